This design comes from an exercise in tuning for small area, a short achievable clock period and few clock cycles per item on the open sky130 flow, not from production work.
The RTL was checked by simulation tests, not by an equivalence proof against the original design.
Order is by start time. A run may have started before the one above it ended, and the first run may already hold edits.
Some runs may be left out. An edit can pass the tests and still lose a function that they never use.
Power figures rest on the tool's default switching activity, not on a simulated workload.

--- flow/design.v ---
`default_nettype none
package isq_pkg;
  localparam int ReqW = 3;
  localparam int PosW = 6;
  localparam int ValW = 32;
  typedef enum logic [ReqW-1:0] {
    REQ_PUSH_HEAD = 3'd0,
    REQ_PUSH_TAIL = 3'd1,
    REQ_POP_HEAD  = 3'd2,
    REQ_POP_TAIL  = 3'd3,
    REQ_INSERT    = 3'd4,
    REQ_REMOVE    = 3'd5,
    REQ_FIND      = 3'd6
  } req_type_e;
  typedef enum logic [1:0] {
    ST_OK     = 2'd0,
    ST_EMPTY  = 2'd1,
    ST_FULL   = 2'd2,
    ST_BADPOS = 2'd3
  } status_e;
endpackage
`default_nettype wire
`default_nettype none
module isq_mem #(
  parameter int DEPTH = 16,
  parameter int WIDTH = 32
) (
  input  wire logic                   clk_i,
  input  wire logic [DEPTH-1:0]       sel_new_i,
  input  wire logic [DEPTH-1:0]       sel_left_i,
  input  wire logic [DEPTH-1:0]       sel_right_i,
  input  wire logic [WIDTH-1:0]       wdata_i,
  output logic      [DEPTH*WIDTH-1:0] data_o
);
  logic [DEPTH*WIDTH-1:0] mem_q;
  logic [DEPTH*WIDTH-1:0] left, right;
  assign left  = {mem_q[(DEPTH-1)*WIDTH-1:0], wdata_i};
  assign right = {mem_q[DEPTH*WIDTH-1 -: WIDTH], mem_q[DEPTH*WIDTH-1:WIDTH]};
  always_ff @(posedge clk_i) begin
    for (int i = 0; i < DEPTH; i++) begin
      if (sel_new_i[i] || sel_left_i[i] || sel_right_i[i]) begin
        mem_q[i*WIDTH +: WIDTH] <= ({WIDTH{sel_new_i[i]}}   & wdata_i)
                                 | ({WIDTH{sel_left_i[i]}}  & left[i*WIDTH +: WIDTH])
                                 | ({WIDTH{sel_right_i[i]}} & right[i*WIDTH +: WIDTH]);
      end
    end
  end
  assign data_o = mem_q;
endmodule
`default_nettype wire
`default_nettype none
import isq_pkg::*;
module isq_ctrl #(
  parameter int LIST_DEPTH = 16
) (
  input  wire logic [ReqW-1:0]       req_type_i,
  input  wire logic [PosW-1:0]       position_i,
  output logic                       ins_o,
  output logic                       pop_o,
  output logic                       rmv_o,
  output logic                       find_o,
  output logic      [LIST_DEPTH-1:0] mask_o
);
  always_comb begin
    ins_o  = 1'b0;
    pop_o  = 1'b0;
    rmv_o  = 1'b0;
    find_o = 1'b0;
    mask_o = '1;
    unique case (req_type_i)
      REQ_PUSH_HEAD: begin
        ins_o  = 1'b1;
        mask_o = LIST_DEPTH'(1);
      end
      REQ_PUSH_TAIL: begin
        ins_o = 1'b1;
      end
      REQ_INSERT: begin
        ins_o = 1'b1;
        for (int i = 0; i < LIST_DEPTH; i++) mask_o[i] = (PosW'(i) <= position_i);
      end
      REQ_POP_HEAD: begin
        pop_o  = 1'b1;
        mask_o = '0;
      end
      REQ_POP_TAIL: begin
        pop_o = 1'b1;
      end
      REQ_REMOVE: begin
        rmv_o = 1'b1;
        for (int i = 0; i < LIST_DEPTH; i++) mask_o[i] = (PosW'(i) < position_i);
      end
      REQ_FIND: begin
        find_o = 1'b1;
      end
      default: begin
      end
    endcase
  end
endmodule
`default_nettype wire
`default_nettype none
import isq_pkg::*;
module indexed_sequence_store_core (
  input  wire logic            clk_i,
  input  wire logic            rst_ni,
  input  wire logic            req_valid_i,
  output logic                 req_ready_o,
  input  wire logic [2:0]      req_type_i,
  input  wire logic [31:0]     req_value_i,
  input  wire logic [5:0]      req_position_i,
  output logic                 rsp_valid_o,
  input  wire logic            rsp_ready_i,
  output logic [1:0]           rsp_status_o,
  output logic [4:0]           rsp_found_position_o,
  output logic [31:0]          rsp_front_value_o,
  output logic [31:0]          rsp_back_value_o,
  output logic [4:0]           rsp_length_o,
  output logic                 rsp_is_empty_o
);
  localparam int LIST_DEPTH = 16;
  localparam int VALUE_BITS = 32;
  localparam int CntW  = $clog2(LIST_DEPTH + 1);
  logic                  skid_v_q;
  logic [ReqW-1:0]       skid_type_q;
  logic [VALUE_BITS-1:0] skid_value_q;
  logic [PosW-1:0]       skid_pos_q;
  logic                  req_v_q;
  logic                  ins_q, pop_q, rmv_q, find_q;
  logic [LIST_DEPTH-1:0] mask_q;
  logic [VALUE_BITS-1:0] value_q;
  logic [ReqW-1:0]       src_type;
  logic [VALUE_BITS-1:0] src_value;
  logic [PosW-1:0]       src_pos;
  logic                  dec_ins, dec_pop, dec_rmv, dec_find;
  logic [LIST_DEPTH-1:0] dec_mask;
  logic [LIST_DEPTH-1:0] len_q;
  logic [LIST_DEPTH*VALUE_BITS-1:0] ent;
  logic [LIST_DEPTH-1:0] sel_new, sel_left, sel_right;
  logic                  rsp_valid_q;
  isq_pkg::status_e      status_q, status_d;
  logic [CntW-1:0]       found_q, found_d;
  logic                  apply;
  logic                  req_free;
  logic                  in_take;
  assign req_ready_o = !skid_v_q;
  assign in_take     = req_valid_i && !skid_v_q;
  assign apply       = req_v_q && (!rsp_valid_q || rsp_ready_i);
  assign req_free    = !req_v_q || apply;
  assign src_type  = skid_v_q ? skid_type_q  : req_type_i;
  assign src_value = skid_v_q ? skid_value_q : req_value_i;
  assign src_pos   = skid_v_q ? skid_pos_q   : req_position_i;
  isq_ctrl #(
    .LIST_DEPTH (LIST_DEPTH)
  ) u_dec (
    .req_type_i (src_type),
    .position_i (src_pos),
    .ins_o      (dec_ins),
    .pop_o      (dec_pop),
    .rmv_o      (dec_rmv),
    .find_o     (dec_find),
    .mask_o     (dec_mask)
  );
  always_ff @(posedge clk_i or negedge rst_ni) begin
    if (!rst_ni) begin
      skid_v_q <= 1'b0;
      req_v_q  <= 1'b0;
    end else begin
      skid_v_q <= skid_v_q ? !req_free : (in_take && !req_free);
      if (req_free) begin
        req_v_q <= skid_v_q || req_valid_i;
      end
    end
  end
  always_ff @(posedge clk_i) begin
    if (!skid_v_q) begin
      skid_type_q  <= req_type_i;
      skid_value_q <= req_value_i;
      skid_pos_q   <= req_position_i;
    end
    if (req_free) begin
      ins_q   <= dec_ins;
      pop_q   <= dec_pop;
      rmv_q   <= dec_rmv;
      find_q  <= dec_find;
      mask_q  <= dec_mask;
      value_q <= src_value;
    end
  end
  logic                  full, rem_ok, rmv_in, ins_ok;
  logic [LIST_DEPTH:0]   at;      
  logic [LIST_DEPTH:0]   hitv;    
  assign full   = len_q[LIST_DEPTH-1];
  assign ins_ok = ins_q && !full;
  assign rmv_in = |(len_q & ~mask_q);
  assign rem_ok = pop_q ? len_q[0] : (rmv_q && rmv_in);
  always_comb begin
    for (int i = 0; i < LIST_DEPTH; i++) begin
      at[i] = mask_q[i] && ((i == 0) || len_q[(i == 0) ? 0 : i-1]);
    end
    at[LIST_DEPTH] = 1'b0;
    for (int i = 0; i < LIST_DEPTH; i++) begin
      sel_new[i]   = apply && ins_q && !full && at[i] && !at[i+1];
      sel_left[i]  = apply && ins_q && !full && !at[i];
      sel_right[i] = apply && (pop_q || rmv_q) && !mask_q[i] && (i != LIST_DEPTH-1);
    end
  end
  isq_mem #(
    .DEPTH (LIST_DEPTH),
    .WIDTH (VALUE_BITS)
  ) u_mem (
    .clk_i       (clk_i),
    .sel_new_i   (sel_new),
    .sel_left_i  (sel_left),
    .sel_right_i (sel_right),
    .wdata_i     (value_q),
    .data_o      (ent)
  );
  always_comb begin
    for (int i = 0; i < LIST_DEPTH; i++) begin
      hitv[i] = (ent[i*VALUE_BITS +: VALUE_BITS] == value_q) || !len_q[i];
    end
    hitv[LIST_DEPTH] = 1'b1;
    found_d = CntW'(LIST_DEPTH);
    for (int i = LIST_DEPTH-1; i >= 0; i--) begin
      if (hitv[i]) found_d = CntW'(i);
    end
    if (!find_q) found_d = '0;
  end
  always_comb begin
    status_d = ST_OK;
    if (ins_q && full) status_d = ST_FULL;
    else if (pop_q && !len_q[0]) status_d = ST_EMPTY;
    else if (rmv_q && !rmv_in) status_d = ST_BADPOS;
  end
  always_ff @(posedge clk_i or negedge rst_ni) begin
    if (!rst_ni) begin
      len_q       <= '0;
      rsp_valid_q <= 1'b0;
    end else begin
      if (apply) begin
        rsp_valid_q <= 1'b1;
      end else if (rsp_ready_i) begin
        rsp_valid_q <= 1'b0;
      end
      if (apply && ins_ok) begin
        len_q <= {len_q[LIST_DEPTH-2:0], 1'b1};
      end else if (apply && rem_ok) begin
        len_q <= {1'b0, len_q[LIST_DEPTH-1:1]};
      end
    end
  end
  always_ff @(posedge clk_i) begin
    if (apply) begin
      status_q <= status_d;
      found_q  <= found_d;
    end
  end
  logic [VALUE_BITS-1:0] back;
  logic [CntW-1:0]       length;
  always_comb begin
    back   = '0;
    length = '0;
    for (int i = 0; i < LIST_DEPTH; i++) begin
      if (len_q[i] && ((i == LIST_DEPTH-1) || !len_q[(i == LIST_DEPTH-1) ? i : i+1])) begin
        back   = back | ent[i*VALUE_BITS +: VALUE_BITS];
        length = length | CntW'(i + 1);
      end
    end
  end
  assign rsp_valid_o          = rsp_valid_q;
  assign rsp_status_o         = status_q;
  assign rsp_found_position_o = found_q;
  assign rsp_front_value_o    = ent[VALUE_BITS-1:0] & {VALUE_BITS{len_q[0]}};
  assign rsp_back_value_o     = back;
  assign rsp_length_o         = length;
  assign rsp_is_empty_o       = !len_q[0];
endmodule
`default_nettype wire
--- flow/run.sh ---
#!/bin/bash
# synth_recipe.tcl (not shown) runs the flow's synth.tcl, then flattens the netlist and writes it again
# the make line also repeats each setting of config.mk as NAME=value (left out here)
make -C /OpenROAD-flow-scripts/flow DESIGN_CONFIG=/design/flow/config.mk WORK_HOME=/design/flow/orfs CLKGATE_MAP_FILE= SYNTH_SCRIPT=/design/flow/synth_recipe.tcl finish
--- flow/config.mk ---
export PLATFORM = sky130hd
export DESIGN_NAME = indexed_sequence_store_core
export DESIGN_NICKNAME = indexed_sequence_store_core
export VERILOG_FILES = /design/flow/design.v
export SDC_FILE = /design/flow/constraint.sdc
export NUM_CORES = 4
export LEC_CHECK = 0
export CAP_MARGIN = 20
export CORE_MARGIN = 2
export CORE_UTILIZATION = 40
export SLEW_MARGIN = 20
--- flow/constraint.sdc ---
create_clock -name core_clock -period 6.0 [get_ports {clk_i}]
set_input_delay 1.2000 -clock core_clock [delete_from_list [all_inputs] [get_ports {clk_i}]]
set_output_delay 1.2000 -clock core_clock [all_outputs]
set_load 0.01 [all_outputs]
==> results of run 1 <==
[cell usage after synthesis, drive strengths merged (3+ instances only)]
cell,number,area [um2]
edfxtp,571,17150
inv,462,1734
a222oi,448,4484
xor2,440,3854
clkbuf,232,870.8
a22oi,153,1149
buf,141,905.9
nor4,122,775.7
a22o,115,1007
nand2,87,326.6
xnor2,72,630.6
nand4,67,419.2
a221oi,42,367.9
o21ai,42,210.2
dfxtp,41,820.8
nor2,39,148.9
and2,34,212.7
mux2,34,382.9
a21oi,33,165.2
and3,32,200.2
nor2b,22,137.6
mux2i,20,203.9
dfrtp,19,475.5
or3,14,87.58
nand2b,10,62.56
nor3,10,50.05
or4,7,52.55
nand3,6,35.03
o41ai,6,67.56
and4,5,43.79
a211oi,4,30.03
a221o,4,40.04
a21boi,3,22.52
nand4b,3,26.28
o211ai,3,22.52
o41a,3,33.78
or2,3,18.77
[cell type report]
type                            instances  area, um2
Antenna cell                            1      2.502
Clock buffer                          103       2076
Clock inverter                         36      372.9
Fill cell                            8699      50700
Inverter                              463       1738
Multi-Input combinational cell       1904      15700
Sequential cell                       631      18450
Tap cell                             1254       1569
Timing Repair Buffer                  276       2450
[critical path, stage by stage (launching register included)]
cell and delay (ns):
dfrtp_2 0.60, nor2b_2 0.77, buf_12 0.25, a22o_1 0.16
a221oi_1 0.05, and3_1 0.29, nand4_1 0.25, clkdlybuf4s50_1 0.60
[through the flow]
step	worst slack (ns)	total power [W]	util	area, um2
4_1_cts	1.225	0.01873	0.4551	42350
6_report	1.165	0.01909	0.4551	42350
3_3_place_gp	1.875	0.01409	0.4288	39900
5_1_grt	1.112	0.01949	0.4551	42350
3_5_place_dp	1.830	0.01414	0.4288	39900
2_1_floorplan	2.174	0.01039	-	37410
[final timing paths]
check / from / to / slack (ns) / depth (start not counted)
max: len_q[15] / rsp_back_value_o[18] / 1.17 / 7
min: skid_value_q[9] / skid_value_q[9] / 0.47 / 1
max reg2reg: value_q[30] / found_q[1] / 1.87 / 8
min reg2reg: skid_value_q[9] / skid_value_q[9] / 0.47 / 1
max in group asynchronous: rst_ni / len_q[15] / 5.07 / 1
min in group asynchronous: rst_ni / req_v_q / 0.53 / 1
[power by group]
group,switching (W),internal (W),total [W]
Clock,0.00197,0.00266,0.00463
Combinational,0.00415,0.00251,0.00666
Sequential,0.00182,0.00597,0.00780
Total,0.00794,0.0111,0.0191
[cell families (layout without fill, tap and decap cells)]
family / after synthesis / count (layout) / share of synthesized area
other: 0 / 1 / 0
flip-flops: 631 / 631 / 0.4930
buffers and inverters: 836 / 878 / 0.09395
multiplexers: 54 / 54 / 0.01569
AND/OR/NAND/NOR: 463 / 463 / 0.06983
AO/OA/AOI/OAI: 875 / 875 / 0.2077
XOR/XNOR: 512 / 512 / 0.1199
[state kept, by name, summed over array words and instances (netlist names)]
| register | cells |
|---|---|
| u_mem.mem_q | 512 |
| skid_v_q | 1 |
| len_q | 16 |
| status_q | 2 |
| rsp_valid_q | 1 |
| skid_value_q | 32 |
| rmv_q | 1 |
| find_q | 1 |
| ins_q | 1 |
| req_v_q | 1 |
| skid_type_q | 3 |
| pop_q | 1 |
| skid_pos_q | 6 |
| value_q | 32 |
| mask_q | 16 |
| found_q | 5 |
[layer usage]
metal / track usage / share of wire / vias to the layer above / wire [um]
li1: - / - / 13110 / -
met4: 0.1874 / 0.065 / 10 / 10750
met2: 0.4608 / 0.40 / 2984 / 66380
met1: 0.4613 / 0.36 / 15906 / 60440
met3: 0.1139 / 0.17 / 411 / 28470
met5: 0 / 0.00040 / - / 66
==> out/qor.csv, run 1 <==
stage,metric,value,unit
outcome,status,finished clean,
sta,slew_viol_final,0,
power,power_density,450.7,mW/mm2
drt,drt_pass1_iterations,15,
clock_network,clock_latency,0.65,ns
final_layout,area_growth_syn_to_layout,13.20,%
floorplan,die-width,309.8,um
sta,tightestPinTransition,1.235,ns
clock_network,cts_resized,0,
drt,wl_per_cell,35.58,um
clock_network,cts.sinks,631,
critical_path,crit_arrival,3.63,ns
final_layout,drive_above_1_share,0.1046,
clock_network,numCtsBuffers,77,
placement,place_congestion,1.087,
drt,via_per_inst,6.945,
placement,dp_cells,4528,
final_layout,finalNonFillerCells,4668,
grt,grt_first_pass_wirelength,228600,um
critical_path,worst-path-max-fanout,28,
clock_network,post_cts_buffers,0,
run,cap_violations,0,
synthesis,yosysUniqueCellTypes,65,
drt,routed_wl,166100,um
final_layout,nets,3398,
final_layout,final_common_cell,edfxtp_1,
clock_network,root_buffer,clkbuf_16,
sta,hold_viol,0,
floorplan,io_pins,124,
sta,rsz0062_at_grt,false,
sta,fin_crit_sh,0.8058,
grt,antenna_found_initial,9,
synthesis,syn_avg_cell_area,11.10,um2
sta,fin_tns_setup,0,ns
synthesis,synth-edff-count,571,
floorplan,start_util,0.4020,
synthesis,synthCells,3371,
power,leakage,17.53,nW
synthesis,yosys_warnings,3,
floorplan,core_area,0.09305,mm2
sta,max_freq,0.2068,GHz
drt,drt_iter0_drc,9460,
hold_path,hp-class,reg -> reg,
floorplan,die-area,0.09599,mm2
placement,port_buffers,123,
drt,drc,0,
synthesis,synthArstFlopShare,0.03011,
synthesis,seq_area_frac_synth,0.4930,
floorplan,num_rows,112,
clock_network,clock_path_buffers,3,
clock_network,cts_hold_buf,0,
critical_path,path_class,reg -> out,
sta,whs,0.4727,ns
drt,num_vias,32421,
synthesis,synth_ff_type,edfxtp_1,
grt,grt.total_usage,0.3362,
sta,skew,0.02406,ns
critical_path,required,4.80,ns
synthesis,ys_ff_latch,631,
clock_network,clk_pin_slew,0.06,ns
sta,relSlewSlack,0.1692,
grt,overflow,0,
critical_path,cp-start-kind,flop,
clock_network,h-tree-depth,3,
grt,first_global_vias,29621,
drt,drtAntennaViolNets,0,
synthesis,synthesis.area,0.03741,mm2
sta,setup_viol,0,
critical_path,cp-end-kind,primary output,
final_layout,layout_common_cells,"edfxtp_1, inv_1, a222oi_1",
clock_network,cts_tree,built,
placement,dp_hpwl,128700,um
sta,layout_min_cycle_time,4.835,ns
floorplan,chipHeight,309.8,um
power,vdd_drop_max,0.2586,mV
synthesis,synth_nets,3416,
grt,grt_max_degree,55,
Testbench counts, summed over its fixed seeds: cycles 6,416, items 6,400.
==> inputs of run 2 (changes only) <==
--- a/flow/design.v
+++ b/flow/design.v
@@ -34,15 +34,16 @@
 );
   logic [DEPTH*WIDTH-1:0] mem_q;
   logic [DEPTH*WIDTH-1:0] left, right;
+  logic [DEPTH-1:0]       sel_hold;
+  assign sel_hold = ~(sel_new_i | sel_left_i | sel_right_i);
   assign left  = {mem_q[(DEPTH-1)*WIDTH-1:0], wdata_i};
   assign right = {mem_q[DEPTH*WIDTH-1 -: WIDTH], mem_q[DEPTH*WIDTH-1:WIDTH]};
   always_ff @(posedge clk_i) begin
     for (int i = 0; i < DEPTH; i++) begin
-      if (sel_new_i[i] || sel_left_i[i] || sel_right_i[i]) begin
-        mem_q[i*WIDTH +: WIDTH] <= ({WIDTH{sel_new_i[i]}}   & wdata_i)
-                                 | ({WIDTH{sel_left_i[i]}}  & left[i*WIDTH +: WIDTH])
-                                 | ({WIDTH{sel_right_i[i]}} & right[i*WIDTH +: WIDTH]);
-      end
+      mem_q[i*WIDTH +: WIDTH] <= ({WIDTH{sel_hold[i]}}    & mem_q[i*WIDTH +: WIDTH])
+                               | ({WIDTH{sel_new_i[i]}}   & wdata_i)
+                               | ({WIDTH{sel_left_i[i]}}  & left[i*WIDTH +: WIDTH])
+                               | ({WIDTH{sel_right_i[i]}} & right[i*WIDTH +: WIDTH]);
     end
   end
   assign data_o = mem_q;
==> out/qor.csv, run 2 <==
stage,metric,value,unit,change
grt,grt_first_pass_wirelength,240100,um,+5.0%
synthesis,synth_ff_type,dfxtp_1,,
sta,rsz0062_at_grt,false,,
sta,fin_crit_sh,0.8560,,+0.05023
drt,drt_iter0_drc,8105,,-14%
clock_network,numCtsBuffers,76,,-1.3%
drt,wl_per_cell,33.22,um,-6.6%
clock_network,clock_path_buffers,3,,unchanged
placement,pre_cts_ws,1.415,ns,-0.4143 ns
clock_network,cts_hold_buf,0,,unchanged
clock_network,cts.sinks,631,,unchanged
final_layout,top_regs,"u_mem.mem_q: 512 flops, skid_value_q: 32 flops, value_q: 32 flops",,
clock_network,clock_latency,0.64,ns,about the same
critical_path,cp-start-kind,flop,,
power,leakage,16.39,nW,-6.5%
sta,skew,0.02537,ns,+0.001312 ns
final_layout,fill_cells,8460,,-2.7%
synthesis,synth_top_area_share,0.3185,,-0.1399
critical_path,worstPathCellList,nor2b_4 > buf_4 > a22o_1 > a221oi_1 > and3_1 > nand4_1 > clkdlybuf4s50_1,,
synthesis,synth-edff-count,59,,-90%
hold_path,hp-class,reg -> reg,,
synthesis,seq_area_frac_synth,0.3831,,-0.1099
floorplan,io_pins,124,,unchanged
critical_path,crit_buf_inv,2,,unchanged
sta,layout_setup_ws,0.8639,ns,-0.3014 ns
grt,grt.total_usage,0.3666,,+0.03042
final_layout,layout_common_cells,"nand2_1, dfxtp_1, a222oi_1",,
final_layout,multi_input_area,0.01970,mm2,+26%
synthesis,synth.most_common_cell,nand2_1,,
drt,num_vias,34922,,+7.7%
final_layout,area_growth_syn_to_layout,13.07,%,
synthesis,synthCells,3988,,+18%
critical_path,required,4.80,ns,about the same
placement,place_congestion,1.049,,-3.5%
placement,port_buffers,123,,unchanged
sta,whs,0.4699,ns,-0.002755 ns
clock_network,cts_resized,0,,unchanged
grt,grt_max_degree,81,,+47%
synthesis,synthArstFlopShare,0.03011,,unchanged
sta,relSlewSlack,0.2123,,+0.04312
floorplan,chipHeight,298.8,um,-3.6%
floorplan,die-area,0.08927,mm2,-7.0%
grt,antenna_found_initial,5,,-4
critical_path,worst-path-max-fanout,19,,-32%
final_layout,drive_above_1_share,0.09199,,-0.01261
power,power_density,514.3,mW/mm2,+14%
final_layout,final_common_cell,nand2_1,,
floorplan,start_util,0.4019,,about the same
run,cap_violations,0,,unchanged
drt,drt_pass1_iterations,14,,-1
critical_path,cp-end-kind,primary output,,
sta,slew_viol_final,0,,unchanged
floorplan,die-width,298.8,um,-3.6%
grt,first_global_vias,31605,,+6.7%
critical_path,crit_arrival,3.94,ns,+0.31 ns
sta,hold_viol,0,,unchanged
critical_path,crit_family,simple AND/OR/NAND/NOR gates,,
final_layout,nets,3948,,+16%
sta,max_freq,0.1947,GHz,-5.9%
clock_network,post_cts_buffers,0,,unchanged
final_layout,seq_area,0.01332,mm2,-28%
clock_network,root_buffer,clkbuf_16,,
drt,drtAntennaViolNets,0,,unchanged
clock_network,cts_tree,built,,
synthesis,syn_avg_cell_area,8.716,um2,-21%
synthesis,yosys-top-cells-area,"dfxtp_1, a222oi_1, nand2_1",,
power,vdd_drop_max,0.2993,mV,+16%
sta,fin_tns_setup,0,ns,unchanged
synthesis,synthesis.area,0.03476,mm2,-7.1%
critical_path,slowest_delay,0.75,ns,-0.02 ns
drt,routed_wl,170000,um,+2.3%
placement,dp_hpwl,128000,um,-0.53%
synthesis,synth_top_area_cell,dfxtp_1,,
sta,layout_min_cycle_time,5.136,ns,+0.3014 ns
sta,setup_viol,0,,unchanged
grt,overflow,0,,unchanged
synthesis,yosys_warnings,3,,unchanged
synthesis,yosys-top-cells-count,"nand2_1, dfxtp_1, a222oi_1",,
final_layout,largest_reg_flops,512,,unchanged
sta,tightestPinTransition,1.171,ns,-0.06409 ns
critical_path,path_class,reg -> out,,
outcome,status,finished clean,,
drt,via_per_inst,6.826,,-1.7%
synthesis,yosysUniqueCellTypes,70,,+7.7%
floorplan,num_rows,108,,-3.6%
final_layout,top_register,u_mem.mem_q,,
drt,drc,0,,unchanged
synthesis,synth_nets,4033,,+18%
clock_network,h-tree-depth,3,,unchanged
floorplan,core_area,0.08648,mm2,-7.1%
critical_path,cpMaxStageDelayCell,nor2b_4,,
clock_network,clk_pin_slew,0.06,ns,about the same
synthesis,ys_ff_latch,631,,unchanged
-- run 2: cell count changes after synthesis, moves of 27 or more --
| cell | before | now |
|---|---|---|
| dfxtp_1 | 41 | 553 |
| a22oi_1 | 153 | 194 |
| edfxtp_1 | 571 | 59 |
| o21ai_0 | 33 | 60 |
| mux2i_1 | 19 | 50 |
| nand2_1 | 87 | 1070 |
| inv_1 | 461 | 10 |
| a22o_1 | 115 | 48 |
-- run 2: per-stage QoR --
step,util,std cells,instance area (um2),power (W)
final,0.4545,5116,39300,0.02022
after global routing,0.4544,5113,39300,0.02070
after CTS,0.4544,5112,39290,0.01974
after detailed placement,0.4256,4980,36810,0.01506
after global placement,0.4256,4980,36810,0.01505
after floorplan,-,3988,34760,0.01075
-- run 2: worst register-to-register path, delay by kind of cell, from the launching register on --
family                 cells  cell delay, ns
AND/OR/NAND/NOR            3            0.76
AO/OA/AOI/OAI              3            1.34
flip-flops                 1            0.97
buffers and inverters      1            0.39
XOR/XNOR                   1            0.28
-- run 2: power by group --
group	switching, W	internal [W]	total [W]
combinational	0.00481	0.00265	0.00746
clock	0.00196	0.00275	0.00471
sequential	0.00260	0.00544	0.00804
total	0.00937	0.0108	0.0202
-- run 2: cell families (layout without fill, tap and decap cells) --
family	after synthesis	count (layout)	share of synthesized area
buffers and inverters	438	407	0.06037
AO/OA/AOI/OAI	868	868	0.2185
flip-flops	631	631	0.3831
XOR/XNOR	512	512	0.1290
multiplexers	87	87	0.02646
other	0	4	0
AND/OR/NAND/NOR	1452	1452	0.1825
-- run 2: final timing paths --
check | from | end | slack (ns) | cells past startpoint
worst max-delay path | len_q[12] | rsp_back_value_o[25] | 0.86 | 7
worst min-delay path | skid_value_q[12] | skid_value_q[12] | 0.47 | 1
worst max register to register | value_q[24] | found_q[1] | 2.02 | 8
worst min register to register | skid_value_q[12] | skid_value_q[12] | 0.47 | 1
max in group asynchronous | rst_ni | len_q[15] | 4.19 | 1
min in group asynchronous | rst_ni | skid_v_q | 1.12 | 1
-- run 2: layout make-up --
cell class	instances	share of cell area
timing repair buffer	263	0.05838
antenna	4	0.0002547
clock inverter	31	0.008054
tap	1155	0.03677
sequential	631	0.3389
multi-input combinational	2919	0.5013
clock buffer	101	0.05520
inverter	12	0.001146
-- run 2: metal layers --
metal | vias up | share of wire | track usage
met2 | 2698 | 0.42 | 0.5346
met1 | 17017 | 0.38 | 0.4832
met5 | - | 0 | 0
met3 | 452 | 0.13 | 0.09931
met4 | 0 | 0.074 | 0.2196
li1 | 14755 | - | -
Testbench counts for the RTL of run 2, summed over its fixed seeds: cycles 6,416, items 6,400.
==> inputs of run 3 (changes only) <==
--- a/flow/design.v
+++ b/flow/design.v
@@ -26,6 +26,7 @@
   parameter int WIDTH = 32
 ) (
   input  wire logic                   clk_i,
+  input  wire logic [DEPTH-1:0]       sel_hold_i,
   input  wire logic [DEPTH-1:0]       sel_new_i,
   input  wire logic [DEPTH-1:0]       sel_left_i,
   input  wire logic [DEPTH-1:0]       sel_right_i,
@@ -34,13 +35,11 @@
 );
   logic [DEPTH*WIDTH-1:0] mem_q;
   logic [DEPTH*WIDTH-1:0] left, right;
-  logic [DEPTH-1:0]       sel_hold;
-  assign sel_hold = ~(sel_new_i | sel_left_i | sel_right_i);
   assign left  = {mem_q[(DEPTH-1)*WIDTH-1:0], wdata_i};
   assign right = {mem_q[DEPTH*WIDTH-1 -: WIDTH], mem_q[DEPTH*WIDTH-1:WIDTH]};
   always_ff @(posedge clk_i) begin
     for (int i = 0; i < DEPTH; i++) begin
-      mem_q[i*WIDTH +: WIDTH] <= ({WIDTH{sel_hold[i]}}    & mem_q[i*WIDTH +: WIDTH])
+      mem_q[i*WIDTH +: WIDTH] <= ({WIDTH{sel_hold_i[i]}}    & mem_q[i*WIDTH +: WIDTH])
                                | ({WIDTH{sel_new_i[i]}}   & wdata_i)
                                | ({WIDTH{sel_left_i[i]}}  & left[i*WIDTH +: WIDTH])
                                | ({WIDTH{sel_right_i[i]}} & right[i*WIDTH +: WIDTH]);
@@ -136,18 +135,22 @@
   logic                  dec_ins, dec_pop, dec_rmv, dec_find;
   logic [LIST_DEPTH-1:0] dec_mask;
   logic [LIST_DEPTH-1:0] len_q;
+  logic [CntW-1:0]       len_bin_q;
+  logic [VALUE_BITS-1:0] back_q;
   logic [LIST_DEPTH*VALUE_BITS-1:0] ent;
-  logic [LIST_DEPTH-1:0] sel_new, sel_left, sel_right;
+  logic [LIST_DEPTH-1:0] sel_hold, sel_new, sel_left, sel_right;
   logic                  rsp_valid_q;
   isq_pkg::status_e      status_q, status_d;
   logic [CntW-1:0]       found_q, found_d;
+  logic                  go;
   logic                  apply;
   logic                  req_free;
   logic                  in_take;
   assign req_ready_o = !skid_v_q;
   assign in_take     = req_valid_i && !skid_v_q;
-  assign apply       = req_v_q && (!rsp_valid_q || rsp_ready_i);
-  assign req_free    = !req_v_q || apply;
+  assign go          = rsp_ready_i || !rsp_valid_q;
+  assign apply       = req_v_q && go;
+  assign req_free    = !req_v_q || go;
   assign src_type  = skid_v_q ? skid_type_q  : req_type_i;
   assign src_value = skid_v_q ? skid_value_q : req_value_i;
   assign src_pos   = skid_v_q ? skid_pos_q   : req_position_i;
@@ -189,28 +192,59 @@
     end
   end
   logic                  full, rem_ok, rmv_in, ins_ok;
+  logic                  at_end, rm_last, clear0;
   logic [LIST_DEPTH:0]   at;      
   logic [LIST_DEPTH:0]   hitv;    
+  logic [LIST_DEPTH-1:0] oh_len;  
+  logic [LIST_DEPTH-1:0] oh_m2;   
+  logic [VALUE_BITS-1:0] rd_m2;   
+  logic [LIST_DEPTH-1:0] p_hold, p_new, p_left, p_right;
+  logic [LIST_DEPTH-1:0] len_nx;
+  logic [CntW-1:0]       len_bin_nx;
+  logic [VALUE_BITS-1:0] back_nx;
   assign full   = len_q[LIST_DEPTH-1];
   assign ins_ok = ins_q && !full;
   assign rmv_in = |(len_q & ~mask_q);
   assign rem_ok = pop_q ? len_q[0] : (rmv_q && rmv_in);
+  assign clear0 = (!len_q[0] && !ins_q) ||
+                  (len_q[0] && !len_q[1] && (pop_q || (rmv_q && !mask_q[0])));
   always_comb begin
     for (int i = 0; i < LIST_DEPTH; i++) begin
+      oh_len[i] = ((i == 0) || len_q[(i == 0) ? 0 : i-1]) && !len_q[i];
+      oh_m2[i]  = (i + 1 < LIST_DEPTH) && len_q[(i + 1 < LIST_DEPTH) ? i+1 : 0] &&
+                  !((i + 2 < LIST_DEPTH) && len_q[(i + 2 < LIST_DEPTH) ? i+2 : 0]);
+    end
+    at_end  = |(oh_len & mask_q);
+    rm_last = (len_q[0] && !len_q[1]) || |(oh_m2 & mask_q);
+    rd_m2   = '0;
+    for (int i = 0; i < LIST_DEPTH; i++) begin
+      rd_m2 = rd_m2 | ({VALUE_BITS{oh_m2[i]}} & ent[i*VALUE_BITS +: VALUE_BITS]);
+    end
+    for (int i = 0; i < LIST_DEPTH; i++) begin
       at[i] = mask_q[i] && ((i == 0) || len_q[(i == 0) ? 0 : i-1]);
     end
     at[LIST_DEPTH] = 1'b0;
     for (int i = 0; i < LIST_DEPTH; i++) begin
-      sel_new[i]   = apply && ins_q && !full && at[i] && !at[i+1];
-      sel_left[i]  = apply && ins_q && !full && !at[i];
-      sel_right[i] = apply && (pop_q || rmv_q) && !mask_q[i] && (i != LIST_DEPTH-1);
-    end
+      p_new[i]   = req_v_q && ins_q && !full && at[i] && !at[i+1];
+      p_left[i]  = req_v_q && ins_q && !full && !at[i];
+      p_right[i] = req_v_q && (pop_q || rmv_q) && !mask_q[i] && (i != LIST_DEPTH-1);
+      p_hold[i]  = !(p_new[i] || p_left[i] || p_right[i]);
+    end
+    if (req_v_q && clear0) begin
+      p_right[0] = 1'b0;
+      p_hold[0]  = 1'b0;
+    end
+    sel_new   = p_new   & {LIST_DEPTH{go}};
+    sel_left  = p_left  & {LIST_DEPTH{go}};
+    sel_right = p_right & {LIST_DEPTH{go}};
+    sel_hold  = p_hold  | {LIST_DEPTH{!go}};
   end
   isq_mem #(
     .DEPTH (LIST_DEPTH),
     .WIDTH (VALUE_BITS)
   ) u_mem (
     .clk_i       (clk_i),
+    .sel_hold_i  (sel_hold),
     .sel_new_i   (sel_new),
     .sel_left_i  (sel_left),
     .sel_right_i (sel_right),
@@ -234,47 +268,53 @@
     else if (pop_q && !len_q[0]) status_d = ST_EMPTY;
     else if (rmv_q && !rmv_in) status_d = ST_BADPOS;
   end
+  always_comb begin
+    len_nx     = len_q;
+    len_bin_nx = len_bin_q;
+    back_nx    = back_q;
+    if (req_v_q && ins_ok) begin
+      len_nx     = {len_q[LIST_DEPTH-2:0], 1'b1};
+      len_bin_nx = len_bin_q + CntW'(1);
+    end else if (req_v_q && rem_ok) begin
+      len_nx     = {1'b0, len_q[LIST_DEPTH-1:1]};
+      len_bin_nx = len_bin_q - CntW'(1);
+    end
+    if (req_v_q) begin
+      if (ins_ok && at_end) begin
+        back_nx = value_q;
+      end else if (rem_ok && rm_last) begin
+        back_nx = rd_m2;
+      end else if (!len_q[0]) begin
+        back_nx = '0;
+      end
+    end
+  end
   always_ff @(posedge clk_i or negedge rst_ni) begin
     if (!rst_ni) begin
       len_q       <= '0;
+      len_bin_q   <= '0;
       rsp_valid_q <= 1'b0;
-    end else begin
-      if (apply) begin
-        rsp_valid_q <= 1'b1;
-      end else if (rsp_ready_i) begin
-        rsp_valid_q <= 1'b0;
-      end
-      if (apply && ins_ok) begin
-        len_q <= {len_q[LIST_DEPTH-2:0], 1'b1};
-      end else if (apply && rem_ok) begin
-        len_q <= {1'b0, len_q[LIST_DEPTH-1:1]};
-      end
+    end else if (go) begin
+      rsp_valid_q <= req_v_q;
+      len_q       <= len_nx;
+      len_bin_q   <= len_bin_nx;
     end
   end
   always_ff @(posedge clk_i) begin
+    if (go) begin
+      back_q <= back_nx;
+    end
     if (apply) begin
       status_q <= status_d;
       found_q  <= found_d;
     end
   end
-  logic [VALUE_BITS-1:0] back;
-  logic [CntW-1:0]       length;
-  always_comb begin
-    back   = '0;
-    length = '0;
-    for (int i = 0; i < LIST_DEPTH; i++) begin
-      if (len_q[i] && ((i == LIST_DEPTH-1) || !len_q[(i == LIST_DEPTH-1) ? i : i+1])) begin
-        back   = back | ent[i*VALUE_BITS +: VALUE_BITS];
-        length = length | CntW'(i + 1);
-      end
-    end
-  end
   assign rsp_valid_o          = rsp_valid_q;
   assign rsp_status_o         = status_q;
   assign rsp_found_position_o = found_q;
-  assign rsp_front_value_o    = ent[VALUE_BITS-1:0] & {VALUE_BITS{len_q[0]}};
-  assign rsp_back_value_o     = back;
-  assign rsp_length_o         = length;
+  assign rsp_front_value_o    = ent[VALUE_BITS-1:0];
+  assign rsp_back_value_o     = back_q;
+  assign rsp_length_o         = len_bin_q;
   assign rsp_is_empty_o       = !len_q[0];
 endmodule
 `default_nettype wire
--- a/flow/config.mk
+++ b/flow/config.mk
@@ -8,4 +8,5 @@
 export CAP_MARGIN = 20
 export CORE_MARGIN = 2
 export CORE_UTILIZATION = 40
+export SETUP_SLACK_MARGIN = 3.5
 export SLEW_MARGIN = 20
==> out/qor.csv, run 3 <==
stage,metric,value,unit,change
outcome,status,finished clean,,
drt,drc,0,,unchanged
drt,num_vias,39009,,+12%
grt,grt_first_pass_wirelength,272400,um,+13%
final_layout,area_growth_syn_to_layout,25.34,%,
critical_path,slowest_delay,0.60,ns,-0.15 ns
placement,dp_hpwl,127200,um,-0.63%
drt,drt_iter0_drc,9776,,+21%
final_layout,largest_reg_flops,512,,unchanged
final_layout,seq_area,0.01456,mm2,+9.3%
floorplan,chipHeight,304.8,um,+2.0%
power,leakage,18.86,nW,+15%
critical_path,worst-path-max-fanout,5,,-14
floorplan,num_rows,110,,+1.9%
sta,slew_viol_final,0,,unchanged
synthesis,yosys-top-cells-count,"nand2_1, dfxtp_1, a222oi_1",,
synthesis,ys_ff_latch,668,,+5.9%
synthesis,yosys-top-cells-area,"dfxtp_1, a222oi_1, nand2_1",,
final_layout,drive_above_1_share,0.1983,,+0.1063
clock_network,clock_path_buffers,3,,unchanged
drt,routed_wl,195900,um,+15%
grt,overflow,0,,unchanged
drt,wl_per_cell,35.54,um,+7.0%
critical_path,cp-start-kind,flop,,
final_layout,layout_common_cells,"nand2_1, dfxtp_1, a222oi_1",,
synthesis,yosysUniqueCellTypes,67,,-4.3%
critical_path,worstPathCellList,buf_6 > buf_12 > xor2_2 > nor4_4 > nand4_1 > o21ai_4 > inv_2 > a21oi_2 > o32ai_2,,
hold_path,whs_endpoint,skid_value_q[11],,
synthesis,syn_avg_cell_area,8.740,um2,+0.28%
critical_path,crit_arrival,3.37,ns,-0.57 ns
synthesis,synthCells,4141,,+3.8%
synthesis,synth_top_area_share,0.3059,,-0.01262
synthesis,synth_nets,4190,,+3.9%
synthesis,synth_ff_type,dfxtp_1,,
drt,drtAntennaViolNets,0,,unchanged
final_layout,top_register,u_mem.mem_q,,
run,cap_violations,0,,unchanged
grt,grt_max_degree,65,,-20%
final_layout,nets,4317,,+9.3%
synthesis,synth.most_common_cell,nand2_1,,
sta,setup_viol,0,,unchanged
critical_path,cp-end-kind,flop,,
drt,via_per_inst,7.077,,+3.7%
final_layout,fill_cells,8230,,-2.7%
sta,tightestPinTransition,0.9260,ns,-0.2447 ns
synthesis,yosys_warnings,3,,unchanged
hold_path,hp-class,reg -> reg,,
final_layout,multi_input_area,0.02124,mm2,+7.8%
sta,relSlewSlack,0.3826,,+0.1704
drt,drt_pass1_iterations,14,,unchanged
critical_path,path_class,reg -> reg,,
clock_network,numCtsBuffers,78,,+2.6%
grt,grt.total_usage,0.4036,,+0.03705
clock_network,root_buffer,clkbuf_16,,
clock_network,cts.sinks,668,,+5.9%
critical_path,r2r_setup_slack,3.03,ns,+1.01 ns
floorplan,start_util,0.4027,,+0.0007906
final_layout,final_common_cell,nand2_1,,
sta,layout_min_cycle_time,2.972,ns,-2.164 ns
sta,fin_tns_setup,0,ns,unchanged
clock_network,h-tree-depth,3,,unchanged
power,vdd_drop_max,0.2248,mV,-25%
critical_path,reg2reg_from,value_q[1],,
clock_network,cts_hold_buf,0,,unchanged
power,power.total,0.01690,W,-16%
critical_path,cpMaxStageDelayCell,nor4_4,,
hold_path,holdPathStages,1,,unchanged
sta,layout_setup_ws,3.028,ns,+2.164 ns
sta,fin_crit_sh,0.4954,,-0.3607
placement,place_congestion,1.061,,+1.1%
grt,antenna_found_initial,9,,+4
clock_network,cts_tree,built,,
hold_path,min_from,skid_value_q[11],,
critical_path,r2r_end,found_q[0],,
critical_path,required,6.40,ns,+1.60 ns
synthesis,synthesis.area,0.03619,mm2,+4.1%
placement,dp_cells,5119,,+2.8%
final_layout,finalNonFillerCells,5512,,+7.7%
synthesis,synth-edff-count,91,,+54%
grt,first_global_vias,35168,,+11%
floorplan,die-area,0.09291,mm2,+4.1%
critical_path,r2r_cells,9,,+1
synthesis,seq_area_frac_synth,0.3980,,+0.01483
synthesis,synthArstFlopShare,0.03593,,+0.005817
clock_network,clk_pin_slew,0.06,ns,about the same
sta,hold_viol,0,,unchanged
synthesis,synth_top_area_cell,dfxtp_1,,
clock_network,clock_latency,0.69,ns,+0.05 ns
floorplan,die-width,304.8,um,+2.0%
placement,port_buffers,123,,unchanged
placement,pre_cts_ws,1.561,ns,+0.1462 ns
power,power_density,372.5,mW/mm2,-28%
sta,max_freq,0.3365,GHz,+73%
sta,skew,0.04987,ns,+0.02450 ns
floorplan,io_pins,124,,unchanged
sta,rsz0062_at_grt,true,,
floorplan,core_area,0.08987,mm2,+3.9%
[run 3: cell count changes after synthesis, sizes merged, moves of 30 or more]
cell    before  now
a222oi     448  512
a22o        48    1
a22oi      194  135
and2        33    1
clkbuf     255  287
edfxtp      59   91
inv         10   49
nand3        4   73
o21ai       73  103
o31ai        0   34
[run 3: report_power, final]
part | leakage, nW | internal (W) | switching [W] | total, W
clock network | 1.25 | 0.00283 | 0.00209 | 0.00492
registers | 5.70 | 0.00529 | 0.00128 | 0.00657
logic | 11.9 | 0.00191 | 0.00350 | 0.00541
[run 3: logic make-up after synthesis]
group           synth area share
xor+xnor                  0.1251
simple gates              0.1711
mux                      0.02499
flops                     0.3980
compound gates            0.2147
buf+inv                  0.06454
fa+ha+maj               0.001590
[run 3: what timing repair did]
item / CTS / global route
resized for setup: 585 / 195
setup buffers: 171 / 45
setup endpoints to repair: 694 / 404
pin swaps: 36 / 56
cloned: 17 / 8
[run 3: metal layers]
layer  routed length (um)  GRT usage
met3                30550     0.1608
met2                78210     0.5731
met1                68830     0.5001
met5                   33          0
met4                18280     0.2743
[run 3: area by class of cell]
cell class,instances,share of cell area
Clock inverter,35,0.007447
Tap cell,1176,0.03244
Clock buffer,108,0.04871
Antenna cell,5,0.0002758
Timing Repair Buffer,498,0.1177
Multi-Input combinational cell,2972,0.4682
Sequential cell,668,0.3208
Inverter,50,0.004413
[run 3: per-stage QoR]
step                instance area (um2)    util  hold WS (ns)
floorplan                         36420       -        0.4461
global route                      45350  0.5047        0.4869
detailed placement                38190  0.4249        0.4569
finish                            45360  0.5048        0.4692
global placement                  38190  0.4249        0.4547
CTS                               43900  0.4885        0.4722
[run 3: worst max-delay path, delay by kind of cell (launching register included)]
family / cells / cell delay, ns
buffers and inverters: 3 / 0.39
flip-flops: 1 / 0.37
AO/OA/AOI/OAI: 3 / 0.66
AND/OR/NAND/NOR: 2 / 1.11
XOR/XNOR: 1 / 0.18
[run 3: how the worst max path moves through the flow]
stage,startpoint,to,slack (ns),depth (start not counted)
floorplan,rsp_ready_i,find_q,2.78,1
global placement,rsp_ready_i,u_mem.mem_q[106],1.58,10
detailed placement,rsp_ready_i,u_mem.mem_q[99],1.56,10
CTS,value_q[13],found_q[1],3.23,9
global route,value_q[22],found_q[1],3.11,9
finish,value_q[1],found_q[0],3.03,9
Testbench counts for the RTL of run 3, summed over its fixed seeds: cycles 6,416, items 6,400.
==> inputs of run 4 (changes only) <==
--- a/flow/design.v
+++ b/flow/design.v
@@ -100,6 +100,26 @@
 endmodule
 `default_nettype wire
 `default_nettype none
+module isq_gate #(
+  parameter int DEPTH = 16
+) (
+  input  wire logic             go_i,
+  input  wire logic [DEPTH-1:0] p_hold_i,
+  input  wire logic [DEPTH-1:0] p_new_i,
+  input  wire logic [DEPTH-1:0] p_left_i,
+  input  wire logic [DEPTH-1:0] p_right_i,
+  output logic      [DEPTH-1:0] sel_hold_o,
+  output logic      [DEPTH-1:0] sel_new_o,
+  output logic      [DEPTH-1:0] sel_left_o,
+  output logic      [DEPTH-1:0] sel_right_o
+);
+  assign sel_hold_o  = p_hold_i  | {DEPTH{!go_i}};
+  assign sel_new_o   = p_new_i   & {DEPTH{go_i}};
+  assign sel_left_o  = p_left_i  & {DEPTH{go_i}};
+  assign sel_right_o = p_right_i & {DEPTH{go_i}};
+endmodule
+`default_nettype wire
+`default_nettype none
 import isq_pkg::*;
 module indexed_sequence_store_core (
   input  wire logic            clk_i,
@@ -234,11 +254,20 @@
       p_right[0] = 1'b0;
       p_hold[0]  = 1'b0;
     end
-    sel_new   = p_new   & {LIST_DEPTH{go}};
-    sel_left  = p_left  & {LIST_DEPTH{go}};
-    sel_right = p_right & {LIST_DEPTH{go}};
-    sel_hold  = p_hold  | {LIST_DEPTH{!go}};
   end
+  isq_gate #(
+    .DEPTH (LIST_DEPTH)
+  ) u_gate (
+    .go_i        (go),
+    .p_hold_i    (p_hold),
+    .p_new_i     (p_new),
+    .p_left_i    (p_left),
+    .p_right_i   (p_right),
+    .sel_hold_o  (sel_hold),
+    .sel_new_o   (sel_new),
+    .sel_left_o  (sel_left),
+    .sel_right_o (sel_right)
+  );
   isq_mem #(
     .DEPTH (LIST_DEPTH),
     .WIDTH (VALUE_BITS)
==> flow/flow/run.sh (new file) <==
#!/bin/bash
# The standard layout (standard.sh, standard synthesis included), with
# plain buf_2 cells as the port buffers instead of the flow's default choice.
set -euo pipefail
bash standard.sh "BUFFER_PORTS_ARGS=-buffer_cell sky130_fd_sc_hd__buf_2" finish > standard_flow.log 2>&1
==> flow/standard.sh (new file) <==
#!/bin/bash
# synth_recipe.tcl (not shown) runs the flow's synth.tcl, then flattens the netlist and writes it again
# the make line also repeats each setting of config.mk as NAME=value (left out here)
make -C /OpenROAD-flow-scripts/flow DESIGN_CONFIG=/design/flow/config.mk WORK_HOME=/design/flow/orfs CLKGATE_MAP_FILE= SYNTH_SCRIPT=/design/flow/synth_recipe.tcl "${@:-finish}"
--- a/flow/config.mk
+++ b/flow/config.mk
@@ -10,3 +10,6 @@
 export CORE_UTILIZATION = 40
 export SETUP_SLACK_MARGIN = 3.5
 export SLEW_MARGIN = 20
+export SYNTH_HIERARCHICAL = 1
+export SYNTH_MINIMUM_KEEP_SIZE = 0
+export TNS_END_PERCENT = 0
removed: flow/run.sh
==> out/qor.csv, run 4 <==
stage,metric,value,unit,change
grt,antenna_found_initial,15,,+6
power,power_density,408.8,mW/mm2,+9.7%
final_layout,final_core_util,0.4712,,-0.03356
floorplan,chipHeight,309.1,um,+1.4%
drt,via_per_inst,6.975,,-1.4%
synthesis,synth_nets,4154,,-0.86%
critical_path,cp-start-kind,flop,,
floorplan,die-area,0.09553,mm2,+2.8%
drt,drc,0,,unchanged
clock_network,clk_pin_slew,0.06,ns,about the same
floorplan,io_pins,124,,unchanged
final_layout,drive_above_1_share,0.1771,,-0.02125
drt,wl_per_cell,35.53,um,about the same
power,leakage,17.80,nW,-5.6%
sta,hold_viol,0,,unchanged
sta,relSlewSlack,0.2048,,-0.1778
synthesis,synth-edff-count,91,,unchanged
floorplan,start_util,0.4049,,+0.002201
clock_network,clock_latency,0.67,ns,-0.02 ns
synthesis,synth_ff_type,dfxtp_1,,
floorplan,num_rows,111,,+0.91%
outcome,status,finished clean,,
placement,port_buffers,123,,unchanged
final_layout,top_register,u_mem.mem_q,,
drt,drtAntennaViolNets,0,,unchanged
floorplan,core_area,0.09194,mm2,+2.3%
sta,rsz0062_at_grt,true,,
synthesis,ys_ff_latch,668,,unchanged
synthesis,synth_top_area_share,0.2974,,-0.008502
critical_path,cp-end-kind,flop,,
drt,routed_wl,194400,um,-0.78%
sta,fin_tns_setup,0,ns,unchanged
power,intPower,0.01013,W,+0.93%
clock_network,root_buffer,clkbuf_16,,
critical_path,crit_arrival,3.25,ns,-0.12 ns
final_layout,nets,4210,,-2.5%
grt,grt.total_usage,0.3985,,-0.005166
synthesis,yosys-top-cells-count,"a22oi_1, nand2_1, dfxtp_1",,
power,clkPwrFrac,0.287,,-0.004
synthesis,synthesis.area,0.03723,mm2,+2.9%
sta,layout_min_cycle_time,2.857,ns,-0.1148 ns
power,swShare,0.4280,,+0.02196
clock_network,cts_hold_buf,0,,unchanged
floorplan,die-width,309.1,um,+1.4%
final_layout,layout_common_cells,"a22oi_1, nand2_1, dfxtp_1",,
drt,drt_iter0_drc,7292,,-25%
power,p_comb_frac,0.293,,-0.027
power,p_sw,0.007581,W,+10%
synthesis,synth.most_common_cell,a22oi_1,,
final_layout,final_common_cell,a22oi_1,,
synthesis,synth_top_area_cell,dfxtp_1,,
sta,setup_viol,0,,unchanged
hold_path,hp-class,reg -> reg,,
synthesis,syn_avg_cell_area,9.069,um2,+3.8%
power,seqPwrFrac,0.420,,+0.031
sta,slew_viol_final,0,,unchanged
synthesis,yosys_warnings,9,,+6
critical_path,required,6.39,ns,about the same
critical_path,path_class,reg -> reg,,
grt,overflow,0,,unchanged
grt,grt_max_degree,65,,unchanged
clock_network,cts.sinks,668,,unchanged
sta,fin_crit_sh,0.4762,,-0.01913
synthesis,yosysUniqueCellTypes,70,,+4.5%
final_layout,fin_area,0.04332,mm2,-4.5%
clock_network,numCtsBuffers,78,,unchanged
clock_network,cts_tree,built,,
grt,first_global_vias,34731,,-1.2%
placement,dpl_cell_area,0.03801,mm2,-0.47%
grt,grt_first_pass_wirelength,272700,um,about the same
sta,max_freq,0.3500,GHz,+4.0%
clock_network,clock_path_buffers,3,,unchanged
clock_network,h-tree-depth,3,,unchanged
final_layout,area_growth_syn_to_layout,16.37,%,
synthesis,synthCells,4105,,-0.87%
final_layout,largest_reg_flops,512,,unchanged
run,cap_violations,0,,unchanged
placement,place_congestion,1.069,,+0.79%
synthesis,synthArstFlopShare,0.03593,,unchanged
synthesis,yosys-top-cells-area,"dfxtp_1, a22oi_1, xor2_1",,
drt,drt_pass1_iterations,13,,-1
critical_path,worst-path-max-fanout,14,,+9
placement,dp_hpwl,128900,um,+1.4%
sta,tightestPinTransition,1.193,ns,+0.2667 ns
drt,num_vias,38162,,-2.2%
sta,skew,0.03917,ns,-0.01070 ns
synthesis,seq_area_frac_synth,0.3869,,-0.01106
power,vdd_drop_max,0.2221,mV,-1.2%
run 4: cell count changes after synthesis, sizes merged, moves of 37 or more:
cell | before | now
a22oi | 135 | 1164
nand2 | 1083 | 593
a222oi | 512 | 29
clkbuf | 287 | 89
buf | 167 | 330
o21ai | 103 | 156
and2 | 1 | 50
nor2 | 72 | 29
mux2i | 51 | 12
nand3 | 73 | 34
nand4 | 51 | 90
inv | 49 | 12
run 4: worst max-delay path, cell delays in order, from the launching register on:
cell	delay (ns)
edfxtp_1	0.56
buf_6	0.27
xor2_1	0.68
nor4_1	0.10
nand4_1	0.14
o21ai_2	0.13
nor4_1	0.57
a21oi_1	0.14
run 4: cell type report:
cell class	count	area, um2
fillers	8963	48620
multi-input cells	3014	21420
flip-flops and latches	668	14470
repair buffers	386	3151
clock buffers	111	2313
well taps	1243	1555
clock inverters	32	344.1
inverters	12	56.30
diodes	4	10.01
repair inverters	1	7.507
run 4: per-layer routing:
metal	vias to the layer above	GRT usage	share of wire
li1	15539	-	-
met1	18397	0.5231	0.37
met2	3415	0.5392	0.39
met3	801	0.1474	0.15
met4	10	0.2688	0.089
met5	-	0.0005056	0.00035
run 4: path summary, 6_finish.rpt:
check,start,endpoint,slack (ns),cells after the start
max reg2reg,value_q[16],found_q[2],3.14,7
max in group asynchronous,rst_ni,len_q[10],4.96,1
min reg2reg,skid_value_q[19],skid_value_q[19],0.47,1
min in group asynchronous,rst_ni,len_q[7],0.57,1
max,value_q[16],found_q[2],3.14,7
min,skid_value_q[19],skid_value_q[19],0.47,1
run 4: timing repair:
| item | 4_1_cts | 5_1_grt |
|---|---|---|
| gates cloned | 12 | 1 |
| setup buffers | 118 | 12 |
| resized for setup | 237 | 76 |
| pin swaps | 37 | 16 |
| endpoints found under the setup margin | 664 | 643 |
run 4: logic make-up after synthesis:
| kind of cell | after synthesis | share of synthesized area |
|---|---|---|
| buf+inv | 431 | 0.06890 |
| flops | 668 | 0.3869 |
| mux | 54 | 0.01593 |
| simple gates | 1003 | 0.1264 |
| xor+xnor | 517 | 0.1216 |
| fa+ha+maj | 4 | 0.001546 |
| other cells | 1 | 0.0001007 |
| compound gates | 1427 | 0.2786 |
run 4: metrics by stage:
stage	power, W	std cells	hold slack, ns	setup slack, ns
after floorplan	0.009025	4105	0.4461	2.782
after global placement	0.01155	5180	0.4520	2.251
after detailed placement	0.01156	5181	0.4579	2.167
after CTS	0.01708	5454	0.4717	3.368
after global routing	0.01795	5468	0.4842	3.122
final	0.01771	5471	0.4703	3.143
run 4: power by group through the flow:
stage               clock network (W)  registers, W  logic (W)
global placement                    0       0.00734    0.00421
CTS                           0.00508       0.00719    0.00481
detailed placement                  0       0.00732    0.00424
finish                        0.00508       0.00744    0.00519
floorplan                           0       0.00633    0.00270
global route                  0.00524       0.00737    0.00533
Testbench counts for the RTL of run 4, summed over its fixed seeds: cycles 6,416, items 6,400.
==> inputs of run 5 (changes only) <==
==> flow/run.sh (new file) <==
#!/bin/bash
# synth_recipe.tcl (not shown) runs the flow's synth.tcl, then flattens the netlist and writes it again
# the make line also repeats each setting of config.mk as NAME=value (left out here)
make -C /OpenROAD-flow-scripts/flow DESIGN_CONFIG=/design/flow/config.mk WORK_HOME=/design/flow/orfs CLKGATE_MAP_FILE= SYNTH_SCRIPT=/design/flow/synth_recipe.tcl finish
removed: flow/flow/run.sh
removed: flow/standard.sh
==> out/qor.csv, run 5 <==
stage,metric,value,unit,change
outcome,status,finished clean,,
synthesis,synthCells,4105,,unchanged
synthesis,yosys-top-cells-count,"a22oi_1, nand2_1, dfxtp_1",,
floorplan,start_util,0.4049,,unchanged
drt,drt_iter0_drc,7063,,-3.1%
final_layout,largest_reg_flops,512,,unchanged
final_layout,area_growth_syn_to_layout,16.24,%,
grt,overflow,0,,unchanged
synthesis,ys_ff_latch,668,,unchanged
synthesis,synth-simple-area-share,0.1264,,unchanged
synthesis,syn_avg_cell_area,9.069,um2,unchanged
power,power_density,414.4,mW/mm2,+1.4%
synthesis,synth_top_area_share,0.2974,,unchanged
run,cap_violations,0,,unchanged
grt,grt_max_degree,66,,+1.5%
final_layout,nets,4184,,-0.62%
synthesis,yosys_warnings,9,,unchanged
grt,grt.total_usage,0.4031,,+0.004619
drt,num_vias,37690,,-1.2%
final_layout,drive_above_1_share,0.1384,,-0.03864
synthesis,synth_compound_area_frac,0.2786,,unchanged
synthesis,synth_comb_area_leader,compound AO/OA/AOI/OAI gates,,
clock_network,clk_pin_slew,0.06,ns,about the same
floorplan,num_rows,111,,unchanged
final_layout,multi_input_area,0.02091,mm2,-2.4%
floorplan,die-width,309.1,um,unchanged
placement,port_buffers,123,,unchanged
critical_path,crit_arrival,3.41,ns,+0.16 ns
sta,skew,0.02921,ns,-0.009963 ns
synthesis,synth_nets,4154,,unchanged
sta,layout_min_cycle_time,3.013,ns,+0.1553 ns
sta,slew_viol_final,0,,unchanged
synthesis,synth_top_area_cell,dfxtp_1,,
final_layout,fill_cells,8900,,-0.70%
drt,drt_pass1_iterations,8,,-5
drt,routed_wl,198400,um,+2.1%
drt,drtAntennaViolNets,0,,unchanged
sta,tightestPinTransition,1.256,ns,+0.06361 ns
floorplan,io_pins,124,,unchanged
placement,dp_hpwl,133400,um,+3.5%
clock_network,numCtsBuffers,81,,+3.8%
synthesis,synth.most_common_cell,a22oi_1,,
critical_path,required,6.39,ns,about the same
synthesis,synthesis.area,0.03723,mm2,unchanged
power,vdd_drop_max,0.2410,mV,+8.5%
placement,place_congestion,1.057,,-1.1%
clock_network,cts_tree,built,,
clock_network,clock_path_buffers,3,,unchanged
clock_network,root_buffer,clkbuf_16,,
critical_path,path_class,reg -> reg,,
clock_network,cts.sinks,668,,unchanged
sta,relSlewSlack,0.1624,,-0.04240
sta,max_freq,0.3319,GHz,-5.2%
synthesis,yosysUniqueCellTypes,70,,unchanged
synthesis,yosys-mux-area-fraction,0.01593,,unchanged
power,leakage,17.64,nW,-0.93%
synthesis,yosys-top-cells-area,"dfxtp_1, a22oi_1, xor2_1",,
final_layout,final_common_cell,a22oi_1,,
sta,fin_crit_sh,0.5021,,+0.02589
sta,rsz0062_at_grt,true,,
clock_network,cts_hold_buf,0,,unchanged
sta,fin_tns_setup,0,ns,unchanged
synthesis,seq_area_frac_synth,0.3869,,unchanged
clock_network,h-tree-depth,3,,unchanged
power,power.total,0.01793,W,+1.3%
synthesis,synth_xor_xnor_area_share,0.1216,,unchanged
drt,wl_per_cell,36.40,um,+2.5%
hold_path,min_from,skid_value_q[28],,
drt,via_per_inst,6.914,,-0.87%
final_layout,seq_area,0.01453,mm2,+0.46%
hold_path,hp-class,reg -> reg,,
critical_path,reg2reg_from,len_q[4],,
critical_path,cp-start-kind,flop,,
critical_path,worst-path-max-fanout,20,,+6
grt,grt_first_pass_wirelength,274600,um,+0.69%
final_layout,layout_common_cells,"a22oi_1, nand2_1, dfxtp_1",,
critical_path,crit_start,len_q[4],,
clock_network,clock_latency,0.68,ns,about the same
critical_path,cp-end-kind,flop,,
sta,hold_viol,0,,unchanged
synthesis,synthArstFlopShare,0.03593,,unchanged
sta,setup_viol,0,,unchanged
floorplan,die-area,0.09553,mm2,unchanged
synthesis,synth-edff-count,91,,unchanged
synthesis,synth_adder_area_share,0.001546,,unchanged
grt,first_global_vias,34135,,-1.7%
sta,whs,0.4700,ns,-0.0003100 ns
grt,antenna_found_initial,15,,unchanged
floorplan,core_area,0.09194,mm2,unchanged
synthesis,synth_ff_type,dfxtp_1,,
floorplan,chipHeight,309.1,um,unchanged
drt,drc,0,,unchanged
final_layout,top_register,u_mem.mem_q,,
==> run 5: changes by cell type in the layout (fill, tap and decap cells not counted), sizes merged, moves of 3 or more <==
| cell | before | now |
|---|---|---|
| clkbuf | 112 | 118 |
| buf | 382 | 239 |
| nor2b | 37 | 34 |
| clkdlybuf4s50 | 0 | 92 |
| dlymetal6s2s | 0 | 5 |
| bufbuf | 3 | 0 |
| clkinvlp | 4 | 7 |
| dlygate4sd2 | 0 | 26 |
==> run 5: power breakdown <==
part           internal [W]  total, W  switching (W)
Combinational       0.00186   0.00533        0.00347
Sequential          0.00546   0.00732        0.00186
Clock               0.00311   0.00529        0.00218
Total                0.0104    0.0179        0.00750
==> run 5: cell families (layout without fill, tap and decap cells) <==
kind of cell             count (synthesis)  after routing
AO/OA/AOI/OAI                         1427           1428
XOR/XNOR                               517            517
flip-flops                             668            668
other                                    1              5
AND/OR/NAND/NOR                       1003           1003
adder cells (fa/ha/maj)                  4              4
multiplexers                            54             54
buffers and inverters                  431            529
==> run 5: path summary, 6_finish.rpt <==
kind                                    end  slack, ns  depth (start not counted)
max reg2reg                      back_q[24]       2.99                          7
min                        skid_value_q[28]       0.47                          1
min reg2reg                skid_value_q[28]       0.47                          1
max                              back_q[24]       2.99                          7
min in group asynchronous      len_bin_q[0]       0.91                          2
max in group asynchronous          len_q[0]       4.79                          2
==> run 5: final cells by class <==
cell class / count / share of cell area
multi-input cells: 3007 / 0.4833
repair buffers: 364 / 0.07824
well taps: 1243 / 0.03594
repair inverters: 1 / 0.0001735
flip-flops and latches: 668 / 0.3358
inverters: 12 / 0.001243
diodes: 4 / 0.0002313
clock buffers: 116 / 0.05462
clock inverters: 36 / 0.01044
==> run 5: worst max-delay path: stages (launching register included) <==
cell and delay [ns]:
dfrtp_2 0.56, nor2b_4 0.20, buf_4 0.17, buf_4 0.26
a222oi_1 1.00, nand3_1 0.19, o21ai_1 0.22, o21ai_2 0.12
==> run 5: layer usage <==
metal  vias to the layer above  part of all wire  track usage
met5                         -           0.00069            0
met4                        18             0.078       0.2502
met3                       642              0.15       0.1517
met2                      3230              0.39       0.5415
li1                      15491                 -            -
met1                     18309              0.39       0.5389
==> run 5: metrics by stage <==
step	std cells	worst slack, ns	util	area (um2)
6_report	5451	2.987	0.4707	43280
5_1_grt	5448	3.082	0.4706	43270
4_1_cts	5433	3.122	0.4644	42700
3_5_place_dp	5192	2.182	0.4213	38730
3_3_place_gp	5191	2.133	0.4209	38700
2_1_floorplan	4105	2.782	-	37230
==> run 5: repair_timing <==
item / 4_1_cts / 5_1_grt
resized for setup: 177 / 89
endpoints found under the setup margin: 739 / 696
gates cloned: 2 / 1
endpoints found under the hold margin: 0 / 0
pin swaps: 3 / 20
setup buffers: 87 / 13
==> inputs of run 6 (changes only) <==
--- a/flow/design.v
+++ b/flow/design.v
@@ -149,6 +149,7 @@
   logic                  ins_q, pop_q, rmv_q, find_q;
   logic [LIST_DEPTH-1:0] mask_q;
   logic [VALUE_BITS-1:0] value_q;
+  logic [VALUE_BITS-1:0] find_value_q;   
   logic [ReqW-1:0]       src_type;
   logic [VALUE_BITS-1:0] src_value;
   logic [PosW-1:0]       src_pos;
@@ -209,6 +210,9 @@
       find_q  <= dec_find;
       mask_q  <= dec_mask;
       value_q <= src_value;
+      if (dec_find) begin
+        find_value_q <= src_value;
+      end
     end
   end
   logic                  full, rem_ok, rmv_in, ins_ok;
@@ -282,7 +286,7 @@
   );
   always_comb begin
     for (int i = 0; i < LIST_DEPTH; i++) begin
-      hitv[i] = (ent[i*VALUE_BITS +: VALUE_BITS] == value_q) || !len_q[i];
+      hitv[i] = (ent[i*VALUE_BITS +: VALUE_BITS] == find_value_q) || !len_q[i];
     end
     hitv[LIST_DEPTH] = 1'b1;
     found_d = CntW'(LIST_DEPTH);
==> flow/flow/run.sh (new file) <==
#!/bin/bash
# The standard layout (standard.sh, standard synthesis included), with
# plain buf_2 cells as the port buffers instead of the flow's default choice.
set -euo pipefail
bash standard.sh "BUFFER_PORTS_ARGS=-buffer_cell sky130_fd_sc_hd__buf_2" finish > standard_flow.log 2>&1
==> flow/standard.sh (new file) <==
#!/bin/bash
# synth_recipe.tcl (not shown) runs the flow's synth.tcl, then flattens the netlist and writes it again
# the make line also repeats each setting of config.mk as NAME=value (left out here)
make -C /OpenROAD-flow-scripts/flow DESIGN_CONFIG=/design/flow/config.mk WORK_HOME=/design/flow/orfs CLKGATE_MAP_FILE= SYNTH_SCRIPT=/design/flow/synth_recipe.tcl "${@:-finish}"
removed: flow/run.sh
==> out/qor.csv, run 6 <==
stage,metric,value,unit,change
outcome,status,finished clean,,
synthesis,synth_top_area_share,0.2894,,-0.008013
clock_network,root_buffer,clkbuf_16,,
synthesis,seq_area_frac_synth,0.4016,,+0.01469
synthesis,synth.most_common_cell,a22oi_1,,
synthesis,syn_avg_cell_area,9.204,um2,+1.5%
synthesis,synth-edff-count,123,,+35%
grt,antenna_found_initial,6,,-9
synthesis,synthArstFlopShare,0.03429,,-0.001642
drt,drt_iter0_drc,6406,,-9.3%
sta,max_freq,0.3480,GHz,+4.8%
synthesis,ys_ff_latch,700,,+4.8%
power,seqPwrFrac,0.456,,+0.048
final_layout,final_core_util,0.4601,,-0.01063
floorplan,num_rows,113,,+1.8%
power,vdd_drop_max,0.2995,mV,+24%
drt,wl_met1,71590,um,-6.6%
clock_network,clock_latency,0.65,ns,-0.03 ns
clock_network,clk_pin_slew,0.06,ns,about the same
grt,overflow,0,,unchanged
power,power_density,385.6,mW/mm2,-7.0%
floorplan,core_area,0.09487,mm2,+3.2%
synthesis,yosys-top-cells-area,"dfxtp_1, a22oi_1, edfxtp_1",,
drt,num_vias,36600,,-2.9%
drt,routed_wl,181900,um,-8.4%
drt,topRoutingLayerUsed,met5,,
synthesis,yosysUniqueCellTypes,73,,+4.3%
floorplan,die-area,0.09814,mm2,+2.7%
synthesis,synth_nets,4206,,+1.3%
critical_path,worst-path-max-fanout,9,,-55%
critical_path,cp-start-kind,flop,,
floorplan,start_util,0.4033,,-0.001634
power,clkPwrFrac,0.303,,+0.008
sta,hold_viol,0,,unchanged
final_layout,drive_above_1_share,0.1564,,+0.01792
clock_network,cts_tree,built,,
drt,drt_pass1_iterations,12,,+4
sta,setup_viol,0,,unchanged
drt,drc,0,,unchanged
final_layout,final_common_cell,a22oi_1,,
synthesis,synthCells,4157,,+1.3%
drt,wl_per_cell,33.13,um,-9.0%
critical_path,path_class,reg -> reg,,
power,p_sw,0.006679,W,-11%
synthesis,synth_comb_area_leader,compound AO/OA/AOI/OAI gates,,
synthesis,synth_xor_xnor_area_share,0.1185,,-0.003081
drt,via_per_inst,6.668,,-3.6%
final_layout,area_growth_syn_to_layout,14.08,%,
hold_path,hp-class,reg -> reg,,
sta,relSlewSlack,0.1466,,-0.01584
final_layout,layout_common_cells,"a22oi_1, nand2_1, dfxtp_1",,
final_layout,top_register,u_mem.mem_q,,
sta,fin_tns_setup,0,ns,unchanged
clock_network,clock_path_buffers,3,,unchanged
critical_path,cp-end-kind,flop,,
synthesis,yosys-top-cells-count,"a22oi_1, nand2_1, dfxtp_1",,
power,leakage,17.89,nW,+1.5%
floorplan,die-width,313.3,um,+1.4%
critical_path,required,6.49,ns,+0.10 ns
grt,grt.total_usage,0.3558,,-0.04730
critical_path,slowest_delay,0.56,ns,-0.44 ns
synthesis,synth_ff_type,dfxtp_1,,
floorplan,io_pins,124,,unchanged
floorplan,chipHeight,313.3,um,+1.4%
placement,port_buffers,123,,unchanged
sta,layout_min_cycle_time,2.874,ns,-0.1391 ns
final_layout,largest_reg_flops,512,,unchanged
final_layout,finalNonFillerCells,5489,,+0.70%
power,p_comb_frac,0.241,,-0.056
sta,skew,0.03014,ns,+0.0009328 ns
drt,dr_wl_met3,24830,um,-14%
placement,dp_cells,5239,,+0.91%
synthesis,synth_top_area_cell,dfxtp_1,,
grt,grt_first_pass_wirelength,254800,um,-7.2%
power,swShare,0.3969,,-0.02151
synthesis,yosys-mux-area-fraction,0.01576,,-0.0001677
grt,grt_max_degree,65,,-1.5%
synthesis,synth-simple-area-share,0.1232,,-0.003244
power,power.total,0.01683,W,-6.2%
sta,fin_crit_sh,0.4789,,-0.02319
power,intPower,0.01015,W,-2.7%
synthesis,yosys_warnings,9,,unchanged
synthesis,synthesis.area,0.03826,mm2,+2.8%
drt,drtAntennaViolNets,0,,unchanged
placement,dp_hpwl,134400,um,+0.79%
clock_network,numCtsBuffers,81,,unchanged
final_layout,nets,4205,,+0.50%
synthesis,synth_compound_area_frac,0.2733,,-0.005217
sta,whs,0.4788,ns,+0.008827 ns
drt,met2_length,72660,um,-6.0%
clock_network,h-tree-depth,3,,unchanged
sta,slew_viol_final,0,,unchanged
placement,place_congestion,1.069,,+1.2%
grt,first_global_vias,33181,,-2.8%
clock_network,cts.sinks,700,,+4.8%
critical_path,worstPathCellList,buf_4 > xor2_1 > nor4_1 > nand4_1 > o21ai_1 > or4_1 > nand2b_1 > nor2_1,,
synthesis,synth_adder_area_share,0.001504,,-0.00004166
sta,rsz0062_at_grt,true,,
run,cap_violations,0,,unchanged
sta,tightestPinTransition,1.280,ns,+0.02375 ns
critical_path,cpMaxStageDelayCell,or4_1,,
critical_path,crit_arrival,3.37,ns,-0.04 ns
run 6: final timing paths:
kind | end | slack, ns | cells after the start | start
max | found_q[4] | 3.13 | 8 | find_value_q[30]
min | len_bin_q[4] | 0.48 | 1 | len_bin_q[4]
max reg2reg | found_q[4] | 3.13 | 8 | find_value_q[30]
min reg2reg | len_bin_q[4] | 0.48 | 1 | len_bin_q[4]
max in group asynchronous | len_q[12] | 4.94 | 1 | rst_ni
min in group asynchronous | len_bin_q[4] | 0.56 | 1 | rst_ni
run 6: routing by layer:
layer,up-vias,GRT usage
met5,-,0
met4,6,0.2154
met3,451,0.1073
met2,2780,0.4896
met1,17690,0.4858
li1,15673,-
run 6: cell families (layout without fill, tap and decap cells):
family | Yosys count | after routing
xor gates and xnor gates | 517 | 517
adders and majority gates | 4 | 4
DFF | 700 | 700
other | 1 | 4
buffers and inverters | 434 | 495
AOI/OAI and AO/OA | 1434 | 1437
muxes | 55 | 55
and+or+nand+nor | 1012 | 1012
run 6: area by class of cell:
cell class	count	area, um2
clock inverter	33	349.1
multi-input combinational	3026	21370
inverter	14	60.06
clock buffer	115	2320
tap	1265	1583
antenna	3	7.507
fill	9023	51220
timing repair buffer	333	2562
sequential	700	15390
run 6: through the flow:
step           worst slack [ns]  area [um2]
2_1_floorplan             2.290       38260
3_3_place_gp              2.271       38970
3_5_place_dp              2.207       38970
4_1_cts                   3.298       43100
5_1_grt                   3.172       43640
6_report                  3.127       43650
run 6: what timing repair did:
action,CTS,global route
pin swaps,26,33
hold endpoints to repair,0,0
gates cloned,3,1
setup endpoints to repair,684,673
setup buffers,73,22
hold buffers,0,0
resized for setup,148,81
run 6: critical path, delay by kind of cell (launching register included):
| kind | cells | cell delay, ns |
|---|---|---|
| xor+xnor | 1 | 0.41 |
| buf+inv | 1 | 0.31 |
| flops | 1 | 0.55 |
| compound gates | 1 | 0.17 |
| simple gates | 5 | 1.27 |
run 6: power by group through the flow:
stage	Sequential [W]	Combinational, W	Clock (W)
6_report	0.00767	0.00406	0.00510
5_1_grt	0.00764	0.00424	0.00530
4_1_cts	0.00747	0.00388	0.00511
3_5_place_dp	0.00758	0.00361	0
3_3_place_gp	0.00758	0.00357	0
2_1_floorplan	0.00667	0.00246	0
Testbench counts for the RTL of run 6, summed over its fixed seeds: cycles 6,416, items 6,400.
==> inputs of run 7 (changes only) <==
--- a/flow/design.v
+++ b/flow/design.v
@@ -149,7 +149,6 @@
   logic                  ins_q, pop_q, rmv_q, find_q;
   logic [LIST_DEPTH-1:0] mask_q;
   logic [VALUE_BITS-1:0] value_q;
-  logic [VALUE_BITS-1:0] find_value_q;   
   logic [ReqW-1:0]       src_type;
   logic [VALUE_BITS-1:0] src_value;
   logic [PosW-1:0]       src_pos;
@@ -163,6 +162,7 @@
   logic                  rsp_valid_q;
   isq_pkg::status_e      status_q, status_d;
   logic [CntW-1:0]       found_q, found_d;
+  logic                  found_v_q;   
   logic                  go;
   logic                  apply;
   logic                  req_free;
@@ -210,9 +210,6 @@
       find_q  <= dec_find;
       mask_q  <= dec_mask;
       value_q <= src_value;
-      if (dec_find) begin
-        find_value_q <= src_value;
-      end
     end
   end
   logic                  full, rem_ok, rmv_in, ins_ok;
@@ -286,14 +283,13 @@
   );
   always_comb begin
     for (int i = 0; i < LIST_DEPTH; i++) begin
-      hitv[i] = (ent[i*VALUE_BITS +: VALUE_BITS] == find_value_q) || !len_q[i];
+      hitv[i] = (ent[i*VALUE_BITS +: VALUE_BITS] == value_q) || !len_q[i];
     end
     hitv[LIST_DEPTH] = 1'b1;
     found_d = CntW'(LIST_DEPTH);
     for (int i = LIST_DEPTH-1; i >= 0; i--) begin
       if (hitv[i]) found_d = CntW'(i);
     end
-    if (!find_q) found_d = '0;
   end
   always_comb begin
     status_d = ST_OK;
@@ -340,11 +336,12 @@
     if (apply) begin
       status_q <= status_d;
       found_q  <= found_d;
+      found_v_q <= find_q;
     end
   end
   assign rsp_valid_o          = rsp_valid_q;
   assign rsp_status_o         = status_q;
-  assign rsp_found_position_o = found_q;
+  assign rsp_found_position_o = found_q & {CntW{found_v_q}};
   assign rsp_front_value_o    = ent[VALUE_BITS-1:0];
   assign rsp_back_value_o     = back_q;
   assign rsp_length_o         = len_bin_q;
==> out/qor.csv, run 7 <==
stage,metric,value,unit,change
outcome,status,finished clean,,
synthesis,synth-edff-count,92,,-25%
synthesis,synthCells,4095,,-1.5%
sta,setup_viol,0,,unchanged
grt,grt_first_pass_wirelength,274000,um,+7.6%
drt,drtAntennaViolNets,0,,unchanged
final_layout,top_register,u_mem.mem_q,,
placement,dp_hpwl,132600,um,-1.4%
synthesis,synth_xor_xnor_area_share,0.1222,,+0.003607
synthesis,synth_compound_area_frac,0.2796,,+0.006285
grt,antenna_found_initial,9,,+3
critical_path,crit_family,simple AND/OR/NAND/NOR gates,,
synthesis,synth_top_area_cell,dfxtp_1,,
clock_network,clock_latency,0.69,ns,+0.04 ns
critical_path,worstPathCellList,clkbuf_8 > xor2_1 > nor4_1 > nand4_1 > o21ai_1 > nor2_1 > nand3_2 > nor2b_1,,
synthesis,yosysUniqueCellTypes,62,,-15%
power,power_density,410.3,mW/mm2,+6.4%
placement,dpl_cell_area,0.03802,mm2,-2.5%
final_layout,nets,4186,,-0.45%
synthesis,synth_adder_area_share,0.001553,,+0.00004834
final_layout,area_growth_syn_to_layout,16.06,%,
floorplan,die-width,308.4,um,-1.5%
sta,slew_viol_final,0,,unchanged
final_layout,fill_cells,8853,,-1.9%
placement,place_congestion,1.081,,+1.1%
critical_path,worst-path-max-fanout,33,,+24
drt,routed_wl,198100,um,+8.9%
sta,skew,0.02847,ns,-0.001671 ns
drt,drc,0,,unchanged
sta,fin_tns_setup,0,ns,unchanged
synthesis,synth-simple-area-share,0.1257,,+0.002541
critical_path,cp-end-kind,flop,,
floorplan,core_area,0.09180,mm2,-3.2%
synthesis,syn_avg_cell_area,9.052,um2,-1.6%
clock_network,clock_path_buffers,3,,unchanged
sta,fin_crit_sh,0.4549,,-0.02401
drt,dr_wl_met3,28270,um,+14%
synthesis,yosys-mux-area-fraction,0.01627,,+0.0005065
clock_network,h-tree-depth,3,,unchanged
power,vdd_drop_max,0.2179,mV,-27%
sta,relSlewSlack,0.1646,,+0.01805
synthesis,yosys_warnings,9,,unchanged
clock_network,root_buffer,clkbuf_16,,
drt,topRoutingLayerUsed,met5,,
final_layout,largest_reg_flops,512,,unchanged
drt,drt_iter0_drc,6867,,+7.2%
final_layout,layout_common_cells,"a22oi_1, nand2_1, dfxtp_1",,
power,power.total,0.01765,W,+4.9%
critical_path,path_class,reg -> reg,,
drt,num_vias,37689,,+3.0%
drt,met2_length,78750,um,+8.4%
synthesis,synth_ff_type,dfxtp_1,,
floorplan,chipHeight,308.4,um,-1.5%
hold_path,hp-class,reg -> reg,,
clock_network,numCtsBuffers,79,,-2.5%
clock_network,cts_tree,built,,
critical_path,required,6.42,ns,-0.07 ns
synthesis,seq_area_frac_synth,0.3894,,-0.01221
grt,grt.total_usage,0.4036,,+0.04783
synthesis,synth_top_area_share,0.2987,,+0.009298
power,leakage,17.48,nW,-2.3%
floorplan,num_rows,111,,-1.8%
run,cap_violations,0,,unchanged
drt,via_per_inst,6.918,,+3.8%
critical_path,cpMaxStageDelayCell,xor2_1,,
synthesis,synth_nets,4144,,-1.5%
grt,overflow,0,,unchanged
synthesis,synth_comb_area_leader,compound AO/OA/AOI/OAI gates,,
clock_network,cts_hold_buf,0,,unchanged
critical_path,crit_arrival,3.15,ns,-0.22 ns
critical_path,cp-start-kind,flop,,
clock_network,clk_pin_slew,0.06,ns,about the same
floorplan,io_pins,124,,unchanged
drt,drt_pass1_iterations,14,,+2
synthesis,synthesis.area,0.03707,mm2,-3.1%
critical_path,crit_buf_inv,1,,unchanged
grt,grt_max_degree,65,,unchanged
synthesis,ys_ff_latch,669,,-4.4%
floorplan,start_util,0.4038,,+0.0005022
sta,hold_viol,0,,unchanged
final_layout,final_core_util,0.4686,,+0.008560
critical_path,slowest_delay,0.61,ns,+0.05 ns
clock_network,cts.sinks,669,,-4.4%
sta,layout_min_cycle_time,2.729,ns,-0.1441 ns
final_layout,drive_above_1_share,0.1756,,+0.01923
synthesis,yosys-top-cells-count,"a22oi_1, nand2_1, dfxtp_1",,
synthesis,synth.most_common_cell,a22oi_1,,
floorplan,die-area,0.09512,mm2,-3.1%
synthesis,yosys-top-cells-area,"dfxtp_1, a22oi_1, xor2_1",,
grt,first_global_vias,34196,,+3.1%
final_layout,final_common_cell,a22oi_1,,
drt,wl_per_cell,36.35,um,+9.7%
placement,port_buffers,123,,unchanged
final_layout,fin_area,0.04302,mm2,-1.4%
sta,rsz0062_at_grt,true,,
sta,max_freq,0.3664,GHz,+5.3%
sta,tightestPinTransition,1.253,ns,-0.02708 ns
synthesis,synthArstFlopShare,0.03587,,+0.001589
drt,wl_met1,75780,um,+5.9%
==> run 7: cell count changes after synthesis, moves of 9 or more <==
cell      previous run  this run
edfxtp_1           123        92
nand2_1            596       583
nand4_1             80       103
buf_6               61        52
clkbuf_1            84        75
a21oi_1             29        38
o21ai_1             19        56
a22oi_1           1147      1157
xnor2_1            131       195
xor2_1             385       322
o21ai_0            142       105
nor4_1             105        93
==> run 7: area by class of cell <==
cell class | count | area [um2] | area share
Clock buffer | 121 | 2412 | 0.05607
Clock inverter | 26 | 282.8 | 0.006573
Multi-Input combinational cell | 3000 | 21220 | 0.4934
Antenna cell | 2 | 5.005 | 0.0001163
Inverter | 13 | 60.06 | 0.001396
Tap cell | 1243 | 1555 | 0.03615
Sequential cell | 669 | 14480 | 0.3367
Timing Repair Buffer | 374 | 2997 | 0.06966
==> run 7: worst reg2reg max path: stages (launching register included) <==
cell and delay [ns]:
edfxtp_1 0.34, clkbuf_8 0.34, xor2_1 0.67, nor4_1 0.14, nand4_1 0.20, o21ai_1 0.13, nor2_1 0.26, nand3_2 0.21
nor2b_1 0.18
==> run 7: routing by layer <==
metal / track usage / up-vias
li1: - / 15487
met1: 0.5393 / 18396
met2: 0.5573 / 3151
met3: 0.1358 / 647
met4: 0.2427 / 8
met5: 0.003101 / -
==> run 7: through the flow <==
step | hold slack (ns) | cells | worst slack, ns
detailed placement | 0.4580 | 5183 | 1.892
global route | 0.4859 | 5446 | 3.290
global placement | 0.4524 | 5183 | 1.961
CTS | 0.4711 | 5405 | 3.317
finish | 0.4699 | 5448 | 3.271
floorplan | 0.4003 | 4095 | 2.782
==> run 7: logic make-up after synthesis <==
logic type,Yosys count
muxes,55
other,1
xor gates and xnor gates,517
buffers and inverters,427
AOI/OAI and AO/OA,1428
and+or+nand+nor,994
adders and majority gates,4
DFF,669
==> run 7: path summary, 6_finish.rpt <==
check                           slack, ns         start      endpoint  cells past startpoint
min in group asynchronous            0.53        rst_ni      len_q[9]                      1
worst max-delay path                 3.27    value_q[8]    found_q[3]                      8
worst max register to register       3.27    value_q[8]    found_q[3]                      8
max in group asynchronous            5.03        rst_ni      skid_v_q                      1
worst min register to register       0.47  len_bin_q[4]  len_bin_q[4]                      1
worst min-delay path                 0.47  len_bin_q[4]  len_bin_q[4]                      1
==> run 7: repair_timing <==
item | 4_1_cts | 5_1_grt
resized for setup | 182 | 117
setup buffers | 73 | 38
cloned | 2 | 2
pin swaps | 8 | 26
endpoints found under the setup margin | 659 | 623
==> run 7: where the power goes <==
part           leakage, nW  switching [W]  internal, W
Clock                 1.32        0.00214      0.00299
Combinational         10.5        0.00344      0.00183
Sequential            5.69        0.00182      0.00543
Testbench counts for the RTL of run 7, summed over its fixed seeds: cycles 6,416, items 6,400.
==> inputs of run 8 (changes only) <==
--- a/flow/design.v
+++ b/flow/design.v
@@ -162,7 +162,6 @@
   logic                  rsp_valid_q;
   isq_pkg::status_e      status_q, status_d;
   logic [CntW-1:0]       found_q, found_d;
-  logic                  found_v_q;   
   logic                  go;
   logic                  apply;
   logic                  req_free;
@@ -290,6 +289,7 @@
     for (int i = LIST_DEPTH-1; i >= 0; i--) begin
       if (hitv[i]) found_d = CntW'(i);
     end
+    if (!find_q) found_d = '0;
   end
   always_comb begin
     status_d = ST_OK;
@@ -336,12 +336,11 @@
     if (apply) begin
       status_q <= status_d;
       found_q  <= found_d;
-      found_v_q <= find_q;
     end
   end
   assign rsp_valid_o          = rsp_valid_q;
   assign rsp_status_o         = status_q;
-  assign rsp_found_position_o = found_q & {CntW{found_v_q}};
+  assign rsp_found_position_o = found_q;
   assign rsp_front_value_o    = ent[VALUE_BITS-1:0];
   assign rsp_back_value_o     = back_q;
   assign rsp_length_o         = len_bin_q;
--- a/flow/config.mk
+++ b/flow/config.mk
@@ -8,6 +8,8 @@
 export CAP_MARGIN = 20
 export CORE_MARGIN = 2
 export CORE_UTILIZATION = 40
+export CTS_CLUSTER_DIAMETER = 80
+export CTS_CLUSTER_SIZE = 20
 export SETUP_SLACK_MARGIN = 3.5
 export SLEW_MARGIN = 20
 export SYNTH_HIERARCHICAL = 1
==> out/qor.csv, run 8 <==
stage,metric,value,unit,change
sta,relSlewSlack,0.1967,,+0.03207
clock_network,cts.sinks,668,,-0.15%
synthesis,synthesis.area,0.03723,mm2,+0.43%
synthesis,synth_top_area_cell,dfxtp_1,,
sta,fin_tns_setup,0,ns,unchanged
hold_path,min_from,skid_value_q[23],,
placement,port_buffers,123,,unchanged
clock_network,clock_path_buffers,3,,unchanged
synthesis,yosys-top-cells-area,"dfxtp_1, a22oi_1, xor2_1",,
final_layout,multi_input_area,0.02153,mm2,+1.5%
final_layout,seq_area,0.01446,mm2,-0.16%
drt,drc,0,,unchanged
critical_path,crit_start,len_q[14],,
sta,slew_viol_final,0,,unchanged
outcome,status,finished clean,,
synthesis,seq_area_frac_synth,0.3869,,-0.002482
grt,grt.total_usage,0.3932,,-0.01043
synthesis,synth-edff-count,91,,-1.1%
synthesis,syn_avg_cell_area,9.069,um2,+0.19%
synthesis,synth_nets,4154,,+0.24%
grt,overflow,0,,unchanged
critical_path,cp_common_cell,buf_12,,
critical_path,worst-path-max-fanout,17,,-48%
final_layout,nets,4177,,-0.22%
drt,drtAntennaViolNets,0,,unchanged
clock_network,h-tree-depth,2,,-1
critical_path,worstPathCellList,nor2b_2 > buf_12 > a221oi_1 > and3_1 > a41oi_4 > buf_4 > buf_12 > o21ai_0 > o21ai_1,,
critical_path,required,6.42,ns,about the same
synthesis,synth.most_common_cell,a22oi_1,,
final_layout,final_common_cell,a22oi_1,,
final_layout,finalNonFillerCells,5405,,-0.79%
synthesis,yosysUniqueCellTypes,70,,+13%
sta,tightestPinTransition,1.205,ns,-0.04811 ns
placement,place_congestion,1.069,,-1.1%
floorplan,core_area,0.09194,mm2,+0.15%
sta,max_freq,0.3610,GHz,-1.5%
final_layout,area_growth_syn_to_layout,13.46,%,
drt,drt_pass1_iterations,9,,-5
critical_path,cpMaxStageDelayCell,nor2b_2,,
final_layout,drive_above_1_share,0.1702,,-0.005397
final_layout,top_register,u_mem.mem_q,,
clock_network,numCtsBuffers,45,,-43%
sta,hold_viol,0,,unchanged
clock_network,root_buffer,clkbuf_16,,
power,power_density,381.2,mW/mm2,-7.1%
final_layout,layout_common_cells,"a22oi_1, nand2_1, dfxtp_1",,
sta,rsz0062_at_grt,true,,
floorplan,die-area,0.09553,mm2,+0.43%
synthesis,yosys-top-cells-count,"a22oi_1, nand2_1, dfxtp_1",,
grt,antenna_found_initial,6,,-3
grt,grt_first_pass_wirelength,270100,um,-1.4%
synthesis,ys_ff_latch,668,,-0.15%
synthesis,synth_top_area_share,0.2974,,-0.001285
critical_path,cp-start-kind,flop,,
critical_path,crit_arrival,3.19,ns,+0.04 ns
critical_path,crit_family,compound AO/OA/AOI/OAI gates,,
critical_path,slowest_delay,0.46,ns,-0.15 ns
floorplan,start_util,0.4049,,+0.001132
synthesis,yosys_warnings,9,,unchanged
sta,skew,0.03713,ns,+0.008660 ns
drt,via_per_inst,7.005,,+1.3%
hold_path,hp-class,reg -> reg,,
critical_path,path_class,reg -> reg,,
sta,layout_min_cycle_time,2.770,ns,+0.04053 ns
clock_network,clock_latency,0.67,ns,-0.02 ns
grt,grt_max_degree,65,,unchanged
synthesis,synth_ff_type,dfxtp_1,,
floorplan,num_rows,111,,unchanged
clock_network,cts_tree,built,,
sta,setup_viol,0,,unchanged
floorplan,io_pins,124,,unchanged
critical_path,r2r_setup_slack,3.23,ns,-0.04 ns
synthesis,synthCells,4105,,+0.24%
critical_path,reg2reg_from,len_q[14],,
placement,dp_cells,5181,,-0.039%
synthesis,synthArstFlopShare,0.03593,,+0.00005370
drt,num_vias,37861,,+0.46%
drt,wl_per_cell,35.87,um,-1.3%
critical_path,cp-end-kind,flop,,
clock_network,clk_pin_slew,0.09,ns,+0.03 ns
final_layout,largest_reg_flops,512,,unchanged
floorplan,die-width,309.1,um,+0.21%
grt,first_global_vias,34320,,+0.36%
power,vdd_drop_max,0.2444,mV,+12%
clock_network,cts_hold_buf,0,,unchanged
drt,routed_wl,193900,um,-2.1%
critical_path,crit_buf_inv,3,,+2
drt,drt_iter0_drc,7338,,+6.9%
run,cap_violations,0,,unchanged
power,leakage,17.20,nW,-1.6%
floorplan,chipHeight,309.1,um,+0.21%
placement,dp_hpwl,128900,um,-2.8%
sta,fin_crit_sh,0.4617,,+0.006755
final_layout,fill_cells,9000,,+1.7%
run 8: cell types whose count changed after synthesis, moves of 10 or more:
cell / change
xnor2_1: -64
xor2_1: +64
buf_2: -13
nand4_1: -13
nor4_1: +13
buf_4: -10
buf_6: +10
nand2_1: +10
run 8: final timing paths:
| kind | endpoint | depth (start not counted) |
|---|---|---|
| max | back_q[28] | 9 |
| min | skid_value_q[23] | 1 |
| max reg2reg | back_q[28] | 9 |
| min reg2reg | skid_value_q[23] | 1 |
| max in group asynchronous | len_q[15] | 1 |
| min in group asynchronous | len_bin_q[0] | 1 |
run 8: report_power, final:
part | switching [W] | leakage [nW] | internal, W | total [W]
Combinational | 0.00346 | 10.8 | 0.00178 | 0.00524
Clock | 0.00186 | 0.707 | 0.00160 | 0.00346
Sequential | 0.00201 | 5.68 | 0.00540 | 0.00741
run 8: logic make-up (layout without fill, tap and decap cells):
family | after synthesis | count (layout) | share of synthesized area
flops | 668 | 668 | 0.3869
simple gates | 1003 | 1007 | 0.1264
mux | 54 | 54 | 0.01593
xor+xnor | 517 | 517 | 0.1216
fa+ha+maj | 4 | 4 | 0.001546
other cells | 1 | 3 | 0.0001007
compound gates | 1427 | 1431 | 0.2786
buf+inv | 431 | 478 | 0.06890
run 8: metal layers:
layer / vias up / track usage / share of wire
met5: - / 0 / 0.00020
met4: 6 / 0.2528 / 0.085
met3: 723 / 0.1363 / 0.15
met2: 3320 / 0.5407 / 0.39
met1: 18371 / 0.5194 / 0.37
li1: 15441 / - / -
run 8: what timing repair did:
action | in CTS | in global routing
resized for setup | 217 | 114
pin swaps | 39 | 32
endpoints found under the setup margin | 665 | 646
cloned | 11 | 3
setup buffers | 109 | 20
run 8: cell type report:
class / count / area share
inverter: 12 / 0.001333
multi-input combinational: 3014 / 0.5098
clock buffer: 62 / 0.02888
timing repair inverter: 1 / 0.0001777
clock inverter: 17 / 0.005421
antenna: 2 / 0.0001185
timing repair buffer: 386 / 0.07515
tap: 1243 / 0.03682
sequential: 668 / 0.3423
run 8: metrics by stage:
| step | utilization | instance area (um2) | power (W) | hold WS, ns | worst slack, ns |
|---|---|---|---|---|---|
| after global placement | 0.4131 | 37980 | 0.01155 | 0.4520 | 2.251 |
| after global routing | 0.4594 | 42230 | 0.01632 | 0.4881 | 3.263 |
| after detailed placement | 0.4134 | 38010 | 0.01156 | 0.4579 | 2.167 |
| after CTS | 0.4505 | 41420 | 0.01543 | 0.4775 | 3.356 |
| final | 0.4594 | 42240 | 0.01610 | 0.4747 | 3.230 |
| after floorplan | - | 37230 | 0.009025 | 0.4461 | 2.782 |
Testbench counts for the RTL of run 8, summed over its fixed seeds: cycles 6,416, items 6,400.
==> inputs of run 9 (changes only) <==
--- a/flow/design.v
+++ b/flow/design.v
@@ -162,6 +162,7 @@
   logic                  rsp_valid_q;
   isq_pkg::status_e      status_q, status_d;
   logic [CntW-1:0]       found_q, found_d;
+  logic                  found_v_q;   
   logic                  go;
   logic                  apply;
   logic                  req_free;
@@ -289,7 +290,6 @@
     for (int i = LIST_DEPTH-1; i >= 0; i--) begin
       if (hitv[i]) found_d = CntW'(i);
     end
-    if (!find_q) found_d = '0;
   end
   always_comb begin
     status_d = ST_OK;
@@ -336,11 +336,12 @@
     if (apply) begin
       status_q <= status_d;
       found_q  <= found_d;
+      found_v_q <= find_q;
     end
   end
   assign rsp_valid_o          = rsp_valid_q;
   assign rsp_status_o         = status_q;
-  assign rsp_found_position_o = found_q;
+  assign rsp_found_position_o = found_q & {CntW{found_v_q}};
   assign rsp_front_value_o    = ent[VALUE_BITS-1:0];
   assign rsp_back_value_o     = back_q;
   assign rsp_length_o         = len_bin_q;
==> out/qor.csv, run 9 <==
stage,metric,value,unit,change
placement,port_buffers,123,,unchanged
sta,relSlewSlack,0.1897,,-0.007030
final_layout,fill_cells,8935,,-0.72%
final_layout,nets,4144,,-0.79%
clock_network,cts.sinks,669,,+0.15%
critical_path,slowest_delay,0.56,ns,+0.10 ns
critical_path,cp-start-kind,flop,,
synthesis,synthesis.area,0.03707,mm2,-0.43%
power,swShare,0.4477,,-0.007195
floorplan,core_area,0.09180,mm2,-0.15%
final_layout,drive_above_1_share,0.1614,,-0.008769
power,seqPwrFrac,0.453,,-0.007
synthesis,yosys-top-cells-count,"a22oi_1, nand2_1, dfxtp_1",,
run,cap_violations,0,,unchanged
grt,globalRouteMet1Util,0.5398,,+0.02041
synthesis,synth_top_area_cell,dfxtp_1,,
clock_network,h-tree-depth,2,,unchanged
sta,whs,0.4719,ns,-0.002758 ns
floorplan,chipHeight,308.4,um,-0.21%
outcome,status,finished clean,,
final_layout,largest_reg_flops,512,,unchanged
sta,fin_crit_sh,0.4614,,about the same
synthesis,ys_ff_latch,669,,+0.15%
floorplan,io_pins,124,,unchanged
critical_path,required,6.41,ns,about the same
synthesis,synth_ff_type,dfxtp_1,,
clock_network,numCtsBuffers,46,,+2.2%
critical_path,worst-path-max-fanout,13,,-4
synthesis,synth.most_common_cell,a22oi_1,,
drt,drtAntennaViolNets,0,,unchanged
clock_network,clock_path_buffers,3,,unchanged
final_layout,top_register,u_mem.mem_q,,
synthesis,yosys-mux-area-fraction,0.01627,,+0.0003389
power,vdd_drop_max,0.3237,mV,+32%
sta,layout_setup_ws,3.232,ns,+0.001820 ns
synthesis,seq_area_frac_synth,0.3894,,+0.002482
critical_path,cp-end-kind,flop,,
floorplan,die-width,308.4,um,-0.21%
drt,drt_iter0_drc,6626,,-9.7%
critical_path,cpMaxStageDelayCell,nor4_1,,
synthesis,synth_top_area_share,0.2987,,+0.001285
sta,layout_min_cycle_time,2.768,ns,-0.001820 ns
sta,max_freq,0.3613,GHz,about the same
power,p_comb_frac,0.329,,+0.004
synthesis,synth-edff-count,92,,+1.1%
hold_path,hp-class,reg -> reg,,
placement,pre_cts_ws,1.892,ns,-0.2741 ns
synthesis,synth-simple-area-share,0.1257,,-0.0007026
grt,grt_first_pass_wirelength,272500,um,+0.90%
sta,rsz0062_at_grt,true,,
placement,dp_hpwl,132600,um,+2.9%
drt,wl_per_cell,36.67,um,+2.2%
grt,use_met3,0.1258,,-0.01052
critical_path,worstPathCellList,buf_4 > xor2_1 > nor4_1 > nand4_1 > o21ai_1 > nor2_1 > nand3_1 > nor2_1,,
hold_path,min_from,len_bin_q[4],,
critical_path,reg2reg_from,value_q[17],,
critical_path,crit_start,value_q[17],,
final_layout,area_growth_syn_to_layout,12.66,%,
drt,routed_wl,197300,um,+1.8%
grt,grt.total_usage,0.4004,,+0.007201
sta,fin_tns_setup,0,ns,unchanged
power,power_density,383.2,mW/mm2,+0.51%
critical_path,crit_family,simple AND/OR/NAND/NOR gates,,
grt,met2_usage,0.5601,,+0.01941
sta,hold_viol,0,,unchanged
final_layout,multi_input_area,0.02125,mm2,-1.3%
final_layout,layout_common_cells,"a22oi_1, nand2_1, dfxtp_1",,
sta,setup_viol,0,,unchanged
drt,num_vias,37513,,-0.92%
drt,drt_pass1_iterations,14,,+5
grt,antenna_found_initial,8,,+2
critical_path,crit_buf_inv,1,,-2
power,intPower,0.008838,W,+0.68%
drt,drc,0,,unchanged
critical_path,cp_common_cell,nor2_1,,
floorplan,num_rows,111,,unchanged
floorplan,start_util,0.4038,,-0.001132
drt,via_per_inst,6.973,,-0.46%
synthesis,yosys_warnings,9,,unchanged
synthesis,synth_xor_xnor_area_share,0.1222,,+0.0005255
placement,place_congestion,1.081,,+1.1%
final_layout,seq_area,0.01448,mm2,+0.16%
floorplan,die-area,0.09512,mm2,-0.43%
synthesis,synthArstFlopShare,0.03587,,-0.00005370
synthesis,syn_avg_cell_area,9.052,um2,-0.19%
synthesis,yosys-top-cells-area,"dfxtp_1, a22oi_1, xor2_1",,
grt,busiest_layer,met2,,
synthesis,synth_comb_area_leader,compound AO/OA/AOI/OAI gates,,
synthesis,yosysUniqueCellTypes,62,,-11%
clock_network,cts_tree,built,,
clock_network,root_buffer,clkbuf_16,,
sta,tightestPinTransition,1.215,ns,+0.01054 ns
critical_path,crit_arrival,3.17,ns,-0.02 ns
power,clkPwrFrac,0.218,,+0.003
final_layout,final_core_util,0.4549,,-0.004525
sta,slew_viol_final,0,,unchanged
synthesis,synth_compound_area_frac,0.2796,,+0.001068
critical_path,path_class,reg -> reg,,
final_layout,final_common_cell,a22oi_1,,
synthesis,synth_nets,4144,,-0.24%
grt,grt_max_degree,65,,unchanged
synthesis,synthCells,4095,,-0.24%
grt,first_global_vias,33654,,-1.9%
power,power.total,0.01600,W,-0.63%
grt,overflow,0,,unchanged
power,p_sw,0.007165,W,-2.2%
clock_network,clk_pin_slew,0.08,ns,about the same
synthesis,synth_adder_area_share,0.001553,,+0.000006680
sta,skew,0.03974,ns,+0.002612 ns
clock_network,clock_latency,0.67,ns,about the same
power,leakage,16.88,nW,-1.9%
## run 9: changes by cell type in the layout (fill, tap and decap cells not counted), moves of 8 or more
cell / before / now
buf_4: 187 / 174
nand2_1: 591 / 583
nor4_1: 70 / 57
a22oi_2: 10 / 18
xor2_1: 355 / 313
xor2_2: 26 / 9
xnor2_1: 112 / 171
a22oi_1: 1154 / 1145
nand4_1: 90 / 103
## run 9: metrics by stage
step,area (um2),cells
final,41760,5380
after global routing,41750,5375
after CTS,40850,5343
after detailed placement,38020,5183
after global placement,38020,5183
after floorplan,37070,4095
## run 9: cell type report
| cell class | instances | area share |
|---|---|---|
| timing repair buffer | 365 | 0.06900 |
| multi-input combinational | 3000 | 0.5090 |
| antenna | 5 | 0.0002996 |
| clock inverter | 20 | 0.004944 |
| inverter | 13 | 0.001438 |
| tap | 1243 | 0.03724 |
| sequential | 669 | 0.3468 |
| clock buffer | 65 | 0.03128 |
## run 9: path summary, 6_finish.rpt
kind,endpoint,slack (ns),cells after the start
min reg2reg,len_bin_q[4],0.47,1
max in group asynchronous,skid_v_q,5.03,1
min in group asynchronous,len_bin_q[2],0.53,1
max,found_q[4],3.23,8
min,len_bin_q[4],0.47,1
max reg2reg,found_q[4],3.23,8
## run 9: logic make-up (layout without fill, tap and decap cells)
group           count (synthesis)  in the layout
buf+inv                       427            463
xor+xnor                      517            517
fa+ha+maj                       4              4
flops                         669            669
simple gates                  994            995
mux                            55             55
compound gates               1428           1428
other cells                     1              6
## run 9: power by group through the flow
stage	sequential [W]	combinational, W	clock, W
4_1_cts	0.00708	0.00480	0.00349
6_report	0.00725	0.00526	0.00350
3_5_place_dp	0.00723	0.00446	0
2_1_floorplan	0.00637	0.00284	0
3_3_place_gp	0.00723	0.00444	0
5_1_grt	0.00723	0.00540	0.00364
## run 9: what timing repair did
item                       4_1_cts  5_1_grt
gates cloned                     2        2
setup endpoints to repair      659      624
pin swaps                       10       22
hold buffers                     0        0
setup buffers                   73       30
gates resized for setup        163      120
## run 9: worst reg2reg max path, stage by stage (launching register included)
cell and delay (ns):
edfxtp_1 0.46, buf_4 0.32, xor2_1 0.29, nor4_1 0.57, nand4_1 0.21, o21ai_1 0.23, nor2_1 0.10, nand3_1 0.26
nor2_1 0.10
## run 9: routing by layer
layer,vias to the layer above,wire [um],part of all wire
met5,-,52,0.00026
met4,8,14730,0.075
met3,643,28160,0.14
met2,3198,78650,0.40
met1,18278,75710,0.38
li1,15386,-,-
Testbench counts for the RTL of run 9, summed over its fixed seeds: cycles 6,416, items 6,400.
==> inputs of run 10 (changes only) <==
--- a/flow/design.v
+++ b/flow/design.v
@@ -313,8 +313,6 @@
         back_nx = value_q;
       end else if (rem_ok && rm_last) begin
         back_nx = rd_m2;
-      end else if (!len_q[0]) begin
-        back_nx = '0;
       end
     end
   end
@@ -343,7 +341,7 @@
   assign rsp_status_o         = status_q;
   assign rsp_found_position_o = found_q & {CntW{found_v_q}};
   assign rsp_front_value_o    = ent[VALUE_BITS-1:0];
-  assign rsp_back_value_o     = back_q;
+  assign rsp_back_value_o     = back_q & {VALUE_BITS{len_q[0]}};
   assign rsp_length_o         = len_bin_q;
   assign rsp_is_empty_o       = !len_q[0];
 endmodule
==> out/qor.csv, run 10 <==
stage,metric,value,unit,change
sta,relSlewSlack,0.1354,,-0.05427
floorplan,io_pins,124,,unchanged
critical_path,worstPathCellList,buf_4 > xor2_1 > nor4_1 > nand4_1 > o21ai_0 > nor4_2 > nand2_1 > nor2b_1,,
sta,slew_viol_final,0,,unchanged
critical_path,crit_family,simple AND/OR/NAND/NOR gates,,
floorplan,start_util,0.4019,,-0.001917
grt,grt.total_usage,0.3643,,-0.03606
outcome,status,finished clean,,
clock_network,clock_latency,0.68,ns,about the same
synthesis,synth_top_area_share,0.2965,,-0.002152
critical_path,cp-start-kind,flop,,
grt,grt_first_pass_wirelength,253800,um,-6.9%
grt,first_global_vias,32907,,-2.2%
drt,drt_iter0_drc,6488,,-2.1%
synthesis,yosys-top-cells-area,"dfxtp_1, a22oi_1, xor2_1",,
final_layout,layout_common_cells,"a22oi_1, dfxtp_1, nand2_1",,
drt,drt_pass1_iterations,9,,-5
drt,drc,0,,unchanged
critical_path,crit_arrival,3.36,ns,+0.19 ns
synthesis,synth_top_area_cell,dfxtp_1,,
critical_path,r2r_end,found_q[3],,
placement,pre_cts_ws,2.272,ns,+0.3795 ns
final_layout,final_common_cell,a22oi_1,,
critical_path,cp-end-kind,flop,,
power,leakage,16.74,nW,-0.83%
placement,place_congestion,1.086,,+0.46%
sta,tightestPinTransition,1.297,ns,+0.08141 ns
floorplan,die-area,0.09580,mm2,+0.72%
final_layout,nets,4099,,-1.1%
final_layout,top_register,u_mem.mem_q,,
clock_network,numCtsBuffers,45,,-2.2%
run,cap_violations,0,,unchanged
hold_path,hp-class,reg -> reg,,
final_layout,largest_reg_flops,512,,unchanged
synthesis,yosysUniqueCellTypes,67,,+8.1%
power,vdd_drop_max,0.2063,mV,-36%
final_layout,area_growth_syn_to_layout,8.760,%,
clock_network,h-tree-depth,2,,unchanged
floorplan,core_area,0.09291,mm2,+1.2%
critical_path,critPathCapture,found_q[3],,
power,power_density,381.8,mW/mm2,-0.37%
sta,whs,0.4754,ns,+0.003458 ns
clock_network,cts_tree,built,,
placement,port_buffers,123,,unchanged
synthesis,synth_nets,4177,,+0.80%
floorplan,num_rows,112,,+0.90%
sta,hold_viol,0,,unchanged
drt,wl_per_cell,33.71,um,-8.1%
clock_network,clk_pin_slew,0.09,ns,about the same
critical_path,worst-path-max-fanout,16,,+3
sta,fin_crit_sh,0.4906,,+0.02929
synthesis,yosys_warnings,9,,unchanged
critical_path,slowest_delay,0.79,ns,+0.23 ns
synthesis,synthCells,4128,,+0.81%
synthesis,synth-edff-count,92,,unchanged
grt,antenna_found_initial,5,,-3
sta,layout_min_cycle_time,2.944,ns,+0.1757 ns
critical_path,path_class,reg -> reg,,
sta,fin_tns_setup,0,ns,unchanged
grt,grt_max_degree,55,,-15%
grt,overflow,0,,unchanged
placement,dp_hpwl,127100,um,-4.2%
synthesis,synth.most_common_cell,a22oi_1,,
synthesis,seq_area_frac_synth,0.3866,,-0.002805
synthesis,synthArstFlopShare,0.03587,,unchanged
sta,layout_setup_ws,3.056,ns,-0.1757 ns
synthesis,syn_avg_cell_area,9.045,um2,about the same
critical_path,r2r_cells,8,,unchanged
critical_path,crit_buf_inv,1,,unchanged
sta,max_freq,0.3397,GHz,-6.0%
critical_path,required,6.41,ns,about the same
synthesis,yosys-top-cells-count,"a22oi_1, dfxtp_1, nand2_1",,
critical_path,worst-path-stages,8,,unchanged
sta,skew,0.04501,ns,+0.005267 ns
drt,via_per_inst,6.811,,-2.3%
floorplan,chipHeight,309.5,um,+0.36%
final_layout,fill_cells,9078,,+1.6%
final_layout,drive_above_1_share,0.1295,,-0.03189
drt,num_vias,36362,,-3.1%
synthesis,ys_ff_latch,669,,unchanged
critical_path,r2r_setup_slack,3.06,ns,-0.18 ns
critical_path,crit_start,value_q[1],,
drt,drtAntennaViolNets,0,,unchanged
hold_path,holdPathStages,1,,unchanged
clock_network,cts_hold_buf,0,,unchanged
drt,routed_wl,180000,um,-8.8%
synthesis,synth_ff_type,dfxtp_1,,
clock_network,root_buffer,clkbuf_16,,
sta,rsz0062_at_grt,true,,
synthesis,synthesis.area,0.03734,mm2,+0.73%
critical_path,cpMaxStageDelayCell,nor4_1,,
clock_network,cts.sinks,669,,unchanged
sta,setup_viol,0,,unchanged
floorplan,die-width,309.5,um,+0.36%
clock_network,clock_path_buffers,3,,unchanged
critical_path,reg2reg_from,value_q[1],,
[run 10: cell count changes in the layout (fill, tap and decap cells not counted), moves of 29 or more]
| cell | change |
|---|---|
| nor4_1 | +35 |
| xnor2_1 | -45 |
| o21ai_1 | -30 |
| o21ai_0 | -29 |
| buf_4 | -39 |
| a21oi_1 | +42 |
| nand2_1 | -32 |
| xor2_1 | +67 |
[run 10: logic make-up after synthesis]
family	share of synthesized area
other	0.0001004
AND/OR/NAND/NOR	0.1313
multiplexers	0.01645
XOR/XNOR	0.1213
AO/OA/AOI/OAI	0.2746
buffers and inverters	0.06819
adder cells (fa/ha/maj)	0.001542
flip-flops	0.3866
[run 10: timing repair]
item	in CTS	in global routing
endpoints found under the hold margin	0	0
setup buffers	41	4
setup endpoints to repair	673	641
gates cloned	1	0
pin swaps	4	4
gates resized for setup	81	55
[run 10: per-layer routing]
metal | global-route usage | wire, um | vias to the layer above
li1 | - | - | 15283
met2 | 0.5136 | 72140 | 2849
met1 | 0.4906 | 71150 | 17720
met3 | 0.1243 | 25040 | 504
met5 | 0 | 30 | -
met4 | 0.1856 | 11610 | 6
[run 10: how the worst min path moves through the flow]
stage	startpoint	to	slack [ns]
after global placement	skid_value_q[15]	skid_value_q[15]	0.45
final	skid_value_q[20]	skid_value_q[20]	0.48
after floorplan	find_q	found_v_q	0.40
after global routing	skid_value_q[20]	skid_value_q[20]	0.49
after CTS	find_q	found_v_q	0.48
after detailed placement	find_q	found_v_q	0.46
[run 10: metrics by stage]
step                utilization  instances  instance area [um2]  total power (W)
floorplan                     -       4128                37340         0.009242
global placement         0.4110       5211                38180          0.01161
detailed placement       0.4110       5211                38190          0.01163
CTS                      0.4340       5334                40330          0.01510
global route             0.4370       5338                40610          0.01585
finish                   0.4371       5339                40610          0.01550
[run 10: power by group]
| part | leakage [nW] | total (W) | internal [W] | switching (W) |
|---|---|---|---|---|
| clock network | 0.704 | 0.00339 | 0.00154 | 0.00184 |
| registers | 5.68 | 0.00711 | 0.00541 | 0.00170 |
| logic | 10.4 | 0.00501 | 0.00167 | 0.00334 |
| total | 16.7 | 0.0155 | 0.00863 | 0.00688 |
[run 10: cell type report]
| class | count | area (um2) | share of cell area |
|---|---|---|---|
| diodes | 1 | 2.502 | 0.00006162 |
| clock buffers | 62 | 1242 | 0.03060 |
| clock inverters | 19 | 198.9 | 0.004899 |
| inverters | 40 | 153.9 | 0.003790 |
| multi-input cells | 3002 | 20890 | 0.5143 |
| flip-flops and latches | 669 | 14450 | 0.3559 |
| well taps | 1254 | 1569 | 0.03864 |
| repair buffers | 292 | 2101 | 0.05173 |
Testbench counts for the RTL of run 10, summed over its fixed seeds: cycles 6,416, items 6,400.

## static timing again, ports no longer ideal
How much do the figures lean on ideal ports? The routed layouts below were timed once more, with nothing changed but the port constraints.
Step 1 (the two cells are an assumption about what drives the block):
set clk [get_ports {clk_i}]
set_driving_cell -lib_cell sky130_fd_sc_hd__clkbuf_16 $clk
set_driving_cell -lib_cell sky130_fd_sc_hd__buf_2 [delete_from_list [all_inputs] $clk]
Step 2 times the ports against the registers' clock, not the clock port: input delays grow and output delays shrink by t, the midpoint of the rising clock arrivals with the driver on.
Slacks: ideal ports / drivers / drivers and shift; pairs: ideal ports / drivers.
| run | shift t [ns] | setup WS [ns] | hold slack, ns | clock arrival spread, ns | slew at the worst register clock pin (ns) |
|---|---|---|---|---|---|
| run 1 | 0.702 | 1.165 / 1.098 / 1.800 | 0.473 / 0.473 / 0.473 | 0.026 / 0.026 | 0.07 / 0.07 |
| run 2 | 0.695 | 0.864 / 0.796 / 1.328 | 0.470 / 0.470 / 0.470 | 0.029 / 0.030 | 0.06 / 0.06 |
| run 3 | 0.740 | 3.028 / 3.028 / 2.751 | 0.469 / 0.469 / 0.469 | 0.055 / 0.055 | 0.07 / 0.07 |
| run 4 | 0.722 | 3.143 / 3.143 / 2.712 | 0.470 / 0.470 / 0.470 | 0.040 / 0.039 | 0.07 / 0.07 |
| run 5 | 0.740 | 2.987 / 2.987 / 2.509 | 0.470 / 0.470 / 0.470 | 0.030 / 0.030 | 0.07 / 0.07 |
| run 6 | 0.708 | 3.127 / 3.127 / 2.775 | 0.479 / 0.479 / 0.479 | 0.031 / 0.031 | 0.07 / 0.07 |
| run 7 | 0.744 | 3.271 / 3.254 / 2.741 | 0.470 / 0.470 / 0.470 | 0.035 / 0.034 | 0.07 / 0.07 |
| run 8 | 0.716 | 3.230 / 3.226 / 2.683 | 0.475 / 0.475 / 0.475 | 0.042 / 0.043 | 0.10 / 0.10 |
| run 9 | 0.723 | 3.232 / 3.195 / 2.889 | 0.472 / 0.472 / 0.472 | 0.040 / 0.040 | 0.10 / 0.10 |
| run 10 | 0.725 | 3.056 / 3.056 / 2.548 | 0.475 / 0.475 / 0.475 | 0.048 / 0.048 | 0.10 / 0.10 |
After both steps setup and hold are still met in every run listed. For run 8, which loses most, drivers alone change the setup slack by -0.004 ns; drivers and shift together by -0.547 ns.
